What follows belongs to an exercise in optimizing a design on an open flow for small area; a production flow would make more cautious choices.
In this exercise RTL edits were held to simulation tests only and were not proved equivalent to the original.
Order is by start time. A run may have started before the one above it ended, and the first run may already hold edits.
Not every run is shown, and edits may drop behaviour that the tests do not exercise.
Power and IR drop assume default switching activity. The clock port is modelled as an ideal driver; clocking choices that lean on that would not hold on a real chip.

File: config.mk
export PLATFORM = sky130hd
export DESIGN_NAME = apb_modport
export DESIGN_NICKNAME = apb_modport
export VERILOG_FILES = /design/flow/design.v
export SDC_FILE = /design/flow/constraint.sdc
export NUM_CORES = 4
export LEC_CHECK = 0
export CAP_MARGIN = 30
export CORE_MARGIN = 2
export CORE_UTILIZATION = 25
export PLACE_DENSITY = 0.3
export SLEW_MARGIN = 40
File: constraint.sdc
create_clock -name core_clock -period 8.0 [get_ports {pclk}]
set_input_delay 1.6000 -clock core_clock [delete_from_list [all_inputs] [get_ports {pclk}]]
set_output_delay 1.6000 -clock core_clock [all_outputs]
set_load 0.01 [all_outputs]
File: design.v
package apb_modport_pkg;
    localparam int ADDR_WIDTH = 9;
    localparam int DATA_WIDTH = 8;
    localparam int OFFS_WIDTH = ADDR_WIDTH - 1;
    localparam int MEM_DEPTH  = 2 ** OFFS_WIDTH;
    typedef enum logic [1:0] {
        IDLE   = 2'd0,
        SETUP  = 2'd1,
        ACCESS = 2'd2
    } state_t;
endpackage
import apb_modport_pkg::*;
module apb_mem_pair
(
    input  logic                  clk,
    input  logic                  sel_a,    
    input  logic                  sel_b,    
    input  logic                  rsn_a,    
    input  logic                  rsn_b,    
    input  logic [DATA_WIDTH-1:0] w,
    output logic [DATA_WIDTH-1:0] y         
);
    logic [DATA_WIDTH-1:0] qa, qb;
    always_ff @(posedge clk) begin
        qa <= ~((qa | {DATA_WIDTH{sel_a}}) & ({DATA_WIDTH{rsn_a}} | w));
        qb <= ~((qb | {DATA_WIDTH{sel_b}}) & ({DATA_WIDTH{rsn_b}} | w));
    end
    assign y = ~((qa | {DATA_WIDTH{rsn_a}}) & (qb | {DATA_WIDTH{rsn_b}}));
endmodule
module apb_mem
(
    input  logic                  clk,
    input  logic                  clr,      
    input  logic                  wr,       
    input  logic [ADDR_WIDTH-1:0] addr,
    input  logic [DATA_WIDTH-1:0] w,        
    output logic [DATA_WIDTH-1:0] rq        
);
    localparam int ROWS = 2 * MEM_DEPTH;
    logic [ROWS-1:0]                       rsn, sel;
    logic [ROWS/2-1:0][DATA_WIDTH-1:0]     y;
    logic [DATA_WIDTH-1:0]                 acc;
    for (genvar i = 0; i < ROWS; i++) begin : g_dec
        assign rsn[i] = (addr != i);
        assign sel[i] = clr | (wr & (addr == i));
    end
    for (genvar p = 0; p < ROWS / 2; p++) begin : g_pair
        apb_mem_pair u_pair (
            .clk   (clk),
            .sel_a (sel[2*p]),
            .sel_b (sel[2*p+1]),
            .rsn_a (rsn[2*p]),
            .rsn_b (rsn[2*p+1]),
            .w     (w),
            .y     (y[p])
        );
    end
    always_comb begin
        acc = '0;
        for (int p = 0; p < ROWS / 2; p++) acc = acc | y[p];
    end
    assign rq = ~acc;
endmodule
import apb_modport_pkg::*;
module apb_modport
(
    input  logic                  pclk,
    input  logic                  presetn,
    input  logic                  transfer,
    input  logic                  READ_WRITE,
    input  logic [ADDR_WIDTH-1:0] apb_write_paddr,
    input  logic [ADDR_WIDTH-1:0] apb_read_paddr,
    input  logic [DATA_WIDTH-1:0] apb_write_data,
    output logic [DATA_WIDTH-1:0] apb_read_data_out
);
    apb_modport_pkg::state_t state_q, state_d;
    logic                  pwrite;
    logic [ADDR_WIDTH-1:0] paddr;
    logic [DATA_WIDTH-1:0] pwdata;
    logic [DATA_WIDTH-1:0] read_data;
    logic                  load, access;
    logic                  valid;    
    logic                  phase;    
    logic                  wr;
    logic [DATA_WIDTH-1:0] w, rq;
    always_comb begin
        state_d = state_q;
        load    = 1'b0;
        unique case (state_q)
            IDLE: begin
                if (transfer) begin
                    state_d = SETUP;
                    load    = 1'b1;
                end
            end
            SETUP: state_d = ACCESS;
            ACCESS: begin
                if (transfer) begin
                    state_d = SETUP;
                    load    = 1'b1;
                end else begin
                    state_d = IDLE;
                end
            end
            default: state_d = IDLE;
        endcase
    end
    assign access = (state_q == ACCESS);
    always_ff @(posedge pclk or negedge presetn) begin
        if (!presetn) begin
            state_q   <= IDLE;
            read_data <= '0;
            valid     <= 1'b0;
            phase     <= 1'b1;
        end else begin
            state_q <= state_d;
            valid   <= 1'b1;
            phase   <= ~phase;
            if (access && !pwrite) begin
                read_data <= rq ^ {DATA_WIDTH{phase}};
            end
        end
    end
    always_ff @(posedge pclk) begin
        if (load) begin
            pwrite <= ~READ_WRITE;
            paddr  <= READ_WRITE ? apb_read_paddr : apb_write_paddr;
            pwdata <= apb_write_data;
        end
    end
    assign wr = access & pwrite;
    assign w  = wr ? (pwdata ^ {DATA_WIDTH{phase}}) : {DATA_WIDTH{1'b1}};
    assign apb_read_data_out = read_data;
    apb_mem u_mem (
        .clk  (pclk),
        .clr  (~valid),
        .wr   (wr),
        .addr (paddr),
        .w    (w),
        .rq   (rq)
    );
endmodule
File: run.sh
#!/bin/bash
# synth_recipe.tcl (not shown) runs the flow's synth.tcl, then flattens the netlist and writes it again
# the make line also repeats each setting of config.mk as NAME=value (left out here)
make -C /OpenROAD-flow-scripts/flow DESIGN_CONFIG=/design/flow/config.mk WORK_HOME=/design/flow/orfs CLKGATE_MAP_FILE= SYNTH_SCRIPT=/design/flow/synth_recipe.tcl finish
==> results of run 1 <==
cells in the final DEF, fill, tap and decap left out, types with 45 or more instances in the layout:
cell | netlist | routed
sky130_fd_sc_hd__o21ai_0 | 86 | 70
sky130_fd_sc_hd__buf_12 | 0 | 55
sky130_fd_sc_hd__o21ai_4 | 0 | 156
sky130_fd_sc_hd__nand3_2 | 6 | 57
sky130_fd_sc_hd__or3_1 | 47 | 45
sky130_fd_sc_hd__nand4_1 | 93 | 93
sky130_fd_sc_hd__clkinv_2 | 0 | 64
sky130_fd_sc_hd__nand2_1 | 128 | 104
sky130_fd_sc_hd__o22ai_1 | 5647 | 5573
sky130_fd_sc_hd__clkbuf_1 | 1279 | 122
sky130_fd_sc_hd__o22ai_2 | 0 | 71
sky130_fd_sc_hd__mux2_2 | 56 | 56
sky130_fd_sc_hd__clkbuf_16 | 0 | 540
sky130_fd_sc_hd__o21ai_1 | 512 | 168
sky130_fd_sc_hd__or4_1 | 309 | 307
sky130_fd_sc_hd__dfxtp_1 | 4096 | 4096
sky130_fd_sc_hd__o21ai_2 | 0 | 204
sky130_fd_sc_hd__nand3_1 | 495 | 441
sky130_fd_sc_hd__clkbuf_8 | 0 | 122
sky130_fd_sc_hd__nor4_2 | 0 | 53
sky130_fd_sc_hd__o2111ai_1 | 88 | 81
sky130_fd_sc_hd__buf_4 | 5 | 1148
sky130_fd_sc_hd__o221ai_1 | 62 | 60
sky130_fd_sc_hd__nor4_1 | 240 | 179
sky130_fd_sc_hd__nor3_1 | 181 | 170
sky130_fd_sc_hd__nor2_1 | 171 | 159
sky130_fd_sc_hd__o22a_1 | 132 | 132
sky130_fd_sc_hd__diode_2 | 0 | 97
critical path, cell delays in order (launching register included):
cell and delay (ps):
sky130_fd_sc_hd__edfxtp_1 350, sky130_fd_sc_hd__buf_4 650, sky130_fd_sc_hd__and3b_4 400, sky130_fd_sc_hd__buf_12 210, sky130_fd_sc_hd__nand2_2 630, sky130_fd_sc_hd__buf_4 390
sky130_fd_sc_hd__nor2_1 80, sky130_fd_sc_hd__o21ai_1 670, sky130_fd_sc_hd__or4b_1 710, sky130_fd_sc_hd__or4_1 900, sky130_fd_sc_hd__or4_1 650, sky130_fd_sc_hd__o31a_1 250
sky130_fd_sc_hd__or3b_1 340
how the worst max path moves through the flow:
stage          startpoint      endpoint  slack, ps  cells after the start
2_1_floorplan    paddr[7]  read_data[1]       4280                     11
3_3_place_gp     paddr[8]  read_data[2]        420                     12
3_5_place_dp     paddr[0]  read_data[1]       1790                     13
4_1_cts          paddr[6]  read_data[1]       1750                     14
5_1_grt          paddr[4]  read_data[2]       1730                     13
6_report         paddr[6]  read_data[1]       1560                     12
cells by family after synthesis:
| logic type | after synthesis |
|---|---|
| other | 1 |
| muxes | 63 |
| and+or+nand+nor | 1848 |
| DFF | 4126 |
| xor gates and xnor gates | 8 |
| buffers and inverters | 1422 |
| AOI/OAI and AO/OA | 6702 |
per-layer routing:
layer / GRT usage [%] / part of all wire, % / vias to the layer above
li1: - / - / 59000
met2: 59.2 / 40 / 11900
met4: 23.4 / 6.7 / 94
met1: 56.3 / 42 / 80900
met5: 0 / 0.054 / -
met3: 13.0 / 11 / 2574
registers in the layout, summed over array words and instances (netlist names):
register,count
read_data,8
u_mem.g_pair.u_pair.qa,2048
paddr,9
pwdata,8
phase,1
state_q,2
valid,1
pwrite,1
u_mem.g_pair.u_pair.qb,2048
metrics by stage:
stage | hold slack, ps | worst slack [ps] | instance area, sq um | std cells
CTS | 427 | 1750 | 179000 | 22500
floorplan | 402 | 4280 | 142000 | 14200
global route | 433 | 1730 | 180000 | 22500
finish | 427 | 1560 | 180000 | 22600
global placement | 412 | 424 | 158000 | 21500
detailed placement | 419 | 1790 | 162000 | 21600
area by class of cell:
cell class                 instances  area share, %
antenna                           97          0.135
clock buffer                     784           8.70
clock inverter                   127          0.800
inverter                           6         0.0125
multi-input combinational       8622           32.5
sequential                      4126           46.0
tap                             7506           5.22
timing repair buffer            1345           6.60
where the power goes:
| part | switching, W | leakage [nW] | total, W | internal (W) |
|---|---|---|---|---|
| sequential | 0.00120 | 34.7 | 0.0233 | 0.0221 |
| clock | 0.0103 | 8.44 | 0.0244 | 0.0141 |
| combinational | 0.00301 | 20.1 | 0.00420 | 0.00119 |
==> impl.org, run 1 <==
** Status
- The flow ran to the end and the layout has no timing, DRC or antenna violations.

** Die
- 38 I/O pins were placed.
- For this configuration, the core starts out at a cell density of between 20% and 30%.
- In this run the core area contains 276 standard-cell rows.
- Core region area :: between 500000 and 600000 sq um
- Total Die Area :: 574000 sq um
- From left edge to right edge, the die measures between 700 and 800 um.
- Die span in y :: ~760 um

** Setup path
- Minimum setup slack among reg-to-reg paths :: about 1600 ps
- Measured in cells, the most critical reg-to-reg path has a length of 12.
- Data arrival time of the worst path :: around 7500 ps
- In this run the worst path has a maximum fanout of 56.
- Type of the worst setup path :: reg2reg
- The worst setup path is launched from a flip-flop.
- The worst setup path is captured at a flip-flop.
- STA puts the critical path data required time at roughly 9000 ps.
- In this run the critical register-to-register path is launched from paddr[6].
- The endpoint identified for the worst register-to-register timing path is read_data[1].

** CTS
- Clock tree from TritonCTS :: built
- Post CTS Setup Buffer Count :: 0
- Clock-pin slew was measured on the worst setup and hold paths at around 60 ps.
- Hold Buf Count CTS :: 0
- Clock net sink count :: 4126
- The clock tree synthesis step divided the H-tree into 6 levels.
- The tree is rooted in a sky130_fd_sc_hd__clkbuf_16.
- Cells resized by post-CTS repair :: 0
- At the later pin of the worst-skew pair, clock insertion delay measures between 1000 and 1500 ps.
- Total clock buffers created by CTS :: 524
- Clk buf depth :: 4

** Cells and area
- The filler cells instantiated in the layout total approximately 58000.
- Summing all flip-flop and latch instances after layout gives between 80000 and 90000 sq um.
- Proportion of layout cells with a drive suffix above 1 :: a little under a fifth
- Multi-input combinational cell area :: a little under 60000 sq um
- The net count of the finished layout is about 15000.
- Area added between synthesis and finish :: 26.7%
- Once layout is complete, the utilization of the core stands at 31.8%.

** Placed design
- At the end of routability-driven placement, the weighted congestion stood at approximately 1.
- After legalization and detailed placement, the total HPWL measured 913 mm.
- In this run the tool buffered the top-level ports with 37 buffer cells.

** Route
- Number of design rule violations left after detail routing :: 0
- The first TritonRoute pass finished after 8 iterations.
- In this run the remaining antenna-violating nets after routing total 0.
- Iteration-0 DRC count of the detailed router :: roughly 26000
- For this block, the via count after detailed routing is about 150k.
- Via density per instance :: around 7
- Wire length per cell :: 55.7 um
- After detailed routing, the total wire length is ~1300 mm.

** Yosys
- For this run, asynchronously set or reset flops after synthesis account for less than 1%.
- The biggest area contributor in the post-synthesis netlist is sky130_fd_sc_hd__dfxtp_1.
- Counting flops with a built-in enable in the synthesized netlist gives 18.
- Area fraction of the dominant cell type after synthesis :: a little under 60%
- By area the synthesized netlist is led by sky130_fd_sc_hd__dfxtp_1 58%, sky130_fd_sc_hd__o22ai_1 25%, sky130_fd_sc_hd__clkbuf_1 3.4%, sky130_fd_sc_hd__o21ai_1 1.8%, sky130_fd_sc_hd__nand3_1 1.7%.
- By area, the combinational part of the netlist is dominated by compound AO/OA/AOI/OAI gates.
- Of the total synthesized cell area, the portion taken by full adders, half adders and majority gates is 0%.
- Compound-Gate Fraction of Synth Area :: 29.7%
- During synthesis, Yosys emitted a total of 3 warnings.
- Counting every net in the synthesized netlist gives 14200.
- Register bit count reported by yosys :: roughly 4100
- Most frequently used cell type in the post-synthesis netlist :: sky130_fd_sc_hd__o22ai_1
- Each instance of the synthesized netlist takes up on average 10.0 sq um.
- Distinct cell type count after synthesis :: 77
- Predominant post-synthesis flop cell :: sky130_fd_sc_hd__dfxtp_1
- In the synthesized netlist, the number of instances is 14200.
- For this run, the register share of the synthesized area comes to between 50% and 60%.
- After synthesis, the most frequently instantiated cells are 5647 x sky130_fd_sc_hd__o22ai_1, 4096 x sky130_fd_sc_hd__dfxtp_1, 1279 x sky130_fd_sc_hd__clkbuf_1, 512 x sky130_fd_sc_hd__o21ai_1, 495 x sky130_fd_sc_hd__nand3_1.
- In this run the cell area of the synthesized design comes to 142000 sq um.
- Post-synthesis simple-gate area fraction :: 7.60%
- Share of cell area taken by muxes after synthesis :: 0.493%
- Post-synthesis xor/xnor area fraction :: less than 1%

** Power and ir drop
- For this design the ratio of total power to cell area is ~290 nW/um^2.
- Overall power consumption after layout is estimated at 0.0519 W.
- Leakage power summed over all cells :: roughly 63 nW
- VDD sags by at most around 0.19 mV.

** STA
- Layout Skew :: 42.9 ps
- Final critical-path required period :: ~6400 ps
- Setup repair after global routing left no endpoint under its margin.
- The hold violation count in the final report is 0.
- Slew at the pin closest to its max-slew limit :: 1050 ps
- After routing, the total negative slack on setup checks comes to 0 ps.
- Measured against its own limit, the worst slew margin works out to slightly below 30%.
- The worst path uses ~80% of the clock period.
- The final number of max-transition violations was 0.
- Derived from the worst setup path, the maximum achievable clock frequency is 0.155 GHz.
- Setup violations remaining at the end of the flow were counted as 0.

** Run
- The tool flagged a number of max-cap violations equal to 0.

** Hold path
- Source of the worst hold timing path :: u_mem.g_pair[231].u_pair.qb[3]
- The tightest min-delay check is of the reg2reg type.
- The path with the worst hold slack has its endpoint at u_mem.g_pair[231].u_pair.qb[3].
- Hold Path Cell Cnt :: 1

** Global route
- Global routing consumed, over all layers together, between 40% and 50% of the routing resources.
- Summed over all layers, the global routing overflow is 0.
- Number of global-route vias before repair :: between 100k and 150k
- Antenna violations before repair :: roughly 230
- Global-route wire length before repair :: between 1500 and 2000 mm
- Entering global routing, the biggest net connects between 100 and 150 pins.
==> run 2: changes to the inputs <==
--- a/design.v
+++ b/design.v
@@ -27,6 +27,18 @@
     end
     assign y = ~((qa | {DATA_WIDTH{rsn_a}}) & (qb | {DATA_WIDTH{rsn_b}}));
 endmodule
+module apb_mem_rowdec
+(
+    input  logic ph,       
+    input  logic pl,       
+    input  logic wphn,     
+    input  logic wpln,     
+    output logic rsn,      
+    output logic sel       
+);
+    assign rsn = ~(ph & pl);
+    assign sel = ~(wphn | wpln);
+endmodule
 module apb_mem
 (
     input  logic                  clk,
@@ -36,15 +48,32 @@
     input  logic [DATA_WIDTH-1:0] w,        
     output logic [DATA_WIDTH-1:0] rq        
 );
-    localparam int ROWS = 2 * MEM_DEPTH;
-    logic [ROWS-1:0]                       rsn, sel;
-    logic [ROWS/2-1:0][DATA_WIDTH-1:0]     y;
-    logic [DATA_WIDTH-1:0]                 acc;
-    for (genvar i = 0; i < ROWS; i++) begin : g_dec
-        assign rsn[i] = (addr != i);
-        assign sel[i] = clr | (wr & (addr == i));
+    localparam int HI = 2 ** (ADDR_WIDTH - 4);
+    localparam int LO = 16;
+    logic [HI-1:0]                     ph, wphn;
+    logic [LO-1:0]                     pl, wpln;
+    logic [HI*LO/2-1:0][DATA_WIDTH-1:0] y;
+    logic [HI*LO-1:0]                  rsn, sel;
+    logic [DATA_WIDTH-1:0]             acc;
+    for (genvar h = 0; h < HI; h++) begin : g_ph
+        assign ph[h]   = (addr[ADDR_WIDTH-1:4] == h);
+        assign wphn[h] = ~(clr | (wr & ph[h]));
     end
-    for (genvar p = 0; p < ROWS / 2; p++) begin : g_pair
+    for (genvar l = 0; l < LO; l++) begin : g_pl
+        assign pl[l]   = (addr[3:0] == l);
+        assign wpln[l] = ~(clr | pl[l]);
+    end
+    for (genvar i = 0; i < HI * LO; i++) begin : g_row
+        apb_mem_rowdec u_dec (
+            .ph   (ph[i / LO]),
+            .pl   (pl[i % LO]),
+            .wphn (wphn[i / LO]),
+            .wpln (wpln[i % LO]),
+            .rsn  (rsn[i]),
+            .sel  (sel[i])
+        );
+    end
+    for (genvar p = 0; p < HI * LO / 2; p++) begin : g_pair
         apb_mem_pair u_pair (
             .clk   (clk),
             .sel_a (sel[2*p]),
@@ -57,7 +86,7 @@
     end
     always_comb begin
         acc = '0;
-        for (int p = 0; p < ROWS / 2; p++) acc = acc | y[p];
+        for (int p = 0; p < HI * LO / 2; p++) acc = acc | y[p];
     end
     assign rq = ~acc;
 endmodule
==> flow/run.sh (new file) <==
#!/bin/bash
# Standard layout with two changes: after synthesis, cells that synthesis
# upsized go back to their smallest size (placement repair resizes where it
# must), and the clock tree is built without dummy loads and with larger
# sink clusters.
set -euo pipefail
here=$(pwd)
export CTS_ARGS="-sink_clustering_enable -repair_clock_nets -dont_use_dummy_load -sink_clustering_size 16 -sink_clustering_max_diameter 50 -buf_list sky130_fd_sc_hd__clkbuf_8"
bash standard.sh synth POST_SYNTH_TCL=$here/flow/downsize.tcl > synth.log 2>&1
bash standard.sh finish POST_SYNTH_TCL=$here/flow/downsize.tcl > finish.log 2>&1
==> flow/downsize.tcl (new file) <==
# Run after synthesis (POST_SYNTH_TCL): set every combinational cell that
# synthesis upsized back to its smallest drive strength. Placement's
# repair_design and repair_timing size up again wherever slew, capacitance
# or timing need it. Flip-flops, buffers and tie cells are left alone.
set db [ord::get_db]
set swapped 0
foreach inst [[ord::get_db_block] getInsts] {
  set master [$inst getMaster]
  if {![regexp {^sky130_fd_sc_hd__(\w+)_(\d+)$} [$master getName] -> base drive]} { continue }
  if {[regexp {^(df|dl|sdf|sdl|edf|sedf|conb|clk|buf|dly|tap|fill|decap|diode|ebuf|einv|lpflow|probe)} $base]} { continue }
  set best $master
  foreach d {0 1} {
    set m [$db findMaster sky130_fd_sc_hd__${base}_$d]
    if {$m ne "NULL" && [$m getWidth] < [$best getWidth]} { set best $m }
  }
  if {$best ne $master} {
    $inst swapMaster $best
    incr swapped
  }
}
puts "downsize: $swapped cells set to their smallest drive strength"
==> standard.sh (new file) <==
#!/bin/bash
# synth_recipe.tcl (not shown) runs the flow's synth.tcl, then flattens the netlist and writes it again
# the make line also repeats each setting of config.mk as NAME=value (left out here)
make -C /OpenROAD-flow-scripts/flow DESIGN_CONFIG=/design/flow/config.mk WORK_HOME=/design/flow/orfs CLKGATE_MAP_FILE= SYNTH_SCRIPT=/design/flow/synth_recipe.tcl "${@:-finish}"
==> config.mk (replaced) <==
export PLATFORM = sky130hd
export DESIGN_NAME = apb_modport
export DESIGN_NICKNAME = apb_modport
export VERILOG_FILES = /design/flow/design.v
export SDC_FILE = /design/flow/constraint.sdc
export NUM_CORES = 4
export LEC_CHECK = 0
export CAP_MARGIN = 20
export CORE_MARGIN = 2
export CORE_UTILIZATION = 45
export PLACE_DENSITY = 0.55
export SLEW_MARGIN = 20
export SYNTH_HIERARCHICAL = 1
removed: run.sh
==> impl.org, run 2 <==
** Status
- The run finished with no timing, DRC or antenna violations.

** Cells and area
- The net count of the finished layout is ~13000.
- Commonest non-fill, non-tap cells in the layout :: 6143 x sky130_fd_sc_hd__o22ai_1, 4096 x sky130_fd_sc_hd__dfxtp_1, 545 x sky130_fd_sc_hd__nor2_1
- The multi-input combinational cells in the finished layout cover a total of 48200 sq um.
- In the final layout, flip-flops and latches occupy a little over 80000 sq um.
- Final non-filler cell total :: around 17000
- Area of all placed cells without fillers :: roughly 140000 sq um
- Proportion of layout cells with a drive suffix above 1 :: ~5.5%
- Area added between synthesis and finish :: -0.662%
- Most common cell after layout, fill and taps aside :: sky130_fd_sc_hd__o22ai_1
- The largest registers in the layout are u_mem.g_pair.u_pair.qa x2048, u_mem.g_pair.u_pair.qb x2048, paddr x9.
- Counting the fill cells in the layout gives ~30000.

** Die
- Initial Utilization :: 45.2%
- I/O pin count :: 38
- Measured along the x axis, the die boundary spans about 570 um.
- Core region area :: between 300000 and 400000 sq um
- The die covers about 330000 sq um.
- From bottom edge to top edge, the die measures between 500 and 600 um.
- Number of core rows :: between 200 and 250

** Setup path
- In this run the worst path has a maximum fanout of 16.
- For the worst flop-to-flop path, the logic depth is 12.
- STA puts the critical path data arrival time at 6650 ps.
- WP data required :: 9060 ps
- In this run the register-to-register setup slack is roughly 2400 ps.
- Source of the worst register-to-register timing path :: paddr[1]
- In this run the critical register-to-register path is captured at read_data[7].
- Crit start category :: flip-flop
- STA classifies the critical path endpoint as a flip-flop.
- The critical path in this run is classified as reg2reg.

** Route
- Number of design rule violations left after detail routing :: 0
- The count of nets left with antenna violations once routing finished came out at 0.
- In this run, the number of DRC markers left after iteration 0 of detailed routing was 13300.
- Wire length per cell :: between 20 and 30 um
- Wires add up to 502 mm.
- Via density per instance :: about 7
- The first detailed-routing pass took 6 iterations.
- Routed via count :: ~120k

** CTS
- Post-CTS timing repair inserted 0 buffers for setup.
- Root Buffer :: sky130_fd_sc_hd__clkbuf_8
- Counting the buffers created by CTS gives approximately 420.
- After clock tree synthesis, the flow added hold-fix buffers numbering 0.
- Clock tree from TritonCTS :: built
- In this run the number of H-tree levels came out at 5.
- The clock passes through at most 4 buffers.
- Clock-pin transition on the worst setup and hold timing paths :: 90 ps
- Cells resized by post-CTS repair :: 0
- The clock drives 4126 sinks.
- Clock latency on the worst-skew pair, taken at its later pin, is ~1200 ps.

** Global route
- Global-route wire length before repair :: just over 700 mm
- Pin count of the biggest net entering global routing :: 155
- Total congestion overflow :: 0
- Antenna violations before repair :: 23
- Global routing used 29.2% of the available tracks across all layers.
- The via count of the first global-routing pass came to ~110k.

** STA
- Max-slew violation count :: 0
- The hold violation count in the final report came to 0.
- Worst slew margin relative to its limit :: between 10% and 20%
- Share of the cycle needed by the critical path after routing :: 69.9%
- At the pin with the least slew margin, the transition time is 1270 ps.
- For the final routed database, the setup TNS stands at 0 ps.
- Setup repair after global routing missed its margin :: false
- Final setup violation count :: 0
- Hold slack final :: between 400 and 500 ps
- Final critical-path required period :: around 5600 ps
- Maximum frequency from static timing analysis :: about 0.18 GHz
- Layout Skew :: between 100 and 150 ps
- The worst path meets setup with 2410 ps of slack.

** Power and ir drop
- Leakage power summed over all cells :: ~50 nW
- Pwr per Cell Area :: ~280 nW/um^2
- Maximum VDD drop :: about 0.16 mV
- Of the total power, combinational logic draws ~8.5%.
- Summed over all nets, the switching power comes to slightly above 0.01 W.
- Proportion of total power due to net switching :: approximately 26%
- The clock network is responsible for between 20% and 30% of the overall power.
- Of the total power, registers draw a little over three fifths.
- The internal portion of the total power is ~0.029 W.

** Yosys
- The Yosys step of the flow raised 9 warnings.
- Synthesis produced 13700 cells.
- The cell area that synthesis handed to floorplanning was between 100000 and 150000 sq um.
- Counting every net in the synthesized netlist gives between 10000 and 15000.
- Average size of a mapped cell :: around 11 sq um

** Placed design
- Placed Area :: between 100000 and 150000 sq um
- GP Congestion :: roughly 0.9
- Prior to clock tree synthesis, the placed netlist has a worst setup slack of around 2400 ps.
- Number of placed instances with taps included :: 16700
- Input and output buffers added on the ports amount to 37.
- Post-DP HPWL :: about 310 mm

** Hold path
- The min-delay analysis places its worst path in the category reg2reg.
- Hold Path Cell Cnt :: 1
- The path with the worst hold slack has its endpoint at u_mem.g_pair[255].u_pair.qa[2].
- The worst hold path begins at u_mem.g_pair[255].u_pair.qa[2].

** Run
- Number of violations of the max-capacitance limit :: 0
-- run 2: how the worst max path moves through the flow --
stage                                         to  startpoint  slack, ps  cells past startpoint
floorplan           u_mem.g_pair[0].u_pair.qa[7]       phase       2020                      5
global placement                    read_data[0]    paddr[3]       1700                     11
detailed placement                  read_data[7]    paddr[1]       2440                     12
CTS                                 read_data[7]    paddr[1]       2400                     12
global route                        read_data[7]    paddr[1]       2350                     12
finish                              read_data[7]    paddr[1]       2410                     12
-- run 2: power by group through the flow --
stage,clock network (W),registers [W],logic [W]
2_1_floorplan,0,0.0249,0.00233
3_3_place_gp,0,0.0252,0.00314
3_5_place_dp,0,0.0253,0.00331
4_1_cts,0.0117,0.0249,0.00330
5_1_grt,0.0124,0.0252,0.00360
6_report,0.0115,0.0249,0.00337
-- run 2: worst max-delay path: stages, from the launching register on --
cell and delay (ps):
sky130_fd_sc_hd__edfxtp_1 550, sky130_fd_sc_hd__nand2_1 330, sky130_fd_sc_hd__nor3_2 180, sky130_fd_sc_hd__buf_4 270, sky130_fd_sc_hd__buf_4 340, sky130_fd_sc_hd__nand2_1 520, sky130_fd_sc_hd__o22ai_1 180, sky130_fd_sc_hd__nor4_1 790
sky130_fd_sc_hd__nand4_1 480, sky130_fd_sc_hd__nor4_1 1010, sky130_fd_sc_hd__and4_1 350, sky130_fd_sc_hd__xor2_1 70, sky130_fd_sc_hd__mux2_2 300
-- run 2: area by class of cell --
| cell class | instances | area share, % |
|---|---|---|
| well taps | 4305 | 3.73 |
| repair buffers | 206 | 1.38 |
| multi-input cells | 8027 | 33.4 |
| inverters | 3 | 0.00867 |
| flip-flops and latches | 4126 | 57.4 |
| diodes | 10 | 0.0173 |
| clock buffers | 421 | 4.02 |
-- run 2: routing by layer --
layer / vias up / global-route usage [%] / share of wire, %
li1: 52300 / - / -
met1: 58100 / 39.1 / 42
met2: 5989 / 44.3 / 43
met3: 1240 / 5.68 / 8.4
met4: 22 / 15.9 / 6.2
met5: - / 0 / 0.029
-- run 2: through the flow --
stage / power (W) / util, %
floorplan: 0.0273 / -
global placement: 0.0284 / 43.1
detailed placement: 0.0286 / 43.1
CTS: 0.0399 / 44.9
global route: 0.0413 / 44.9
finish: 0.0398 / 44.9
==> run 3: changes to the inputs <==
--- a/design.v
+++ b/design.v
@@ -27,18 +27,6 @@
     end
     assign y = ~((qa | {DATA_WIDTH{rsn_a}}) & (qb | {DATA_WIDTH{rsn_b}}));
 endmodule
-module apb_mem_rowdec
-(
-    input  logic ph,       
-    input  logic pl,       
-    input  logic wphn,     
-    input  logic wpln,     
-    output logic rsn,      
-    output logic sel       
-);
-    assign rsn = ~(ph & pl);
-    assign sel = ~(wphn | wpln);
-endmodule
 module apb_mem
 (
     input  logic                  clk,
@@ -48,32 +36,15 @@
     input  logic [DATA_WIDTH-1:0] w,        
     output logic [DATA_WIDTH-1:0] rq        
 );
-    localparam int HI = 2 ** (ADDR_WIDTH - 4);
-    localparam int LO = 16;
-    logic [HI-1:0]                     ph, wphn;
-    logic [LO-1:0]                     pl, wpln;
-    logic [HI*LO/2-1:0][DATA_WIDTH-1:0] y;
-    logic [HI*LO-1:0]                  rsn, sel;
-    logic [DATA_WIDTH-1:0]             acc;
-    for (genvar h = 0; h < HI; h++) begin : g_ph
-        assign ph[h]   = (addr[ADDR_WIDTH-1:4] == h);
-        assign wphn[h] = ~(clr | (wr & ph[h]));
+    localparam int ROWS = 2 * MEM_DEPTH;
+    logic [ROWS-1:0]                       rsn, sel;
+    logic [ROWS/2-1:0][DATA_WIDTH-1:0]     y;
+    logic [DATA_WIDTH-1:0]                 acc;
+    for (genvar i = 0; i < ROWS; i++) begin : g_dec
+        assign rsn[i] = (addr != i);
+        assign sel[i] = clr | (wr & (addr == i));
     end
-    for (genvar l = 0; l < LO; l++) begin : g_pl
-        assign pl[l]   = (addr[3:0] == l);
-        assign wpln[l] = ~(clr | pl[l]);
-    end
-    for (genvar i = 0; i < HI * LO; i++) begin : g_row
-        apb_mem_rowdec u_dec (
-            .ph   (ph[i / LO]),
-            .pl   (pl[i % LO]),
-            .wphn (wphn[i / LO]),
-            .wpln (wpln[i % LO]),
-            .rsn  (rsn[i]),
-            .sel  (sel[i])
-        );
-    end
-    for (genvar p = 0; p < HI * LO / 2; p++) begin : g_pair
+    for (genvar p = 0; p < ROWS / 2; p++) begin : g_pair
         apb_mem_pair u_pair (
             .clk   (clk),
             .sel_a (sel[2*p]),
@@ -86,7 +57,7 @@
     end
     always_comb begin
         acc = '0;
-        for (int p = 0; p < HI * LO / 2; p++) acc = acc | y[p];
+        for (int p = 0; p < ROWS / 2; p++) acc = acc | y[p];
     end
     assign rq = ~acc;
 endmodule
==> impl.org, run 3 <==
** Placed design
- Summed over all nets, the half-perimeter wirelength after detailed placement is 310 mm.
- The count of buffers added on input and output ports is 37.
- GP Congestion :: ~0.9
- After detailed placement, the total cell area comes to roughly 140000 sq um.

** Run
- Number of violations of the max-capacitance limit :: 0

** Die
- In this run the horizontal extent of the chip is around 580 um.
- Core region area :: 328000 sq um
- Number of core rows :: 210
- Initial Utilization :: between 40% and 50%
- Total Die Area :: around 330000 sq um
- 38 I/O pins were placed.
- Die span in y :: 578 um

** Setup path
- Slowest cell delay on critical path :: about 1100 ps
- The worst register-to-register path begins at paddr[1].
- On the critical path the largest part of the delay comes from simple AND/OR/NAND/NOR gates.
- Data on the critical path arrives at its endpoint at around 6600 ps.
- Of all nets on the critical path, the largest fanout is 16.
- Worst reg2reg path endpoint :: read_data[6]
- For the worst flop-to-flop path, the logic depth is 11.
- Setup crit end :: read_data[6]
- STA classifies the critical path endpoint as a flip-flop.
- Worst-path cell with the longest stage delay :: sky130_fd_sc_hd__nor4_1
- Stages on the worst setup path :: 11
- Cell-by-cell trace of the critical path :: nand2b_1 > nor2_4 > buf_4 > nand2_1 > o22ai_1 > nor4_1 > nand4_1 > nor4_2 > and4_1 > xor2_1 > mux2_2
- STA classifies the critical path startpoint as a flip-flop.
- Worst path buffer plus inverter count :: 1
- WP data required :: roughly 9000 ps
- Type of the worst setup path :: reg2reg
- Minimum setup slack among reg-to-reg paths :: 2430 ps
- Timing startpoint of the critical path :: paddr[1]

** STA
- Final setup violation count :: 0
- The hold violation count in the final report was 0.
- Slew at the pin closest to its max-slew limit :: around 1200 ps
- Accumulated negative setup slack :: 0 ps
- Final critical-path required period :: between 5000 and 6000 ps
- Worst slew margin relative to its limit :: 18.2%
- Max-slew violation count :: 0
- Maximum frequency from static timing analysis :: roughly 0.18 GHz
- Share of the cycle needed by the critical path after routing :: a little over two thirds
- Setup repair after global routing left no endpoint under its margin.
- Layout Skew :: between 100 and 150 ps

** Yosys
- Average size of a mapped cell :: ~11 sq um
- Cell area after synthesis :: ~150000 sq um
- Synthesis produced a netlist whose cell count is around 14000.
- The Yosys step of the flow raised 9 warnings.
- Post-Syn Nets :: ~14000

** Global route
- Total congestion overflow :: 0
- Global-route wire length before repair :: roughly 720 mm
- Global routing met1 resource utilization :: 36.9%
- Antenna violations before repair :: 27
- Entering global routing, the biggest net connects ~180 pins.
- Met2 track demand over resource in global routing :: ~44%
- In this run the most used layer during global routing was met2.
- In the global route stage, met3 resource usage came out at 5.11%.
- For this run, the total global-route usage over all layers was measured as between 20 and 30%.
- Number of global-route vias before repair :: between 100k and 150k

** CTS
- The H-tree was split into 5 levels.
- In this run the post-CTS setup repair buffer count came out at 0.
- Clock-pin transition on the worst setup and hold timing paths :: 90 ps
- Gates resized during post-CTS repair numbered 0.
- Clk buf depth :: 4
- TritonCTS built the clock tree.
- Skew-Pair Late Insertion Delay :: approximately 1100 ps
- Clock net sink count :: ~4100
- In this run the clock root is driven by a sky130_fd_sc_hd__clkbuf_8.
- After clock tree synthesis, the flow added hold-fix buffers numbering 0.
- Total clock buffers created by CTS :: between 400 and 500

** Route
- Wires add up to about 490 mm.
- Detail Route Antenna Nets :: 0
- After detailed routing, the average wire length per cell comes to approximately 29 um.
- Number of detailed-routing iterations run before antenna repair :: 8
- Iteration-0 DRC count of the detailed router :: 13000
- Via density per instance :: ~7
- Across all layers, the routed design uses between 100k and 150k vias.
- Number of design rule violations left after detail routing :: 0

** Cells and area
- Commonest non-fill, non-tap cells in the layout :: 6144 x sky130_fd_sc_hd__o22ai_1, 4096 x sky130_fd_sc_hd__dfxtp_1, 526 x sky130_fd_sc_hd__nand2_1
- Proportion of layout cells with a drive suffix above 1 :: 5.68%
- Registers with the most flip-flops :: u_mem.g_pair.u_pair.qa x2048, u_mem.g_pair.u_pair.qb x2048, paddr x9
- The final layout contains 12800 nets.
- Core occupancy in the finished layout :: 44.6%
- Leaving out fill and tap cells, the most frequent cell in the layout is sky130_fd_sc_hd__o22ai_1.
- Area of all placed cells without fillers :: around 150000 sq um
- Compared with the post-synthesis result, the final layout area differs by -1.33%.

** Power and ir drop
- Maximum VDD drop :: approximately 0.15 mV
- The design draws 0.0366 W.
- Net Sw Power :: between 0.009 and 0.01 W
- Combinational fraction of design power :: ~6.5%
- Summed over all cells, the static leakage comes to about 53 nW.
- Power share of the clock group :: around 30%
- Internal power comes to around 0.028 W.
- Pwr per Cell Area :: ~250 nW/um^2
- Share of power burned in registers :: a little over three fifths
- Proportion of total power due to net switching :: around 25%

** Status
- Run status :: no timing/DRC/antenna violations

** Hold path
- Source of the worst hold timing path :: u_mem.g_pair[94].u_pair.qa[4]
- Class of the most critical hold timing path :: reg2reg
[run 3: cell types whose count changed in the layout (fill, tap and decap cells not counted), moves of 13 or more]
cell	delta
sky130_fd_sc_hd__a21o_1	+512
sky130_fd_sc_hd__nor4_1	-20
sky130_fd_sc_hd__nor3_2	+14
sky130_fd_sc_hd__nor2_4	-14
sky130_fd_sc_hd__buf_4	+28
sky130_fd_sc_hd__a21oi_2	-15
sky130_fd_sc_hd__clkbuf_8	-13
sky130_fd_sc_hd__nor2_1	-520
sky130_fd_sc_hd__nor4_2	+30
[run 3: layout make-up]
type	count	area, sq um
Fill cell	30400	181000
Antenna cell	6	15.0
Sequential cell	4126	82800
Tap cell	4346	5440
Inverter	3	18.8
Multi-Input combinational cell	8027	50200
Clock buffer	408	5620
Timing Repair Buffer	234	2170
[run 3: how the worst min path moves through the flow]
stage                                      to  slack [ps]  depth (start not counted)
3_5_place_dp   u_mem.g_pair[107].u_pair.qa[6]         430                          1
6_report        u_mem.g_pair[94].u_pair.qa[4]         430                          1
5_1_grt                                 valid         410                          1
4_1_cts        u_mem.g_pair[128].u_pair.qa[6]         440                          1
2_1_floorplan                      state_q[1]         410                          1
3_3_place_gp     u_mem.g_pair[2].u_pair.qa[3]         420                          1
[run 3: metal layers]
layer  routed length [um]  part of all wire (%)
met1               206000                    42
met2               222000                    45
met3                39800                   8.1
met4                25800                   5.2
met5                   70                 0.014
[run 3: power by group through the flow]
stage                     Sequential (W)  Clock [W]  Combinational [W]
final                             0.0229     0.0113            0.00239
after global routing              0.0231     0.0122            0.00253
after CTS                         0.0229     0.0115            0.00235
after detailed placement          0.0234          0            0.00235
after global placement            0.0233          0            0.00224
after floorplan                   0.0231          0            0.00163
[run 3: metrics by stage]
stage               worst slack [ps]  hold WS (ps)  cells
finish                          2430           433  17200
global route                    2320           411  17100
CTS                             2530           436  17100
detailed placement              2560           427  16700
global placement                1490           417  16700
floorplan                       2020           409  13900
==> run 4: changes to the inputs <==
--- a/design.v
+++ b/design.v
@@ -27,6 +27,18 @@
     end
     assign y = ~((qa | {DATA_WIDTH{rsn_a}}) & (qb | {DATA_WIDTH{rsn_b}}));
 endmodule
+module apb_mem_rowdec
+(
+    input  logic ph,       
+    input  logic pl,       
+    input  logic wphn,     
+    input  logic wpln,     
+    output logic rsn,      
+    output logic sel       
+);
+    assign rsn = ~(ph & pl);
+    assign sel = ~(wphn | wpln);
+endmodule
 module apb_mem
 (
     input  logic                  clk,
@@ -36,15 +48,32 @@
     input  logic [DATA_WIDTH-1:0] w,        
     output logic [DATA_WIDTH-1:0] rq        
 );
-    localparam int ROWS = 2 * MEM_DEPTH;
-    logic [ROWS-1:0]                       rsn, sel;
-    logic [ROWS/2-1:0][DATA_WIDTH-1:0]     y;
-    logic [DATA_WIDTH-1:0]                 acc;
-    for (genvar i = 0; i < ROWS; i++) begin : g_dec
-        assign rsn[i] = (addr != i);
-        assign sel[i] = clr | (wr & (addr == i));
+    localparam int HI = 2 ** (ADDR_WIDTH - 4);
+    localparam int LO = 16;
+    logic [HI-1:0]                     ph, wphn;
+    logic [LO-1:0]                     pl, wpln;
+    logic [HI*LO/2-1:0][DATA_WIDTH-1:0] y;
+    logic [HI*LO-1:0]                  rsn, sel;
+    logic [DATA_WIDTH-1:0]             acc;
+    for (genvar h = 0; h < HI; h++) begin : g_ph
+        assign ph[h]   = (addr[ADDR_WIDTH-1:4] == h);
+        assign wphn[h] = ~(clr | (wr & ph[h]));
     end
-    for (genvar p = 0; p < ROWS / 2; p++) begin : g_pair
+    for (genvar l = 0; l < LO; l++) begin : g_pl
+        assign pl[l]   = (addr[3:0] == l);
+        assign wpln[l] = ~(clr | pl[l]);
+    end
+    for (genvar i = 0; i < HI * LO; i++) begin : g_row
+        apb_mem_rowdec u_dec (
+            .ph   (ph[i / LO]),
+            .pl   (pl[i % LO]),
+            .wphn (wphn[i / LO]),
+            .wpln (wpln[i % LO]),
+            .rsn  (rsn[i]),
+            .sel  (sel[i])
+        );
+    end
+    for (genvar p = 0; p < HI * LO / 2; p++) begin : g_pair
         apb_mem_pair u_pair (
             .clk   (clk),
             .sel_a (sel[2*p]),
@@ -57,7 +86,7 @@
     end
     always_comb begin
         acc = '0;
-        for (int p = 0; p < ROWS / 2; p++) acc = acc | y[p];
+        for (int p = 0; p < HI * LO / 2; p++) acc = acc | y[p];
     end
     assign rq = ~acc;
 endmodule
--- a/config.mk
+++ b/config.mk
@@ -7,7 +7,7 @@
 export LEC_CHECK = 0
 export CAP_MARGIN = 20
 export CORE_MARGIN = 2
-export CORE_UTILIZATION = 45
-export PLACE_DENSITY = 0.55
+export CORE_UTILIZATION = 65
+export PLACE_DENSITY = 0.75
 export SLEW_MARGIN = 20
 export SYNTH_HIERARCHICAL = 1
==> impl.org, run 4 <==
** Route
- After detailed routing, the number of vias per cell comes to around 7.6.
- In the routed design, unresolved DRC markers number 0.
- Total wire length :: about 460 mm
- The count of nets left with antenna violations once routing finished came out at 0.
- Number of detailed-routing iterations run before antenna repair :: 11
- Iteration-0 DRC count of the detailed router :: 17300
- Across all layers, the routed design uses around 120k vias.
- After detailed routing, the average wire length per cell comes to roughly 30 um.

** Cells and area
- Multi-input combinational cell area :: 48100 sq um
- Once layout is complete, the cells apart from fillers number ~16000.
- Net count reported at finish :: 12700
- In the final layout, flip-flops and latches occupy slightly above 80000 sq um.
- The library cell used most frequently in the layout, excluding fill and tap cells, is sky130_fd_sc_hd__o22ai_1.
- In the final layout, the registers with the most flip-flops are u_mem.g_pair.u_pair.qa x2048, u_mem.g_pair.u_pair.qb x2048, paddr x9.
- Proportion of layout cells with a drive suffix above 1 :: 4.75%
- Area added between synthesis and finish :: -2.73%
- After filler insertion, the fill cell instance count of the layout stands at 17700.
- Leaving out fill and tap cells, the most frequent cells in the layout are 6144 x sky130_fd_sc_hd__o22ai_1, 4096 x sky130_fd_sc_hd__dfxtp_1, 543 x sky130_fd_sc_hd__nor2_1.

** Yosys
- In this run the mean area of a mapped cell was between 10 and 15 sq um.
- Yosys printed 9 warnings.
- After technology mapping, the gate count stands at 13700.
- Synthesis produced a netlist with a net count of approximately 14000.
- The synthesized netlist occupies a cell area of around 150000 sq um.

** Global route
- Antenna violations before repair :: 24
- Total Routing Usage GR :: a little under two fifths
- Total congestion overflow :: 0
- Met3 GRT Util :: 8.44%
- The first global-routing pass estimated between 600 and 700 mm of wire.
- Pin count of the biggest net entering global routing :: between 150 and 200
- Global routing met1 resource utilization :: between 50% and 60%
- Layer with the highest usage :: met2
- Met2 track demand over resource in global routing :: a little under three fifths
- Number of global-route vias before repair :: around 110k

** Die
- Number of core rows :: ~170
- The die is approximately 480 um wide.
- Initial Utilization :: between 60% and 70%
- Core region area :: roughly 220000 sq um
- I/O pin count :: 38
- Total Die Area :: approximately 230000 sq um
- Die span in y :: ~480 um

** Setup path
- In this run the worst setup path begins at paddr[0].
- STA classifies the critical path endpoint as a flip-flop.
- Data on the critical path is required at its endpoint by 8980 ps.
- In this design, the stage delay of the slowest critical-path cell is 1150 ps.
- By startpoint and endpoint, the worst setup path is classified as reg2reg.
- Setup crit end :: read_data[4]
- The worst setup path is launched from a flip-flop.
- CP max FO :: 23
- In this run the critical register-to-register path is launched from paddr[0].
- STA puts the critical path data arrival time at around 6400 ps.
- Across all register-to-register paths, the minimum setup slack is ~2600 ps.
- Counting cells, the worst reg-to-reg path comes to 11.
- Cell-by-cell trace of the critical path :: nand2b_1 > nor2_4 > buf_4 > nand2_1 > o22ai_1 > nor4_1 > nand4_1 > nor4_2 > and4_1 > xor2_1 > mux2_2
- In this run the critical register-to-register path is captured at read_data[4].
- The slowest stage of the critical path is the sky130_fd_sc_hd__nor4_2 cell.

** Placed design
- Once detailed placement completed, the half-perimeter wirelength came to 286 mm.
- At the end of routability-driven placement, the weighted congestion stood at 0.947.
- In this run the tool buffered the top-level ports with 37 buffer cells.
- Number of placed instances with taps included :: 15300

** Power and ir drop
- Dividing total power by cell area gives a power density of ~270 nW/um^2.
- In this run the static leakage power is approximately 50 nW.
- IR analysis of the VDD net gives a maximum drop of 0.199 mV.

** CTS
- The H-tree was split into 5 levels.
- TritonCTS built the clock tree.
- Clock net sink count :: approximately 4100
- Clock-pin slew was measured on the worst setup and hold paths at about 100 ps.
- Root Buffer :: sky130_fd_sc_hd__clkbuf_8
- Clk buf depth :: 4
- Skew-Pair Late Insertion Delay :: between 1000 and 1500 ps
- Gates resized during post-CTS repair numbered 0.
- Total clock buffers created by CTS :: 346
- Buffers added to address setup during post-CTS repair amount to 0.
- Hold Buf Count CTS :: 0

** STA
- The final number of max-transition violations is 0.
- Setup violations remaining at the end of the flow were counted as 0.
- After layout, the worst path uses around 68% of the clock period.
- Setup repair after global routing left no endpoint under its margin.
- Maximum frequency from static timing analysis :: 0.184 GHz
- Between clock sinks in the finished design, the worst skew comes to 103 ps.
- Worst slew margin relative to its limit :: under 10%
- After routing, the total negative slack on setup checks comes to 0 ps.
- At the pin with the least slew margin, the transition time is about 1400 ps.
- On the final layout, the worst hold slack is 436 ps.
- The hold violation count in the final report was 0.
- The routed design could run at a clock period as short as 5440 ps.

** Status
- Run status :: no timing/DRC/antenna violations

** Run
- Across the run, the number of max-cap violations was 0.

** Hold path
- Class of the most critical hold timing path :: reg2reg
-- run 4: per-layer routing --
layer / part of all wire (%) / up-vias / routed length [um]
met5: 0.029 / - / 135
met4: 7.2 / 20 / 33100
met3: 12 / 1626 / 53700
met2: 43 / 8206 / 197000
met1: 39 / 57700 / 178000
li1: - / 52100 / -
-- run 4: through the flow --
step	area, sq um	setup slack [ps]	total power [W]	utilization, %
detailed placement	136000	2760	0.0286	61.4
finish	141000	2560	0.0386	63.6
global route	141000	2670	0.0398	63.6
floorplan	145000	2020	0.0273	-
CTS	141000	2720	0.0384	63.6
global placement	136000	2600	0.0282	61.4
-- run 4: report_power, final --
part / internal, W / leakage (nW) / switching, W / total, W
Clock: 0.00388 / 2.49 / 0.00641 / 0.0103
Sequential: 0.0234 / 34.8 / 0.00157 / 0.0249
Combinational: 0.00144 / 11.7 / 0.00191 / 0.00335
Total: 0.0287 / 49.0 / 0.00989 / 0.0386
-- run 4: worst max-delay path: cells and delay by family (launching register included) --
family	cells	cell delay (ps)
AND/OR/NAND/NOR	7	3680
flip-flops	1	530
buffers and inverters	1	480
multiplexers	1	290
AO/OA/AOI/OAI	1	200
XOR/XNOR	1	60
-- run 4: area by class of cell --
type	instances	share of cell area, %
repair buffers	196	1.27
flip-flops and latches	4126	58.6
multi-input cells	8027	34.1
diodes	11	0.0195
inverters	3	0.00886
well taps	2975	2.64
clock buffers	346	3.37
-- run 4: how the worst min path moves through the flow --
stage / slack [ps] / startpoint / end / cells past startpoint
after global routing: 450 / u_mem.g_pair[135].u_pair.qa[5] / u_mem.g_pair[135].u_pair.qa[5] / 1
after global placement: 420 / u_mem.g_pair[89].u_pair.qa[4] / u_mem.g_pair[89].u_pair.qa[4] / 1
after CTS: 440 / u_mem.g_pair[37].u_pair.qa[4] / u_mem.g_pair[37].u_pair.qa[4] / 1
after detailed placement: 430 / u_mem.g_pair[154].u_pair.qa[5] / u_mem.g_pair[154].u_pair.qa[5] / 1
final: 440 / u_mem.g_pair[194].u_pair.qa[6] / u_mem.g_pair[194].u_pair.qa[6] / 1
after floorplan: 410 / state_q[1] / state_q[1] / 1
==> run 5: changes to the inputs <==
==> flow/run.sh (replaced) <==
#!/bin/bash
# Standard layout with three changes: after synthesis, cells that synthesis
# upsized go back to their smallest size (placement repair resizes where it
# must); the clock tree is built without dummy loads and with larger sink
# clusters; and every port still gets a buffer, but the smallest one.
set -euo pipefail
here=$(pwd)
export CTS_ARGS="-sink_clustering_enable -repair_clock_nets -dont_use_dummy_load -sink_clustering_size 16 -sink_clustering_max_diameter 50 -buf_list sky130_fd_sc_hd__clkbuf_8"
bash standard.sh synth POST_SYNTH_TCL=$here/flow/downsize.tcl > synth.log 2>&1
bash standard.sh finish POST_SYNTH_TCL=$here/flow/downsize.tcl BUFFER_PORTS_ARGS="-buffer_cell sky130_fd_sc_hd__buf_1" > finish.log 2>&1
--- a/config.mk
+++ b/config.mk
@@ -7,7 +7,7 @@
 export LEC_CHECK = 0
 export CAP_MARGIN = 20
 export CORE_MARGIN = 2
-export CORE_UTILIZATION = 65
-export PLACE_DENSITY = 0.75
+export CORE_UTILIZATION = 78
+export PLACE_DENSITY = 0.86
 export SLEW_MARGIN = 20
 export SYNTH_HIERARCHICAL = 1
==> impl.org, run 5 <==
** Status
- The run finished with no timing, DRC or antenna violations.

** Global route
- Pin count of the biggest net entering global routing :: approximately 170
- Antenna violations before repair :: 28
- The first global-routing pass estimated between 600 and 700 mm of wire.
- Total Routing Usage GR :: between 40% and 50%
- Total congestion overflow :: 0
- Number of global-route vias before repair :: 110000

** STA
- Setup repair after global routing left no endpoint under its margin.
- Based on the critical path, the design can be clocked at up to about 0.18 GHz.
- Share of the cycle needed by the critical path after routing :: a little over two thirds
- Final critical-path required period :: around 5600 ps
- Setup violations remaining at the end of the flow were counted as 0.
- For the pin with the worst max-slew slack, the measured transition is between 1000 and 1500 ps.
- Final Hold Viols :: 0
- The clock arrives with 80.9 ps of skew.
- Accumulated negative setup slack :: 0 ps
- Headroom to the max-slew limit came out at 14.2%.
- The final number of max-transition violations is 0.

** Route
- Wires add up to about 460 mm.
- For this block, the initial DRC count from the detailed router was 20400.
- The detail route stage leaves a number of antenna-violating nets equal to 0.
- After detailed routing, the number of remaining DRC violations is 0.
- Via density per instance :: 8.06
- The routed layout has ~120k vias.
- Wire length per cell :: between 30 and 40 um
- DR WL met2 :: between 150 and 200 mm
- Met1 layer wirelength in the final routing :: between 150 and 200 mm
- Number of detailed-routing iterations run before antenna repair :: 9
- Routed wl met3 :: ~64 mm
- Highest metal used :: met5

** Power and ir drop
- The clock network accounts for between 20% and 30% of the total power.
- Net switching is 25.8% of the power.
- Maximum VDD drop :: between 0.2 and 0.25 mV
- Leakage power summed over all cells :: approximately 49 nW
- Net Sw Power :: 0.00985 W
- Share of power burned in registers :: between 60% and 70%
- Combinational fraction of design power :: approximately 8.7%
- Pwr per Cell Area :: 273 nW/um^2
- Cell internal power was estimated by the tool at 0.0284 W.

** Cells and area
- Cells with a size suffix above 1 make up under 10% of the layout.
- Commonest non-fill, non-tap cells in the layout :: 6144 x sky130_fd_sc_hd__o22ai_1, 4096 x sky130_fd_sc_hd__dfxtp_1, 541 x sky130_fd_sc_hd__nor2_1
- Area of all placed cells without fillers :: 140000 sq um
- The largest registers in the layout are u_mem.g_pair.u_pair.qa x2048, u_mem.g_pair.u_pair.qb x2048, paddr x9.
- Relative to the synthesized area, the layout overhead comes to -3.53%.
- Fill cell instance count of the final layout :: 12500
- The net count of the finished layout is around 13000.
- Most common cell after layout, fill and taps aside :: sky130_fd_sc_hd__o22ai_1
- Core occupancy in the finished layout :: ~76%

** CTS
- Root Buffer :: sky130_fd_sc_hd__clkbuf_8
- Skew-Pair Late Insertion Delay :: roughly 1100 ps
- TritonCTS built the clock tree.
- Htree depth :: 5
- Post CTS Setup Buffer Count :: 0
- Hold repair after CTS inserted 0 buffers.
- After clock tree synthesis, the clock-pin slew on the worst setup and hold paths is 100 ps.
- Buffers inserted during clock tree synthesis total roughly 320.
- Clk buf depth :: 4
- Clock net sink count :: between 4000 and 5000
- Cells resized by post-CTS repair :: 0

** Die
- I/O pin count :: 38
- The die covers 190000 sq um.
- Die span in y :: roughly 440 um
- Initial Utilization :: about four fifths
- Core region area :: between 150000 and 200000 sq um
- The die is between 400 and 500 um wide.
- In this run the core area contains 158 standard-cell rows.

** Yosys
- Synthesis produced a netlist with a net count of 13700.
- The Yosys step of the flow raised 9 warnings.
- Dividing the synthesized area by the synthesized cell count gives 10.6 sq um.
- Mapped Cells :: 13700
- Summing every instance area after synthesis gives roughly 150000 sq um.

** Placed design
- In this run the tool buffered the top-level ports with 37 buffer cells.
- Post-DP HPWL :: ~280 mm
- At the end of routability-driven placement, the weighted congestion stood at around 0.97.
- Placed Area :: 136000 sq um

** Setup path
- At the worst endpoint, the required time is about 9000 ps.
- Type of the worst setup path :: reg2reg
- STA classifies the critical path endpoint as a flip-flop.
- Number of cells on the worst reg-to-reg path :: 12
- Crit start category :: flip-flop
- In this run the worst path has a maximum fanout of 25.
- STA puts the critical path data arrival time at 6550 ps.

** Run
- Number of violations of the max-capacitance limit :: 0

** Hold path
- The tightest min-delay check is of the reg2reg type.
- Along the worst hold path, the cell count comes to 1.
-- run 5: area by class of cell --
| cell class | count | area, sq um | area share (%) |
|---|---|---|---|
| timing repair buffer | 196 | 1610 | 1.15 |
| sequential | 4126 | 82800 | 59.1 |
| antenna | 25 | 62.6 | 0.0447 |
| multi-input combinational | 8027 | 48100 | 34.3 |
| clock buffer | 321 | 4420 | 3.15 |
| inverter | 3 | 11.3 | 0.00804 |
| tap | 2480 | 3100 | 2.21 |
-- run 5: path summary, 6_finish.rpt --
kind                                           startpoint                        endpoint  slack, ps
max in group asynchronous                         presetn                    read_data[6]       7080
hold reg to reg            u_mem.g_pair[192].u_pair.qa[2]  u_mem.g_pair[192].u_pair.qa[2]        430
setup reg to reg                                 paddr[0]                    read_data[2]       2450
setup / recovery                                 paddr[0]                    read_data[2]       2450
hold / removal             u_mem.g_pair[192].u_pair.qa[2]  u_mem.g_pair[192].u_pair.qa[2]        430
min in group asynchronous                         presetn                      state_q[0]        460
-- run 5: metal layers --
| layer | global-route usage (%) | vias to the layer above |
|---|---|---|
| li1 | - | 52000 |
| met1 | 59.7 | 57900 |
| met2 | 64.8 | 9873 |
| met3 | 13.0 | 2397 |
| met4 | 32.6 | 24 |
| met5 | 0 | - |
-- run 5: power by group through the flow --
| stage | Clock (W) | Combinational (W) | Sequential [W] |
|---|---|---|---|
| floorplan | 0 | 0.00233 | 0.0249 |
| global placement | 0 | 0.00297 | 0.0252 |
| detailed placement | 0 | 0.00319 | 0.0254 |
| CTS | 0.00985 | 0.00318 | 0.0249 |
| global route | 0.0106 | 0.00351 | 0.0253 |
| finish | 0.00991 | 0.00333 | 0.0250 |
-- run 5: worst max-delay path: stages, from the launching register on --
cell,delay (ps)
sky130_fd_sc_hd__edfxtp_1,540
sky130_fd_sc_hd__nand2b_1,420
sky130_fd_sc_hd__nor2_4,190
sky130_fd_sc_hd__buf_4,390
sky130_fd_sc_hd__nand2_1,590
sky130_fd_sc_hd__o22ai_1,200
sky130_fd_sc_hd__nor4_1,660
sky130_fd_sc_hd__nand4_1,350
sky130_fd_sc_hd__nor4_1,1060
sky130_fd_sc_hd__buf_4,290
sky130_fd_sc_hd__and4_1,200
sky130_fd_sc_hd__xor2_1,70
sky130_fd_sc_hd__mux2_2,290
-- run 5: stage by stage --
stage / hold WS [ps] / power [W] / instances / setup WS [ps]
CTS: 398 / 0.0379 / 15200 / 2820
floorplan: 409 / 0.0273 / 13700 / 2020
detailed placement: 427 / 0.0286 / 14800 / 2850
global placement: 417 / 0.0282 / 14800 / 2390
finish: 433 / 0.0382 / 15200 / 2450
global route: 444 / 0.0393 / 15200 / 2540
==> run 6: changes to the inputs <==
--- a/flow/run.sh
+++ b/flow/run.sh
@@ -5,6 +5,6 @@
 # clusters; and every port still gets a buffer, but the smallest one.
 set -euo pipefail
 here=$(pwd)
-export CTS_ARGS="-sink_clustering_enable -repair_clock_nets -dont_use_dummy_load -sink_clustering_size 16 -sink_clustering_max_diameter 50 -buf_list sky130_fd_sc_hd__clkbuf_8"
+export CTS_ARGS="-sink_clustering_enable -repair_clock_nets -dont_use_dummy_load -sink_clustering_size 28 -sink_clustering_max_diameter 75 -buf_list sky130_fd_sc_hd__clkbuf_16"
 bash standard.sh synth POST_SYNTH_TCL=$here/flow/downsize.tcl > synth.log 2>&1
 bash standard.sh finish POST_SYNTH_TCL=$here/flow/downsize.tcl BUFFER_PORTS_ARGS="-buffer_cell sky130_fd_sc_hd__buf_1" > finish.log 2>&1
==> impl.org, run 6 <==
** Power and ir drop
- VDD sags by at most ~0.27 mV.
- Share of power burned in registers :: approximately two thirds
- Internal power component :: 0.0286 W
- Combinational cells account for just under 9% of the total power.
- The share of total power dissipated in the clock network is 25.9%.
- Net Sw Power :: roughly 0.0097 W
- Pwr per Cell Area :: 273 nW/um^2
- Of the total power, the share spent switching nets is between 20% and 30%.
- Leakage power summed over all cells :: a little under 50 nW
- The completed layout was analyzed and its total power is 0.0382 W.

** STA
- Max-slew violation count :: 0
- Share of the cycle needed by the critical path after routing :: between 70% and 80%
- The worst path in the final design needs a cycle of 5610 ps, including I/O delays and setup.
- In the final timing run, aggregate negative setup slack is 0 ps.
- Layout Skew :: 58.7 ps
- Hold slack final :: between 400 and 500 ps
- Setup violations remaining at the end of the flow were counted as 0.
- Setup repair after global routing missed its margin :: false
- Final Hold Viols :: 0
- In this run the tightest slew margin relative to its limit is 16.3%.
- Slew at the pin closest to its max-slew limit :: 1240 ps
- Maximum frequency from static timing analysis :: 0.178 GHz

** Yosys
- Each instance of the synthesized netlist takes up on average ~11 sq um.
- Mapped Cells :: between 10000 and 15000
- Post-Syn Nets :: roughly 14000
- Cell area after synthesis :: ~150000 sq um
- During synthesis, Yosys emitted a total of 9 warnings.

** Setup path
- Source of the worst register-to-register timing path :: paddr[0]
- STA puts the critical path data arrival time at between 6000 and 7000 ps.
- In this run the worst path has a maximum fanout of 30.
- WP data required :: between 8000 and 9000 ps
- STA classifies the critical path startpoint as a flip-flop.
- The setup path with the least slack is of type reg2reg.
- STA classifies the critical path endpoint as a flip-flop.
- In this run the worst setup path begins at paddr[0].

** Global route
- Total congestion overflow :: 0
- Number of global-route vias before repair :: 109000
- Global-route wire length before repair :: ~670 mm
- In the global route stage, overall resource usage came out at 45.4%.
- Pin count of the biggest net entering global routing :: around 170
- Antenna violations before repair :: 25

** Placed design
- Input and output buffers added on the ports amount to 37.
- After legalization and detailed placement, the total HPWL measured about 280 mm.
- The congestion estimate from routability-driven global placement came to 0.966.

** Hold path
- The worst hold path begins at u_mem.g_pair[192].u_pair.qa[2].
- Class of the most critical hold timing path :: reg2reg

** Die
- Initial Utilization :: between 70% and 80%
- Horiz. Die Dim :: around 440 um
- Total Die Area :: ~190000 sq um
- Number of core rows :: about 160
- 38 I/O pins were placed.
- Core region area :: around 190000 sq um
- Die span in y :: 436 um

** Cells and area
- Commonest non-fill, non-tap cells in the layout :: 6144 x sky130_fd_sc_hd__o22ai_1, 4096 x sky130_fd_sc_hd__dfxtp_1, 541 x sky130_fd_sc_hd__nor2_1
- From synthesis to final layout, the design area changed by -3.69%.
- Registers with the most flip-flops :: u_mem.g_pair.u_pair.qa x2048, u_mem.g_pair.u_pair.qb x2048, paddr x9
- At the end of the flow the core is filled with cells to 75.5%.
- The library cell used most frequently in the layout, excluding fill and tap cells, is sky130_fd_sc_hd__o22ai_1.
- Cells with a size suffix above 1 make up 3.37% of the layout.
- Net count reported at finish :: about 13000

** CTS
- After clock tree synthesis, the setup repair step added 0 buffers.
- Clk buf depth :: 3
- Hold Buf Count CTS :: 0
- Clock-pin slew was measured on the worst setup and hold paths at about 120 ps.
- The tree built by TritonCTS fans out to approximately 4100 sinks.
- Skew-Pair Late Insertion Delay :: about 890 ps
- Clock tree from TritonCTS :: built
- Total clock buffers created by CTS :: around 170
- In this run, post-CTS repair resized a total of 0 instances.
- Root Buffer :: sky130_fd_sc_hd__clkbuf_16
- CTS built an H-tree with a depth of 4.

** Run
- Number of violations of the max-capacitance limit :: 0

** Status
- The run finished with no timing, DRC or antenna violations.

** Route
- Routed via count :: between 100k and 150k
- In this run the remaining antenna-violating nets after routing total 0.
- Total wire length :: roughly 450 mm
- Dividing the detail-routed wire length by the instance count gives about 30 um.
- After the first detailed-routing iteration, the DRC count stood at 20400.
- Number of design rule violations left after detail routing :: 0
- The first detailed-routing pass ran for 9 iterations.
- In the routed layout, each cell is associated on average with a via count of around 8.1.
-- run 6: cell types whose count changed in the layout (fill, tap and decap cells not counted) --
cell,previous run,this run
sky130_fd_sc_hd__buf_16,3,2
sky130_fd_sc_hd__buf_4,137,136
sky130_fd_sc_hd__buf_6,2,3
sky130_fd_sc_hd__clkbuf_16,0,169
sky130_fd_sc_hd__clkbuf_8,321,0
sky130_fd_sc_hd__diode_2,25,19
sky130_fd_sc_hd__nor4_1,536,535
sky130_fd_sc_hd__nor4_2,9,10
-- run 6: stage by stage --
step           setup slack, ps  cell area [sq um]  cells
3_5_place_dp              2850             136000  14800
5_1_grt                   2520             140000  15000
3_3_place_gp              2390             135000  14800
2_1_floorplan             2020             145000  13700
6_report                  2390             140000  15000
4_1_cts                   2830             140000  15000
-- run 6: final timing paths --
path | to | slack, ps | cells after the start
hold / removal | u_mem.g_pair[192].u_pair.qa[2] | 430 | 1
setup reg to reg | read_data[2] | 2390 | 12
hold reg to reg | u_mem.g_pair[192].u_pair.qa[2] | 430 | 1
max in group asynchronous | read_data[3] | 6850 | 1
min in group asynchronous | valid | 710 | 1
setup / recovery | read_data[2] | 2390 | 12
-- run 6: metal layers --
metal | track usage, % | part of all wire [%] | wire length, um | vias to the layer above
met5 | 0 | 0.044 | 199 | -
met4 | 32.0 | 8.6 | 39000 | 18
met3 | 12.8 | 14 | 62500 | 2212
met2 | 64.6 | 41 | 188000 | 9771
met1 | 59.6 | 36 | 164000 | 57500
li1 | - | - | - | 51800
-- run 6: layout make-up --
cell class / instances / area, sq um
antenna: 19 / 47.5
clock buffer: 169 / 4230
fill: 12500 / 45400
inverter: 3 / 11.3
multi-input combinational: 8027 / 48100
sequential: 4126 / 82800
tap: 2480 / 3100
timing repair buffer: 195 / 1590
-- run 6: worst max-delay path, stage by stage, from the launching register on --
cell	delay, ps
sky130_fd_sc_hd__edfxtp_1	540
sky130_fd_sc_hd__nand2b_1	410
sky130_fd_sc_hd__nor2_4	110
sky130_fd_sc_hd__buf_4	450
sky130_fd_sc_hd__nand2_1	600
sky130_fd_sc_hd__o22ai_1	180
sky130_fd_sc_hd__nor4_1	720
sky130_fd_sc_hd__nand4_1	370
sky130_fd_sc_hd__nor4_1	1120
sky130_fd_sc_hd__buf_4	300
sky130_fd_sc_hd__and4_1	200
sky130_fd_sc_hd__xor2_1	70
sky130_fd_sc_hd__mux2_2	290
-- run 6: power groups by stage --
| stage | Clock, W | Sequential (W) | Combinational, W |
|---|---|---|---|
| 5_1_grt | 0.0105 | 0.0253 | 0.00351 |
| 2_1_floorplan | 0 | 0.0249 | 0.00233 |
| 3_5_place_dp | 0 | 0.0254 | 0.00319 |
| 4_1_cts | 0.00980 | 0.0249 | 0.00319 |
| 3_3_place_gp | 0 | 0.0252 | 0.00297 |
| 6_report | 0.00989 | 0.0250 | 0.00334 |
==> run 7: changes to the inputs <==
--- a/flow/run.sh
+++ b/flow/run.sh
@@ -5,6 +5,6 @@
 # clusters; and every port still gets a buffer, but the smallest one.
 set -euo pipefail
 here=$(pwd)
-export CTS_ARGS="-sink_clustering_enable -repair_clock_nets -dont_use_dummy_load -sink_clustering_size 28 -sink_clustering_max_diameter 75 -buf_list sky130_fd_sc_hd__clkbuf_16"
+export CTS_ARGS="-sink_clustering_enable -repair_clock_nets -dont_use_dummy_load -sink_clustering_size 32 -sink_clustering_max_diameter 90 -buf_list sky130_fd_sc_hd__clkbuf_16"
 bash standard.sh synth POST_SYNTH_TCL=$here/flow/downsize.tcl > synth.log 2>&1
 bash standard.sh finish POST_SYNTH_TCL=$here/flow/downsize.tcl BUFFER_PORTS_ARGS="-buffer_cell sky130_fd_sc_hd__buf_1" > finish.log 2>&1
==> impl.org, run 7 <==
** Setup path
- For the worst setup path, the data required time is about 8800 ps.
- Slowest cell delay on critical path :: approximately 1200 ps
- In this run the worst path has a maximum fanout of 26.
- Cell-by-cell trace of the critical path :: nand2b_1 > nor2_4 > buf_4 > nand2_1 > o22ai_1 > nor4_1 > nand4_1 > nor4_1 > buf_4 > and4_1 > xor2_1 > mux2_2
- Data on the critical path arrives at its endpoint at about 6700 ps.
- Nature of the critical path endpoint :: flip-flop
- The worst setup path is launched from a flip-flop.
- Type of the worst setup path :: reg2reg
- Worst-path cell with the longest stage delay :: sky130_fd_sc_hd__nor4_1

** CTS
- The clock net in this run drives a total of 4126 sinks.
- Hold Buf Count CTS :: 0
- Clk buf depth :: 3
- Clock-pin slew was measured on the worst setup and hold paths at roughly 120 ps.
- After clock tree synthesis, the setup repair step added 0 buffers.
- Total clock buffers created by CTS :: between 100 and 150
- In this run the clock root is driven by a sky130_fd_sc_hd__clkbuf_16.
- Clock tree from TritonCTS :: built
- Cells resized by post-CTS repair :: 0
- Skew-Pair Late Insertion Delay :: 890 ps
- Htree depth :: 4

** Yosys
- The Yosys step of the flow raised 9 warnings.
- When the netlist entered floorplanning its net count stood at between 10000 and 15000.
- Counting every instance in the synthesized netlist gives 13700.
- Cell area after synthesis :: roughly 150000 sq um
- Averaged over all synthesized cells, the footprint is between 10 and 15 sq um.

** Die
- The initial utilization of the core area, before any placement, comes to 78.4%.
- Total Die Area :: around 190000 sq um
- The core region is 185000 sq um.
- I/O pin count :: 38
- Die span in y :: around 440 um
- Horiz. Die Dim :: between 400 and 500 um
- Row generation in the floorplan step produced 158 rows.

** Route
- The routed layout has 122000 vias.
- Total wire length :: about 450 mm
- Via density per instance :: 8.10
- In the routed design, unresolved DRC markers number 0.
- For this block, the initial DRC count from the detailed router was between 20000 and 25000.
- Detail Route Antenna Nets :: 0
- Number of detailed-routing iterations run before antenna repair :: 13
- After detailed routing, the average wire length per cell comes to a little over 30 um.

** Cells and area
- Excluding fillers, the count of instances in the completed layout stands at 15000.
- The post-route netlist has between 3 and 4% of its cells at a drive strength greater than 1.
- The library cell used most frequently in the layout, excluding fill and tap cells, is sky130_fd_sc_hd__o22ai_1.
- Registers with the most flip-flops :: u_mem.g_pair.u_pair.qa x2048, u_mem.g_pair.u_pair.qb x2048, paddr x9
- The final layout contains between 10000 and 15000 nets.
- Area added between synthesis and finish :: -4.06%
- In the layout the commonest cells are 6144 x sky130_fd_sc_hd__o22ai_1, 4096 x sky130_fd_sc_hd__dfxtp_1, 541 x sky130_fd_sc_hd__nor2_1.
- After filler insertion, the fill cell instance count of the layout stands at roughly 13000.

** Placed design
- Input/output buffers :: 37
- The number of placed instances, taps included, is 14800.
- Post-DP HPWL :: ~280 mm
- At the end of routability-driven placement, the weighted congestion stood at between 0.9 and 1.

** STA
- Hold slack final :: about 440 ps
- Setup violations remaining at the end of the flow were counted as 0.
- For this run, the top clock speed supported by timing is around 0.17 GHz.
- Setup repair after global routing missed its margin :: false
- Layout Skew :: ~70 ps
- Setup total negative slack on the finished layout was measured at 0 ps.
- The hold violation count in the final report came to 0.
- The final number of max-transition violations was 0.
- In this run the tightest slew margin relative to its limit is between 10% and 20%.
- Slew at the pin closest to its max-slew limit :: about 1300 ps
- Final critical-path required period :: slightly below 6000 ps
- The final critical path takes up between 70% and 80% of the cycle.

** Power and ir drop
- Summed over all nets, the switching power comes to ~0.0095 W.
- The internal portion of the total power is 0.0281 W.
- Proportion of total power due to net switching :: between 20% and 30%
- For this design the ratio of total power to cell area is approximately 270 nW/um^2.
- For this design the static power due to leakage is between 40 and 50 nW.
- VDD sags by at most 0.266 mV.
- Power share of the clock group :: between 20% and 30%
- Combinational fraction of design power :: 8.9%
- In this run, flip-flops and latches consume roughly 66% of the power.
- Total power for the finished layout comes to between 0.03 and 0.04 W.

** Run
- Across the run, the number of max-cap violations was 0.

** Hold path
- Class of the most critical hold timing path :: reg2reg

** Global route
- The total overflow left after global routing is 0.
- Number of global-route vias before repair :: between 100k and 150k
- Total Routing Usage GR :: 45.2%
- The first global-routing pass estimated 671 mm of wire.
- Pin count of the biggest net entering global routing :: approximately 170
- Antenna violations before repair :: 17

** Status
- The flow ran to the end and the layout has no timing, DRC or antenna violations.
-- run 7: layer usage --
| layer | up-vias | routed length, um | GRT usage [%] |
|---|---|---|---|
| met4 | 8 | 37000 | 31.3 |
| met1 | 57800 | 164000 | 59.7 |
| met5 | - | 69 | 0 |
| met3 | 2142 | 63400 | 12.8 |
| li1 | 51800 | - | - |
| met2 | 9847 | 189000 | 64.4 |
-- run 7: path summary, 6_finish.rpt --
path / startpoint / endpoint / slack [ps] / cells after the start
setup / recovery: paddr[2] / read_data[4] / 2120 / 12
hold / removal: u_mem.g_pair[192].u_pair.qa[2] / u_mem.g_pair[192].u_pair.qa[2] / 440 / 1
setup reg to reg: paddr[2] / read_data[4] / 2120 / 12
hold reg to reg: u_mem.g_pair[192].u_pair.qa[2] / u_mem.g_pair[192].u_pair.qa[2] / 440 / 1
max in group asynchronous: presetn / read_data[1] / 6870 / 1
min in group asynchronous: presetn / read_data[4] / 720 / 1
-- run 7: per-stage QoR --
step                      util [%]  area (sq um)  setup WS, ps
after floorplan                  -        145000          2020
after global placement        73.1        135000          2390
after detailed placement      73.2        136000          2850
after CTS                     75.2        139000          2830
after global routing          75.2        139000          2370
final                         75.2        139000          2120
-- run 7: area by class of cell --
| type | count | area [sq um] | share of cell area, % |
|---|---|---|---|
| flip-flops and latches | 4126 | 82800 | 59.5 |
| multi-input cells | 8027 | 48000 | 34.5 |
| clock buffers | 147 | 3680 | 2.64 |
| well taps | 2480 | 3100 | 2.23 |
| repair buffers | 195 | 1590 | 1.14 |
| diodes | 29 | 72.6 | 0.0521 |
| inverters | 3 | 11.3 | 0.00808 |
-- run 7: worst max-delay path, delay by kind of cell, from the launching register on --
| family | cells | cell delay [ps] |
|---|---|---|
| buf+inv | 2 | 690 |
| simple gates | 7 | 3960 |
| mux | 1 | 290 |
| xor+xnor | 1 | 70 |
| compound gates | 1 | 150 |
| flops | 1 | 520 |
-- run 7: power by group through the flow --
stage / combinational, W / clock, W / sequential (W)
final: 0.00333 / 0.00930 / 0.0250
after global routing: 0.00351 / 0.00989 / 0.0253
after CTS: 0.00319 / 0.00922 / 0.0249
after detailed placement: 0.00319 / 0 / 0.0254
after global placement: 0.00297 / 0 / 0.0252
after floorplan: 0.00233 / 0 / 0.0249
==> run 8: changes to the inputs <==
--- a/config.mk
+++ b/config.mk
@@ -5,9 +5,9 @@
 export SDC_FILE = /design/flow/constraint.sdc
 export NUM_CORES = 4
 export LEC_CHECK = 0
-export CAP_MARGIN = 20
+export CAP_MARGIN = 5
 export CORE_MARGIN = 2
 export CORE_UTILIZATION = 78
 export PLACE_DENSITY = 0.86
-export SLEW_MARGIN = 20
+export SLEW_MARGIN = 5
 export SYNTH_HIERARCHICAL = 1
==> impl.org, run 8 <==
** Status
- Run status :: finished with violations
- Layout Check Fail Reasons :: capacitance limit, slew limit

** Die
- The core region is 185000 sq um.
- The die covers about 190000 sq um.
- I/O pin count :: 38
- Number of core rows :: around 160
- Initial Utilization :: roughly four fifths
- The floorplan step set the die height to between 400 and 500 um.
- Horiz. Die Dim :: about 440 um

** Route
- Number of detailed-routing iterations run before antenna repair :: 13
- Summing over every cut layer, the via total after detailed routing is ~120k.
- After the first detailed-routing iteration, the DRC count stood at 20900.
- Number of design rule violations left after detail routing :: 0
- Total wire length :: about 450 mm
- Wire length per cell :: roughly 30 um
- Detail Route Antenna Nets :: 0
- Via density per instance :: approximately 8.1

** CTS
- For the worst-skew pair, the clock arrives at the later sink with an insertion delay of about 880 ps.
- Clock net sink count :: between 4000 and 5000
- Clk buf depth :: 3
- Htree depth :: 4
- Cells resized by post-CTS repair :: 0
- Total clock buffers created by CTS :: about 150
- The number of hold buffers added after CTS was 0.
- Clock-pin transition on the worst setup and hold timing paths :: between 100 and 150 ps
- In this run the post-CTS setup repair buffer count came out at 0.
- TritonCTS built the clock tree.
- The tree is rooted in a sky130_fd_sc_hd__clkbuf_16.

** Cells and area
- The library cell used most frequently in the layout, excluding fill and tap cells, is sky130_fd_sc_hd__o22ai_1.
- Counting the fill cells in the layout gives ~13000.
- The top cell types in the final layout, fill and taps aside, are 6144 x sky130_fd_sc_hd__o22ai_1, 4096 x sky130_fd_sc_hd__dfxtp_1, 541 x sky130_fd_sc_hd__nor2_1.
- Proportion of layout cells with a drive suffix above 1 :: ~3.2%
- Net count reported at finish :: approximately 13000
- Summing all multi-input logic gate instances after layout gives about 48000 sq um.
- Once layout is complete, the utilization of the core stands at between 70% and 80%.
- Area taken by flip-flops and latches :: 82800 sq um
- From synthesis to final layout, the design area changed by -4.11%.
- Registers with the most flip-flops :: u_mem.g_pair.u_pair.qa x2048, u_mem.g_pair.u_pair.qb x2048, paddr x9

** Setup path
- The worst setup path is captured at a flip-flop.
- Crit start category :: flip-flop
- Data arrival time of the worst path :: 6470 ps
- Of all nets on the critical path, the largest fanout is 28.
- Counting cells, the worst reg-to-reg path comes to 12.
- Worst reg2reg path endpoint :: read_data[4]
- Walking the worst path, the cells encountered are nand2b_1 > nor2_4 > buf_4 > nand2_1 > o22ai_1 > nor4_1 > nand4_1 > nor4_1 > buf_4 > and4_1 > xor2_1 > mux2_2.
- Type of the worst setup path :: reg2reg
- STA puts the critical path data required time at between 8000 and 9000 ps.
- Minimum setup slack among reg-to-reg paths :: around 2300 ps
- Worst-path cell with the longest stage delay :: sky130_fd_sc_hd__nor4_1
- Source of the worst register-to-register timing path :: paddr[2]
- For this run, the slowest stage of the critical path takes around 1000 ps.

** Hold path
- Class of the most critical hold timing path :: reg2reg
- The worst hold path terminates at u_mem.g_pair[210].u_pair.qa[3].
- Along the worst hold path, the cell count comes to 1.
- The worst hold path begins at u_mem.g_pair[210].u_pair.qa[3].

** STA
- Measured against its own limit, the worst slew margin works out to -2.21%.
- Final Hold Viols :: 0
- Max-slew violation count :: 17
- In the final timing run, aggregate negative setup slack is 0 ps.
- After layout, the minimum clock period comes to between 5000 and 6000 ps.
- Setup repair after global routing left no endpoint under its margin.
- Across the routed clock network, the largest skew measured is around 66 ps.
- Timing would allow up to ~0.18 GHz.
- At the pin with the least slew margin, the transition time is 1530 ps.
- After layout, the worst path uses between 70% and 80% of the clock period.
- Setup violations remaining at the end of the flow were counted as 0.

** Global route
- The via count of the first global-routing pass was 108000.
- The initial antenna violation count is 23.
- Pin count of the biggest net entering global routing :: between 150 and 200
- Met2 track demand over resource in global routing :: between 60% and 70%
- Global routing used ~12% of the available met3 tracks.
- Total Routing Usage GR :: between 40 and 50%
- Global routing used 59.3% of the available met1 tracks.
- The first global-routing pass estimated 670 mm of wire.
- The total overflow left after global routing is 0.
- Layer with the highest usage :: met2

** Placed design
- At the end of routability-driven placement, the weighted congestion stood at approximately 0.97.
- Buffers placed on the I/O ports in this run total 37.
- Detailed placement ended at an HPWL of between 200 and 300 mm.

** Power and ir drop
- The worst-case IR drop observed on VDD is 0.254 mV.
- Leakage power summed over all cells :: between 40 and 50 nW
- Pwr per Cell Area :: 270 nW/um^2

** Yosys
- Average size of a mapped cell :: 10.6 sq um
- During synthesis, Yosys emitted a total of 9 warnings.
- In this run the cell area of the synthesized design comes to 145000 sq um.
- Post-Syn Nets :: 13700
- Mapped Cells :: roughly 14000

** Run
- The tool flagged a number of max-cap violations equal to 1.
==> run 8: worst max path at each step <==
stage | from | end | slack, ps | cells past startpoint
6_report | paddr[2] | read_data[4] | 2310 | 12
5_1_grt | paddr[1] | read_data[4] | 2600 | 12
2_1_floorplan | phase | u_mem.g_pair[0].u_pair.qa[7] | 2020 | 5
3_3_place_gp | paddr[4] | read_data[6] | 2390 | 11
3_5_place_dp | paddr[5] | read_data[7] | 2660 | 11
4_1_cts | paddr[4] | read_data[7] | 2640 | 11
==> run 8: critical path, delay by kind of cell, from the launching register on <==
kind                      cells  cell delay, ps
and+or+nand+nor               7            3620
buffers and inverters         2             690
DFF                           1             530
muxes                         1             290
AOI/OAI and AO/OA             1             240
xor gates and xnor gates      1              70
==> run 8: stage by stage <==
stage	hold WS, ps	total power, W	area (sq um)	setup slack (ps)	instances
after global placement	417	0.0282	135000	2390	14800
after detailed placement	428	0.0286	135000	2660	14800
final	441	0.0376	139000	2310	15000
after global routing	450	0.0386	139000	2600	15000
after CTS	442	0.0373	139000	2640	15000
after floorplan	409	0.0273	145000	2020	13700
==> run 8: layout make-up <==
type                    instances  area share [%]
diodes                         34          0.0611
inverters                       3         0.00809
multi-input cells            8027            34.5
well taps                    2480            2.23
repair buffers                193            1.09
flip-flops and latches       4126            59.5
clock buffers                 147            2.64
==> run 8: metal layers <==
| metal | vias to the layer above | part of all wire (%) |
|---|---|---|
| li1 | 51800 | - |
| met1 | 57700 | 36 |
| met2 | 9996 | 42 |
| met3 | 2286 | 14 |
| met4 | 12 | 8.4 |
| met5 | - | 0.016 |
==> run 8: power breakdown <==
| part | switching (W) | internal, W | leakage [nW] |
|---|---|---|---|
| sequential | 0.00163 | 0.0234 | 34.8 |
| clock | 0.00596 | 0.00334 | 1.81 |
| combinational | 0.00193 | 0.00140 | 11.6 |
| total | 0.00951 | 0.0281 | 48.2 |
==> run 9: changes to the inputs <==
==> config.mk (replaced) <==
export PLATFORM = sky130hd
export DESIGN_NAME = apb_modport
export DESIGN_NICKNAME = apb_modport
export VERILOG_FILES = /design/flow/design.v
export SDC_FILE = /design/flow/constraint.sdc
export NUM_CORES = 4
export LEC_CHECK = 0
export CAP_MARGIN = 20
export CORE_MARGIN = 2
export CORE_UTILIZATION = 86
export PLACE_DENSITY = 0.92
export SLEW_MARGIN = 20
export SYNTH_HIERARCHICAL = 1
==> impl.org, run 9 <==
** Status
- Run status :: no timing/DRC/antenna violations

** Setup path
- Among the stages of the critical path, the cell type that occurs most often is sky130_fd_sc_hd__buf_4.
- Number of cells on the worst reg-to-reg path :: 13
- Crit start category :: flip-flop
- Slowest cell delay on critical path :: between 900 and 1000 ps
- CP max FO :: 16
- STA classifies the critical path endpoint as a flip-flop.
- Type of the worst setup path :: reg2reg
- Worst-path cell with the longest stage delay :: sky130_fd_sc_hd__nor4_1
- WP data required :: between 8000 and 9000 ps
- Data arrival time of the worst path :: 6440 ps
- Traced cell by cell, the critical path runs through nand2b_1 > nor3_2 > buf_4 > buf_4 > nand2_1 > o22ai_1 > nor4_1 > nand4_1 > nor4_1 > buf_4 > and4_1 > xor2_1 > mux2_2.

** STA
- Final setup violation count :: 0
- Measured against its own limit, the worst slew margin works out to a little under an eighth.
- Setup repair after global routing missed its margin :: false
- For the pin with the worst max-slew slack, the measured transition is approximately 1300 ps.
- Fin worst setup slack :: ~2300 ps
- Final Hold Viols :: 0
- Maximum frequency from static timing analysis :: roughly 0.18 GHz
- Final critical-path required period :: 5660 ps
- Accumulated negative setup slack :: 0 ps
- Max-slew violation count :: 0
- Layout Skew :: ~53 ps
- In the finished design, the share of the clock period the worst path needs comes to a little over two thirds.

** CTS
- Total clock buffers created by CTS :: about 150
- In this run the deepest clock path goes through 3 buffers.
- The H-tree was split into 4 levels.
- TritonCTS built the clock tree.
- The number of gates resized after CTS was 0.
- Clock net sink count :: slightly above 4000
- Clock latency on the worst-skew pair, taken at its later pin, is 890 ps.
- Clock-pin transition on the worst setup and hold timing paths :: 110 ps
- Buffers inserted to repair hold after CTS numbered 0.
- Post CTS Setup Buffer Count :: 0
- CTS placed an instance of sky130_fd_sc_hd__clkbuf_16 at the clock tree root.

** Cells and area
- Registers with the most flip-flops :: u_mem.g_pair.u_pair.qa x2048, u_mem.g_pair.u_pair.qb x2048, paddr x9
- Net count reported at finish :: between 10000 and 15000
- Area added between synthesis and finish :: -4.34%
- In the layout the commonest cells are 6143 x sky130_fd_sc_hd__o22ai_1, 4096 x sky130_fd_sc_hd__dfxtp_1, 540 x sky130_fd_sc_hd__nor2_1.
- Proportion of layout cells with a drive suffix above 1 :: 3.20%
- In the final layout, the multi-input gates occupy slightly below 50000 sq um.
- Excluding fillers, the count of instances in the completed layout stands at 14700.
- The library cell used most frequently in the layout, excluding fill and tap cells, is sky130_fd_sc_hd__o22ai_1.
- The filler cells instantiated in the layout total 9630.
- Core occupancy in the finished layout :: approximately 83%
- Area taken by flip-flops and latches :: approximately 83000 sq um

** Die
- Number of core rows :: 150
- From bottom edge to top edge, the die measures ~410 um.
- Initial Utilization :: between 80% and 90%
- Core region area :: about 170000 sq um
- Horiz. Die Dim :: a little over 400 um
- In this run the count of I/O pins placed on the die edge is 38.
- The die covers around 170000 sq um.

** Route
- Total wire length :: approximately 450 mm
- The detail route stage leaves a number of antenna-violating nets equal to 0.
- Iteration-0 DRC count of the detailed router :: between 20000 and 25000
- Number of detailed-routing iterations run before antenna repair :: 14
- Routed via count :: around 120k
- Via density per instance :: 8.34
- After detailed routing, the number of remaining DRC violations is 0.
- Wire length per cell :: approximately 31 um

** Yosys
- In the synthesized netlist, the number of instances is ~14000.
- The average instance in the mapped netlist occupies 10.6 sq um.
- Post-Syn Nets :: 13700
- Cell area after synthesis :: around 150000 sq um
- Synthesis Warnings :: 9

** Global route
- Total Routing Usage GR :: approximately half
- The initial antenna violation count came to 32.
- The first global-routing pass estimated 667 mm of wire.
- Entering global routing, the biggest net connects ~190 pins.
- Number of global-route vias before repair :: 109000
- Summed over all layers, the global routing overflow is 0.

** Power and ir drop
- The internal portion of the total power is ~0.028 W.
- Net switching is 25.2% of the power.
- Combinational fraction of design power :: approximately 8.9%
- The worst-case IR drop observed on VDD is between 0.2 and 0.3 mV.
- Leakage power summed over all cells :: just under 50 nW
- Share of power burned in registers :: 66.5%
- The clock network accounts for about a quarter of the total power.
- Pwr per Cell Area :: 271 nW/um^2
- In this run the power spent charging and discharging nets is around 0.0095 W.

** Placed design
- In this run the tool buffered the top-level ports with 37 buffer cells.
- Pre-CTS setup slack :: approximately 3000 ps
- The congestion estimate from routability-driven global placement came to 0.974.
- Number of placed instances with taps included :: between 10000 and 15000
- Detailed placement ended at an HPWL of 280 mm.

** Run
- Max-cap violations in this run came to 0.

** Hold path
- Counting instances, the worst hold path has a depth of 1.
- In this run the worst hold path is classified as reg2reg.
[run 9: path summary, 6_finish.rpt]
kind,slack (ps),from,endpoint
worst min-delay path,440,u_mem.g_pair[178].u_pair.qa[2],u_mem.g_pair[178].u_pair.qa[2]
worst max-delay path,2340,paddr[3],read_data[6]
worst min register to register,440,u_mem.g_pair[178].u_pair.qa[2],u_mem.g_pair[178].u_pair.qa[2]
max in group asynchronous,6900,presetn,read_data[3]
worst max register to register,2340,paddr[3],read_data[6]
min in group asynchronous,690,presetn,read_data[6]
[run 9: worst max-delay path, delay by kind of cell (launching register included)]
kind                      cells  cell delay [ps]
buffers and inverters         3              790
muxes                         1              300
and+or+nand+nor               7             3580
AOI/OAI and AO/OA             1              290
DFF                           1              530
xor gates and xnor gates      1               80
[run 9: per-layer routing]
metal / track usage [%] / share of wire (%) / vias to the layer above / wire (um)
met5: 0 / 0.094 / - / 423
met4: 37.1 / 9.2 / 58 / 41600
met3: 15.1 / 15 / 2570 / 68300
met2: 69.8 / 41 / 10700 / 184000
met1: 64.5 / 35 / 57700 / 157000
li1: - / - / 51800 / -
[run 9: layout make-up]
class	instances	area share [%]
Sequential cell	4126	59.6
Tap cell	2204	1.98
Clock buffer	147	2.65
Antenna cell	26	0.0468
Inverter	3	0.00811
Timing Repair Buffer	194	1.10
Multi-Input combinational cell	8027	34.6
[run 9: power groups by stage]
stage	clock (W)	combinational [W]	sequential, W
final	0.00926	0.00333	0.0250
after global routing	0.00981	0.00349	0.0253
after CTS	0.00915	0.00317	0.0249
after detailed placement	0	0.00316	0.0254
after global placement	0	0.00293	0.0252
after floorplan	0	0.00233	0.0249
[run 9: stage by stage]
step | total power (W) | cell area (sq um) | hold WS (ps)
after floorplan | 0.0273 | 145000 | 409
after global placement | 0.0281 | 135000 | 417
after detailed placement | 0.0285 | 135000 | 427
after CTS | 0.0372 | 139000 | 440
after global routing | 0.0386 | 139000 | 449
final | 0.0376 | 139000 | 440
==> run 10: changes to the inputs <==
--- a/config.mk
+++ b/config.mk
@@ -7,7 +7,7 @@
 export LEC_CHECK = 0
 export CAP_MARGIN = 20
 export CORE_MARGIN = 2
-export CORE_UTILIZATION = 86
-export PLACE_DENSITY = 0.92
+export CORE_UTILIZATION = 82
+export PLACE_DENSITY = 0.89
 export SLEW_MARGIN = 20
 export SYNTH_HIERARCHICAL = 1
==> impl.org, run 10 <==
** Placed design
- Post-DP HPWL :: between 200 and 300 mm
- Input/output buffers :: 37
- Placed Area :: 135000 sq um
- Routability-driven placement finished with a final weighted congestion of 0.963.

** STA
- Setup repair after global routing left no endpoint under its margin.
- Accumulated negative setup slack :: 0 ps
- Final Hold Viols :: 0
- Setup violations remaining at the end of the flow were counted as 0.
- Slew at the pin closest to its max-slew limit :: 1310 ps
- Max-slew violation count :: 0
- Final critical-path required period :: 5500 ps
- In the finished design, the share of the clock period the worst path needs comes to between 60 and 70%.
- For the final database, setup skew stands at 49.5 ps.
- Static timing analysis puts the maximum clock frequency at about 0.18 GHz.
- The worst pin sits at a relative slew slack of approximately 13%.

** Setup path
- Timing startpoint of the critical path :: paddr[4]
- Cell-by-cell trace of the critical path :: nand2b_1 > nor2_2 > nand2_1 > o22ai_1 > nor4_1 > nand4_1 > nor4_1 > and4_1 > xor2_1 > mux2_2
- Worst reg2reg path endpoint :: read_data[7]
- The largest single stage delay on the critical path is 940 ps.
- STA puts the critical path data required time at 8780 ps.
- By startpoint and endpoint, the worst setup path is classified as reg2reg.
- In this run the register-to-register setup slack is about 2500 ps.
- Source of the worst register-to-register timing path :: paddr[4]
- Nature of the critical path endpoint :: flip-flop
- Measured in cells, the most critical reg-to-reg path has a length of 10.
- Worst-path cell with the longest stage delay :: sky130_fd_sc_hd__nor4_1
- STA classifies the critical path startpoint as a flip-flop.
- Data arrival time of the worst path :: approximately 6300 ps
- CP max FO :: 16
- The most numerous cell type found on the critical path is sky130_fd_sc_hd__nor4_1.

** CTS
- CTS saw slightly above 4000 sinks.
- Hold Buf Count CTS :: 0
- Total clock buffers created by CTS :: ~150
- Skew-Pair Late Insertion Delay :: 880 ps
- Clock-pin transition on the worst setup and hold timing paths :: between 100 and 150 ps
- Post CTS Setup Buffer Count :: 0
- The longest clock path from root to sink contains 3 buffers.
- Root Buffer :: sky130_fd_sc_hd__clkbuf_16
- Post-CTS repair changed the size of 0 cells.
- In this run the number of H-tree levels came out at 4.
- TritonCTS built the clock tree.

** Die
- The die covers around 180000 sq um.
- For this configuration, the core starts out at a cell density of 82.5%.
- The total area inside the core boundary comes to between 150000 and 200000 sq um.
- In this run the horizontal extent of the chip is between 400 and 500 um.
- The die is between 400 and 500 um tall.
- I/O pin count :: 38
- Row generation in the floorplan step produced 154 rows.

** Cells and area
- The finished cells cover 139000 sq um.
- After the last flow step, the layout net total stands at approximately 13000.
- Commonest non-fill, non-tap cells in the layout :: 6144 x sky130_fd_sc_hd__o22ai_1, 4096 x sky130_fd_sc_hd__dfxtp_1, 540 x sky130_fd_sc_hd__nor2_1
- The largest registers in the layout are u_mem.g_pair.u_pair.qa x2048, u_mem.g_pair.u_pair.qb x2048, paddr x9.
- The library cell used most frequently in the layout, excluding fill and tap cells, is sky130_fd_sc_hd__o22ai_1.
- Area added between synthesis and finish :: -4.21%
- Proportion of layout cells with a drive suffix above 1 :: 3.12%

** Power and ir drop
- The analysis attributes to cell leakage a power of between 40 and 50 nW.
- IR analysis of the VDD net gives a maximum drop of between 0.2 and 0.3 mV.
- In this run the power density over the cells is about 270 nW/um^2.

** Run
- Across the run, the number of max-cap violations was 0.

** Hold path
- The path class of the tightest hold or removal check is reg2reg.
- The worst hold path begins at u_mem.g_pair[30].u_pair.qa[4].
- The path with the worst hold slack has its endpoint at u_mem.g_pair[30].u_pair.qa[4].
- Hold Path Cell Cnt :: 1

** Route
- After detailed routing, the met2 layer carries approximately 190 mm of wire.
- Total wire length :: between 400 and 500 mm
- Via density per instance :: 8.20
- In the final routing, the length of wire on met1 measures approximately 160 mm.
- Routed via count :: 122000
- The count of nets left with antenna violations once routing finished came out at 0.
- Highest metal used :: met5
- After detailed routing, the number of remaining DRC violations is 0.
- Wire length per cell :: approximately 30 um
- Iteration-0 DRC count of the detailed router :: between 20000 and 25000
- The first detailed-routing pass took 13 iterations.
- Summed over all nets, wire length on met3 after detailed routing comes to between 60 and 70 mm.

** Yosys
- Average size of a mapped cell :: between 10 and 15 sq um
- The mapped netlist covers about 150000 sq um.
- During synthesis, Yosys emitted a total of 9 warnings.
- After technology mapping, the gate count stands at 13700.
- The number of nets in the synthesized netlist is 13700.

** Global route
- Number of global-route vias before repair :: between 100k and 150k
- Antenna violations before repair :: 26
- Total Routing Usage GR :: about 47%
- The total overflow left after global routing is 0.
- Entering global routing, the biggest net connects ~200 pins.
- The first global-routing pass estimated 661 mm of wire.

** Status
- Run status :: no timing/DRC/antenna violations
-- run 10: worst max-delay path: cells and delay by family, from the launching register on --
family	cells	cell delay, ps
compound gates	1	190
xor+xnor	1	70
flops	1	480
mux	1	290
simple gates	7	4340
-- run 10: metal layers --
metal	up-vias	track usage, %
li1	51800	-
met1	57600	61.2
met2	10200	67.1
met3	2285	13.8
met4	22	32.5
met5	-	0
-- run 10: final cells by class --
cell class                      count  area (sq um)
Antenna cell                       37          92.6
Clock buffer                      147          3680
Fill cell                       10900         37000
Inverter                            3          11.3
Multi-Input combinational cell   8027         48100
Sequential cell                  4126         82800
Tap cell                         2340          2930
Timing Repair Buffer              184          1490
-- run 10: worst max path at each step --
stage	slack [ps]	depth (start not counted)	end
final	2500	10	read_data[7]
after detailed placement	2990	11	read_data[2]
after CTS	2960	11	read_data[2]
after global routing	2630	10	read_data[7]
after global placement	2470	10	read_data[6]
after floorplan	2020	5	u_mem.g_pair[0].u_pair.qa[7]
-- run 10: metrics by stage --
| step | instances | utilization (%) | hold slack, ps | power [W] | worst slack (ps) |
|---|---|---|---|---|---|
| 2_1_floorplan | 13700 | - | 409 | 0.0273 | 2020 |
| 3_3_place_gp | 14700 | 76.8 | 418 | 0.0281 | 2470 |
| 3_5_place_dp | 14700 | 76.8 | 427 | 0.0285 | 2990 |
| 4_1_cts | 14800 | 78.9 | 442 | 0.0372 | 2960 |
| 5_1_grt | 14800 | 78.9 | 450 | 0.0386 | 2630 |
| 6_report | 14900 | 79.0 | 441 | 0.0376 | 2500 |
-- run 10: power by group --
group / total, W / internal, W / leakage, nW / switching [W]
logic: 0.00334 / 0.00140 / 11.6 / 0.00194
registers: 0.0250 / 0.0234 / 34.8 / 0.00161
clock network: 0.00927 / 0.00334 / 1.81 / 0.00592

==> separate check: timing with driven ports <==
How much do the figures lean on ideal ports? The routed layouts below were timed once more, with nothing changed but the port constraints. Step 1, drivers: a clkbuf_16 drives pclk and a buf_2 each remaining input, both assumed. Step 2 times the ports against the registers' clock, not the clock port: input delays grow and output delays shrink by t, the midpoint of the rising clock arrivals with the driver on. a / b / c = ideal ports / drivers / drivers and shift; a / b = the first two.
run | t (ns) | setup WS [ns] | worst slew at a driven data input, ns | pins driven straight from the clock port
run 1 | 1.261 | 1.560 / 1.560 / 1.560 | 0.04 | 1
run 2 | 1.237 | 2.410 / 2.410 / 2.410 | 0.04 | 1
run 3 | 1.179 | 2.433 / 2.433 / 2.433 | 0.14 | 1
run 4 | 1.169 | 2.565 / 2.565 / 2.565 | 0.05 | 1
run 5 | 1.191 | 2.446 / 2.446 / 2.446 | 0.05 | 1
run 6 | 0.972 | 2.389 / 2.389 / 2.389 | 0.05 | 1
run 7 | 0.959 | 2.119 / 2.119 / 2.119 | 0.05 | 1
run 8 | 0.944 | 2.313 / 2.313 / 2.313 | 0.04 | 1
run 9 | 0.953 | 2.342 / 2.342 / 2.342 | 0.05 | 1
run 10 | 0.959 | 2.499 / 2.499 / 2.499 | 0.05 | 1
